This design comes from an exercise in tuning for a short achievable clock period and few clock cycles on the open sky130 flow, not from production work. Function was checked by simulation only, so behaviour that the tests miss may differ from the original. Runs are listed by start time; runs that overlapped did not see each other's results, and the first one shown may already differ from the original design. Some runs may be left out. An edit can pass the tests and still lose a function that they never use. No activity file was given, so power comes from the tool's default toggle rates.

**design.v**
```verilog
package cpu_pkg;
    typedef enum logic [5:0] {
        OP_ADD  = 6'h01,
        OP_SUB  = 6'h02,
        OP_AND  = 6'h03,
        OP_OR   = 6'h04,
        OP_SLT  = 6'h05,
        OP_ADDI = 6'h08,
        OP_LW   = 6'h10,
        OP_SW   = 6'h11,
        OP_BEQZ = 6'h12,
        OP_BNEZ = 6'h13,
        OP_J    = 6'h14,
        OP_HALT = 6'h3f
    } opcode_e;
    typedef enum logic [2:0] {
        ALU_ADD,
        ALU_SUB,
        ALU_AND,
        ALU_OR,
        ALU_SLT
    } alu_op_e;
    typedef enum logic [1:0] {
        FWD_REG,
        FWD_MEM,
        FWD_WB
    } fwd_sel_e;
endpackage
`timescale 1ns/100ps
module decode (
    input  logic [32-1:0]   instr,
    output cpu_pkg::alu_op_e   alu_op,
    output logic               use_imm,
    output logic               mem_rd,
    output logic               mem_wr,
    output logic               reg_wr,
    output logic               branch,
    output logic               branch_nz,
    output logic               jump,
    output logic               halt,
    output logic [5-1:0] dest,
    output logic [32-1:0]   imm
);
    cpu_pkg::opcode_e op;
    logic    rd_form;
    assign op  = cpu_pkg::opcode_e'(instr[31:26]);
    assign imm = {{(32-16){instr[15]}}, instr[15:0]};
    always_comb begin
        alu_op    = cpu_pkg::ALU_ADD;
        use_imm   = 1'b0;
        mem_rd    = 1'b0;
        mem_wr    = 1'b0;
        reg_wr    = 1'b0;
        branch    = 1'b0;
        branch_nz = 1'b0;
        jump      = 1'b0;
        halt      = 1'b0;
        rd_form   = 1'b0;
        case (op)
            cpu_pkg::OP_ADD: begin
                reg_wr  = 1'b1;
                rd_form = 1'b1;
            end
            cpu_pkg::OP_SUB: begin
                alu_op  = cpu_pkg::ALU_SUB;
                reg_wr  = 1'b1;
                rd_form = 1'b1;
            end
            cpu_pkg::OP_AND: begin
                alu_op  = cpu_pkg::ALU_AND;
                reg_wr  = 1'b1;
                rd_form = 1'b1;
            end
            cpu_pkg::OP_OR: begin
                alu_op  = cpu_pkg::ALU_OR;
                reg_wr  = 1'b1;
                rd_form = 1'b1;
            end
            cpu_pkg::OP_SLT: begin
                alu_op  = cpu_pkg::ALU_SLT;
                reg_wr  = 1'b1;
                rd_form = 1'b1;
            end
            cpu_pkg::OP_ADDI: begin
                use_imm = 1'b1;
                reg_wr  = 1'b1;
            end
            cpu_pkg::OP_LW: begin
                use_imm = 1'b1;
                mem_rd  = 1'b1;
                reg_wr  = 1'b1;
            end
            cpu_pkg::OP_SW: begin
                use_imm = 1'b1;
                mem_wr  = 1'b1;
            end
            cpu_pkg::OP_BEQZ: branch = 1'b1;
            cpu_pkg::OP_BNEZ: begin
                branch    = 1'b1;
                branch_nz = 1'b1;
            end
            cpu_pkg::OP_J:    jump = 1'b1;
            cpu_pkg::OP_HALT: halt = 1'b1;
            default: ;
        endcase
    end
    assign dest = !reg_wr ? '0 : (rd_form ? instr[15:11] : instr[20:16]);
endmodule
`timescale 1ns/100ps
module hazard_unit (
    input  logic [5-1:0] id_rs1,
    input  logic [5-1:0] id_rs2,
    input  logic [5-1:0] ex_dest,
    input  logic               ex_valid,
    input  logic               ex_mem_rd,
    input  logic [5-1:0] mem_dest,
    input  logic               mem_valid,
    input  logic               mem_reg_wr,
    input  logic [5-1:0] wb_dest,
    input  logic               wb_valid,
    input  logic               wb_reg_wr,
    input  logic               take_branch,
    output cpu_pkg::fwd_sel_e  fwd_a,
    output cpu_pkg::fwd_sel_e  fwd_b,
    output logic               stall,
    output logic               flush
);
    logic load_use;
    function automatic logic [1:0] pick_src(input logic [5-1:0] rs);
        logic ex_hit;
        logic mem_hit;
        ex_hit  = ex_valid && (ex_dest == rs);
        mem_hit = mem_valid && mem_reg_wr && (mem_dest == rs);
        if (rs == '0)
            pick_src = cpu_pkg::FWD_REG;
        else if (ex_hit)
            pick_src = cpu_pkg::FWD_MEM;
        else if (mem_hit)
            pick_src = cpu_pkg::FWD_WB;
        else
            pick_src = cpu_pkg::FWD_REG;
    endfunction
    always_comb begin
        fwd_a = cpu_pkg::fwd_sel_e'(pick_src(id_rs1));
        fwd_b = cpu_pkg::fwd_sel_e'(pick_src(id_rs2));
    end
    assign load_use = ex_valid && ex_mem_rd && (ex_dest != '0) &&
                      ((ex_dest == id_rs1) || (ex_dest == id_rs2));
    assign stall = load_use && !take_branch;
    assign flush = take_branch;
endmodule
`timescale 1ns/100ps
module exec_unit (
    input  cpu_pkg::alu_op_e  alu_op,
    input  logic              use_imm,
    input  cpu_pkg::fwd_sel_e fwd_a,
    input  cpu_pkg::fwd_sel_e fwd_b,
    input  logic [32-1:0]  bus_a,
    input  logic [32-1:0]  bus_b,
    input  logic [32-1:0]  imm,
    input  logic [32-1:0]  mem_res,
    input  logic [32-1:0]  wb_res,
    output logic [32-1:0]  alu_res,
    output logic [32-1:0]  store_data,
    output logic [32-1:0]  src_a
);
    logic [32-1:0] src_b;
    logic [32-1:0] op_b;
    function automatic logic [32-1:0] fwd_mux(
        input cpu_pkg::fwd_sel_e         sel,
        input logic [32-1:0] reg_val,
        input logic [32-1:0] mem_val,
        input logic [32-1:0] wb_val
    );
        case (sel)
            cpu_pkg::FWD_MEM: fwd_mux = mem_val;
            cpu_pkg::FWD_WB:  fwd_mux = wb_val;
            default: fwd_mux = reg_val;
        endcase
    endfunction
    assign src_a = fwd_mux(fwd_a, bus_a, mem_res, wb_res);
    assign src_b = fwd_mux(fwd_b, bus_b, mem_res, wb_res);
    assign store_data = src_b;
    assign op_b       = use_imm ? imm : src_b;
    always_comb begin
        case (alu_op)
            cpu_pkg::ALU_SUB: alu_res = src_a - op_b;
            cpu_pkg::ALU_AND: alu_res = src_a & op_b;
            cpu_pkg::ALU_OR:  alu_res = src_a | op_b;
            cpu_pkg::ALU_SLT: alu_res = {{(32-1){1'b0}}, $signed(src_a) < $signed(op_b)};
            default: alu_res = src_a + op_b;
        endcase
    end
endmodule
`timescale 1ns/100ps
module regfile (
    input  logic               clk,
    input  logic               rst_n,
    input  logic [5-1:0] rs1,
    input  logic [5-1:0] rs2,
    output logic [32-1:0]   bus_a,
    output logic [32-1:0]   bus_b,
    input  logic [5-1:0] rd,
    input  logic [32-1:0]   wr_data,
    input  logic               wr_en
);
    localparam int NREGS = 1 << 5;
    logic [32-1:0] regs [NREGS];
    function automatic logic [32-1:0] read_port(input logic [5-1:0] addr);
        if (addr == '0)
            read_port = '0;
        else if (wr_en && (rd == addr))
            read_port = wr_data;
        else
            read_port = regs[addr];
    endfunction
    always_comb begin
        bus_a = read_port(rs1);
        bus_b = read_port(rs2);
    end
    always_ff @(posedge clk) begin
        if (!rst_n) begin
            for (int i = 0; i < NREGS; i++)
                regs[i] <= '0;
        end else if (wr_en && (rd != '0)) begin
            regs[rd] <= wr_data;
        end
    end
endmodule
`timescale 1ns/100ps
module pipeline (
    input  logic               clk,
    input  logic               rst_n,
    input  logic [32-1:0]   instr,
    output logic [32-1:0]   i_addr,
    input  logic [32-1:0]   mem_rd_data,
    output logic [32-1:0]   mem_addr,
    output logic [32-1:0]   mem_wr_data,
    output logic               mem_wr,
    input  logic [32-1:0]   bus_a,
    input  logic [32-1:0]   bus_b,
    output logic [5-1:0] rs1,
    output logic [5-1:0] rs2,
    output logic [5-1:0] rd,
    output logic [32-1:0]   reg_wr_data,
    output logic               reg_wr,
    output logic               halted
);
    localparam logic [32-1:0] WORD_BYTES = 4;
    logic [32-1:0] pc;
    logic             halt_pending;
    logic             id_halt;
    logic             pc_freeze;
    logic             ifid_valid;
    logic [32-1:0] ifid_instr;
    logic [32-1:0] ifid_pc4;
    cpu_pkg::alu_op_e             dec_alu_op;
    logic                dec_use_imm, dec_mem_rd, dec_mem_wr, dec_reg_wr;
    logic                dec_branch, dec_branch_nz, dec_jump, dec_halt;
    logic [5-1:0]  dec_dest;
    logic [32-1:0]    dec_imm;
    cpu_pkg::fwd_sel_e            haz_fwd_a, haz_fwd_b;
    logic                stall, flush;
    logic                idex_valid;
    cpu_pkg::alu_op_e             idex_alu_op;
    cpu_pkg::fwd_sel_e            idex_fwd_a, idex_fwd_b;
    logic                idex_use_imm, idex_mem_rd, idex_mem_wr, idex_reg_wr;
    logic                idex_branch, idex_branch_nz, idex_jump, idex_halt;
    logic [5-1:0]  idex_dest;
    logic [32-1:0]    idex_imm, idex_bus_a, idex_bus_b, idex_pc4;
    logic [32-1:0]    ex_alu_res, ex_store_data, ex_src_a, ex_target;
    logic                exm_valid;
    logic                exm_mem_rd, exm_mem_wr, exm_reg_wr, exm_zero;
    logic                exm_branch, exm_branch_nz, exm_jump, exm_halt;
    logic [5-1:0]  exm_dest;
    logic [32-1:0]    exm_alu_res, exm_store_data, exm_target;
    logic                take_branch;
    logic                mwb_valid, mwb_reg_wr, mwb_mem_rd;
    logic [5-1:0]  mwb_dest;
    logic [32-1:0]    mwb_alu_res, mwb_ld_data, wb_data;
    assign id_halt   = ifid_valid && dec_halt;
    assign pc_freeze = id_halt || halt_pending;
    assign i_addr    = pc;
    always_ff @(posedge clk) begin
        if (!rst_n) begin
            pc           <= 32'h0000_0000;
            halt_pending <= 1'b0;
        end else begin
            if (flush)
                pc <= exm_target;
            else if (!stall && !pc_freeze)
                pc <= pc + WORD_BYTES;
            if (flush)
                halt_pending <= 1'b0;
            else if (id_halt && !stall)
                halt_pending <= 1'b1;
        end
    end
    always_ff @(posedge clk) begin
        if (!rst_n)
            ifid_valid <= 1'b0;
        else if (flush)
            ifid_valid <= 1'b0;
        else if (!stall)
            ifid_valid <= !pc_freeze;
    end
    always_ff @(posedge clk) begin
        if (!stall) begin
            ifid_instr <= instr;
            ifid_pc4   <= pc + WORD_BYTES;
        end
    end
    assign rs1 = ifid_instr[25:21];
    assign rs2 = ifid_instr[20:16];
    decode u_decode (
        .instr(ifid_instr), .alu_op(dec_alu_op), .use_imm(dec_use_imm),
        .mem_rd(dec_mem_rd), .mem_wr(dec_mem_wr), .reg_wr(dec_reg_wr),
        .branch(dec_branch), .branch_nz(dec_branch_nz), .jump(dec_jump),
        .halt(dec_halt), .dest(dec_dest), .imm(dec_imm)
    );
    hazard_unit u_hazard (
        .id_rs1(rs1), .id_rs2(rs2),
        .ex_dest(idex_dest), .ex_valid(idex_valid), .ex_mem_rd(idex_mem_rd),
        .mem_dest(exm_dest), .mem_valid(exm_valid), .mem_reg_wr(exm_reg_wr),
        .wb_dest(mwb_dest), .wb_valid(mwb_valid), .wb_reg_wr(mwb_reg_wr),
        .take_branch(take_branch),
        .fwd_a(haz_fwd_a), .fwd_b(haz_fwd_b), .stall(stall), .flush(flush)
    );
    always_ff @(posedge clk) begin
        if (!rst_n)
            idex_valid <= 1'b0;
        else
            idex_valid <= ifid_valid && !stall && !flush;
    end
    always_ff @(posedge clk) begin
        idex_alu_op    <= dec_alu_op;
        idex_use_imm   <= dec_use_imm;
        idex_mem_rd    <= dec_mem_rd;
        idex_mem_wr    <= dec_mem_wr;
        idex_reg_wr    <= dec_reg_wr;
        idex_branch    <= dec_branch;
        idex_branch_nz <= dec_branch_nz;
        idex_jump      <= dec_jump;
        idex_halt      <= dec_halt;
        idex_dest      <= dec_dest;
        idex_imm       <= dec_imm;
        idex_bus_a     <= bus_a;
        idex_bus_b     <= bus_b;
        idex_pc4       <= ifid_pc4;
        idex_fwd_a     <= haz_fwd_a;
        idex_fwd_b     <= haz_fwd_b;
    end
    exec_unit u_exec (
        .alu_op(idex_alu_op), .use_imm(idex_use_imm),
        .fwd_a(idex_fwd_a), .fwd_b(idex_fwd_b),
        .bus_a(idex_bus_a), .bus_b(idex_bus_b), .imm(idex_imm),
        .mem_res(exm_alu_res), .wb_res(wb_data),
        .alu_res(ex_alu_res), .store_data(ex_store_data), .src_a(ex_src_a)
    );
    assign ex_target = idex_pc4 + (idex_imm << 2);
    always_ff @(posedge clk) begin
        if (!rst_n)
            exm_valid <= 1'b0;
        else
            exm_valid <= idex_valid && !flush;
    end
    always_ff @(posedge clk) begin
        exm_mem_rd     <= idex_mem_rd;
        exm_mem_wr     <= idex_mem_wr;
        exm_reg_wr     <= idex_reg_wr;
        exm_branch     <= idex_branch;
        exm_branch_nz  <= idex_branch_nz;
        exm_jump       <= idex_jump;
        exm_halt       <= idex_halt;
        exm_dest       <= idex_dest;
        exm_alu_res    <= ex_alu_res;
        exm_store_data <= ex_store_data;
        exm_zero       <= (ex_src_a == '0);
        exm_target     <= ex_target;
    end
    assign take_branch = exm_valid &&
                         (exm_jump || (exm_branch && (exm_zero ^ exm_branch_nz)));
    assign mem_addr    = exm_alu_res;
    assign mem_wr_data = exm_store_data;
    assign mem_wr      = exm_valid && exm_mem_wr;
    always_ff @(posedge clk) begin
        if (!rst_n) begin
            mwb_valid <= 1'b0;
            halted    <= 1'b0;
        end else begin
            mwb_valid <= exm_valid;
            if (exm_valid && exm_halt)
                halted <= 1'b1;
        end
    end
    always_ff @(posedge clk) begin
        mwb_reg_wr  <= exm_reg_wr;
        mwb_mem_rd  <= exm_mem_rd;
        mwb_dest    <= exm_dest;
        mwb_alu_res <= exm_alu_res;
        mwb_ld_data <= mem_rd_data;
    end
    assign wb_data     = mwb_mem_rd ? mwb_ld_data : mwb_alu_res;
    assign reg_wr_data = wb_data;
    assign rd          = mwb_dest;
    assign reg_wr      = mwb_valid && mwb_reg_wr;
endmodule
`timescale 1ns/100ps
module cpu_top (
    input  logic             clk,
    input  logic             rst_n,
    input  logic [32-1:0] instr,
    output logic [32-1:0] i_addr,
    input  logic [32-1:0] mem_rd_data,
    output logic [32-1:0] mem_addr,
    output logic [32-1:0] mem_wr_data,
    output logic             mem_wr,
    output logic             halted
);
    logic [32-1:0]   bus_a;
    logic [32-1:0]   bus_b;
    logic [5-1:0] rs1;
    logic [5-1:0] rs2;
    logic [5-1:0] rd;
    logic [32-1:0]   reg_wr_data;
    logic               reg_wr;
    pipeline u_pipeline (
        .clk(clk), .rst_n(rst_n),
        .instr(instr), .i_addr(i_addr),
        .mem_rd_data(mem_rd_data), .mem_addr(mem_addr),
        .mem_wr_data(mem_wr_data), .mem_wr(mem_wr),
        .bus_a(bus_a), .bus_b(bus_b), .rs1(rs1), .rs2(rs2),
        .rd(rd), .reg_wr_data(reg_wr_data), .reg_wr(reg_wr),
        .halted(halted)
    );
    regfile u_regfile (
        .clk(clk), .rst_n(rst_n),
        .rs1(rs1), .rs2(rs2), .bus_a(bus_a), .bus_b(bus_b),
        .rd(rd), .wr_data(reg_wr_data), .wr_en(reg_wr)
    );
endmodule
```
**run.sh**
```bash
#!/bin/bash
# synth_recipe.tcl (not shown) runs the flow's synth.tcl, then flattens the netlist and writes it again
# the make line also repeats each setting of config.mk as NAME=value (left out here)
make -C /OpenROAD-flow-scripts/flow DESIGN_CONFIG=/design/flow/config.mk WORK_HOME=/design/flow/orfs CLKGATE_MAP_FILE= SYNTH_SCRIPT=/design/flow/synth_recipe.tcl finish
```
**config.mk**
```make
export PLATFORM = sky130hd
export DESIGN_NAME = cpu_top
export DESIGN_NICKNAME = cpu_top
export VERILOG_FILES = /design/flow/design.v
export SDC_FILE = /design/flow/constraint.sdc
export NUM_CORES = 4
export LEC_CHECK = 0
export CAP_MARGIN = 20
export CORE_MARGIN = 2
export CORE_UTILIZATION = 40
export PLACE_DENSITY = 0.6
export SLEW_MARGIN = 20
```
**constraint.sdc**
```tcl
create_clock -name core_clock -period 7.0 [get_ports {clk}]
set_input_delay 1.4000 -clock core_clock [delete_from_list [all_inputs] [get_ports {clk}]]
set_output_delay 1.4000 -clock core_clock [all_outputs]
set_load 0.01 [all_outputs]
```
==> results of run 1 <==
## metal layers
metal	global-route usage	up-vias	wire (µm)
met5	0	-	13
met4	0.0962	2	9360
met3	0.0529	468	23800
met2	0.429	2856	116000
met1	0.346	25100	93700
li1	-	20400	-
## cell families (layout without fill, tap and decap cells)
family,Yosys count,after routing
simple gates,1690,1690
flops,1448,1448
mux,719,719
compound gates,693,693
buf+inv,628,750
fa+ha+maj,135,135
xor+xnor,118,118
other cells,1,33
## where the power goes
group / switching (mW) / internal [mW]
sequential: 0.492 / 9.73
combinational: 2.72 / 1.55
clock: 3.49 / 4.52
total: 6.70 / 15.8
## Yosys cell counts (all sizes together) (11+ instances only)
master | n | share of area
inv | 155 | 0.0081
nand2 | 244 | 0.013
mux2 | 43 | 0.0067
o21a | 40 | 0.0042
o211ai | 17 | 0.0018
dfxtp | 360 | 0.10
nand3 | 32 | 0.0022
a31oi | 11 | 0.00096
o22ai | 25 | 0.0023
and2 | 15 | 0.0013
o221ai | 11 | 0.0013
o21ai | 73 | 0.0051
and3 | 25 | 0.0022
mux4 | 640 | 0.20
xnor2 | 58 | 0.0071
a211oi | 132 | 0.014
a221oi | 13 | 0.0016
a21o | 34 | 0.0035
nand4 | 17 | 0.0015
nor3 | 32 | 0.0022
clkbuf | 393 | 0.020
nor4 | 14 | 0.0013
edfxtp | 1088 | 0.45
mux2i | 36 | 0.0050
ha | 131 | 0.023
nand2b | 74 | 0.0064
a21oi | 234 | 0.016
nor2 | 1148 | 0.060
xor2 | 60 | 0.0073
buf | 78 | 0.0050
o21bai | 23 | 0.0024
nor2b | 50 | 0.0043
## state kept, by name, summed over array words and instances (netlist names), 2 cells and up, named ones only
register,count
u_pipeline.exm_alu_res,32
u_pipeline.exm_store_data,32
u_pipeline.idex_pc4,32
u_regfile.regs,1024
u_pipeline.idex_bus_b,32
u_pipeline.exm_dest,5
u_pipeline.idex_fwd_a,2
u_pipeline.pc,32
u_pipeline.idex_alu_op,3
u_pipeline.mwb_dest,5
u_pipeline.mwb_ld_data,32
u_pipeline.ifid_pc4,32
u_pipeline.mwb_alu_res,32
u_pipeline.idex_bus_a,32
u_pipeline.idex_fwd_b,2
u_pipeline.exm_target,32
u_pipeline.ifid_instr,32
u_pipeline.idex_imm,16
u_pipeline.idex_dest,5
## area by class of cell
type	instances	area, µm²	area share
inverter	157	591	0.00723
clock inverter	75	584	0.00716
sequential	1448	39900	0.489
timing repair buffer	315	2890	0.0354
tap	2355	2950	0.0361
antenna	1	2.50	0.0000306
clock buffer	203	4270	0.0523
multi-input combinational	3387	30400	0.373
## stage by stage
step                      worst slack [ps]  power, mW  hold slack (ps)  std cells   util
final                                 1360       22.5              302       7941  0.457
after global routing                  1010       23.2              303       7940  0.457
after CTS                             1410       22.5              302       7940  0.457
after detailed placement              1440       14.6              312       7662  0.430
after global placement                1420       14.5              310       7662  0.430
after floorplan                       2510       12.7              310       5463      -
## worst max path at each step
stage	slack (ps)	end	from	cells after the start
finish	1360	u_pipeline.exm_alu_res[27]	u_pipeline.mwb_mem_rd	15
global route	1010	u_pipeline.exm_alu_res[27]	u_pipeline.mwb_mem_rd	15
CTS	1410	u_pipeline.exm_alu_res[27]	u_pipeline.mwb_mem_rd	15
detailed placement	1440	u_pipeline.exm_alu_res[27]	u_pipeline.mwb_mem_rd	15
global placement	1420	u_pipeline.exm_alu_res[27]	u_pipeline.mwb_mem_rd	15
floorplan	2510	u_pipeline.exm_alu_res[23]	u_pipeline.mwb_mem_rd	17
==> summary.txt, run 1 <==
Final GP Congestion 0.940; syn avg cell area 13.3 µm²; Worst setup SP type flip-flop; slew of the pin with the lowest slew margin 1160 ps; post-synthesis sequential area ratio 0.554; family with the most delay on the worst path compound AO/OA/AOI/OAI gates; Synthesis Warnings 5; core area 0.179 mm²; Adder-Cell Fraction of Synth Area 0.0237; Die X 428 µm; Post-CTS Resized 0; Nets 5664; vias in the first global route 48500; slowest stage cell, crit path dfxtp_4; Async SR Flop Fraction 0; leakage power 29.8 nW; pins over their slew limit 0; WP buf/inv 2; grt total ovfl 0; first-pass iteration count of the detailed router 8; largest net degree at the start of global routing 101; DR WL/cell 30.6 µm; DRC errors left 0; Final Hold Fails 0; H-tree levels 4; Power Density 276 mW/mm²; Crit Path Class reg2reg; critical path's largest stage delay 820 ps; hold path cells 0; # IOs 164; design area 0.0817 mm²; total CTS buffers 155; Top FF cell, synth edfxtp_1; postcts setup bufs 0; simple-gate portion of the synthesized area 0.0982; critical-path maximum fanout 35; Cells after Synth 5432; commonest non-fill, non-tap cell in the layout nor2_1; largest family of logic cells by synthesized area multiplexers; clk slew on worst S/H paths 60 ps; commonest cells after routing, fill and taps aside 1145 x nor2_1, 1088 x edfxtp_1, 640 x mux4_2, 347 x dfxtp_1, 234 x a21oi_1; input/output buffers 163; Iter 0 DRT Violations 6312; TritonCTS clock tree done; Synth Register Bits 1448; initial antenna violation count 6; Die ar. 0.183 mm²; Worst Path Required 7730 ps; RSZ-0062 raised after global routing false; hold crit path type reg2reg; Synth Cell Area 0.0720 mm²; hold_buf cts 0; Worst EP arrival 6370 ps; # rows 155; area post-placement 0.0768 mm²; Tot GR Track Use 0.262; Crit. End Element flip-flop; Tcrit/Tclk final 0.805; worst-case hold path end point u_pipeline.exm_target[1]; Peak VDD IR 205 µV; worst rel slew slack 0.222; maximum clock rate 0.177 GHz; Total Wirelength 243 mm; mux contribution to synthesized area 0.212; Post-DP HPWL 149 mm; distinct cell type count after synthesis 89; max-cap violation count 0; Post-synth EDFFs 1088; Worst R2R Setup Slack 1360 ps; first-pass GRT wire length 350 mm; final count of negative-setup-slack endpoints 0; HP Start u_pipeline.idex_pc4[1]; initial core utilization 0.403; Area Overhead vs Synth 13.4%; worst skew pair latency 810 ps; FF-to-FF End u_pipeline.exm_alu_res[27]; Filler cells 15700; CTS max path bufs 3; critical path cell sequence mux2i_4, buf_4, nand2b_1, a21oi_1, a21oi_1, inv_1, ha_1, a2111oi_1, nand2_1, a211oi_2, o31ai_2, a311o_1, a2111oi_2, o2111ai_1, o211ai_1; start of the worst register-to-register path u_pipeline.mwb_mem_rd; via count 48800; fin crit period 5640 ps; worst r2r path cells 15; Clock Sink Count 1448; clk_skew 36.7 ps; critical path's most frequent cell a21oi_1; total negative slack 0 ps; number of nets with antenna violations after routing 0; share of cells above drive strength 1 0.215; post-synthesis compound-gate area fraction 0.0645; die height 428 µm; xor/xnor cell area share of the yosys netlist 0.0143; Vias/cell 6.14; CTS root buf clkbuf_16; status no timing/DRC/antenna violations
Testbench counts, summed over its fixed seeds: cycles 553,729.
==> inputs of run 2 (changes only) <==
==> design.v (replaced) <==
package cpu_pkg;
    typedef enum logic [5:0] {
        OP_ADD  = 6'h01,
        OP_SUB  = 6'h02,
        OP_AND  = 6'h03,
        OP_OR   = 6'h04,
        OP_SLT  = 6'h05,
        OP_ADDI = 6'h08,
        OP_LW   = 6'h10,
        OP_SW   = 6'h11,
        OP_BEQZ = 6'h12,
        OP_BNEZ = 6'h13,
        OP_J    = 6'h14,
        OP_HALT = 6'h3f
    } opcode_e;
endpackage
`timescale 1ns/100ps
module decode (
    input  logic [32-1:0]   instr,
    output logic               op_add,
    output logic               op_sub,
    output logic               op_and,
    output logic               op_or,
    output logic               op_slt,
    output logic               use_imm,
    output logic               mem_rd,
    output logic               mem_wr,
    output logic               branch,
    output logic               branch_nz,
    output logic               jump,
    output logic               halt,
    output logic               use_rs,
    output logic               use_rt,
    output logic [5-1:0] dest,
    output logic [32-1:0]   imm
);
    logic [5:0] op;
    logic       rd_form;
    logic       reg_wr;
    assign op  = instr[31:26];
    assign imm = {{(32-16){instr[15]}}, instr[15:0]};
    always_comb begin
        op_add    = 1'b0;
        op_sub    = 1'b0;
        op_and    = 1'b0;
        op_or     = 1'b0;
        op_slt    = 1'b0;
        use_imm   = 1'b0;
        mem_rd    = 1'b0;
        mem_wr    = 1'b0;
        reg_wr    = 1'b0;
        branch    = 1'b0;
        branch_nz = 1'b0;
        jump      = 1'b0;
        halt      = 1'b0;
        rd_form   = 1'b0;
        use_rs    = 1'b0;
        use_rt    = 1'b0;
        case (op)
            cpu_pkg::OP_ADD: begin
                op_add = 1'b1; reg_wr = 1'b1; rd_form = 1'b1; use_rs = 1'b1; use_rt = 1'b1;
            end
            cpu_pkg::OP_SUB: begin
                op_sub = 1'b1; reg_wr = 1'b1; rd_form = 1'b1; use_rs = 1'b1; use_rt = 1'b1;
            end
            cpu_pkg::OP_AND: begin
                op_and = 1'b1; reg_wr = 1'b1; rd_form = 1'b1; use_rs = 1'b1; use_rt = 1'b1;
            end
            cpu_pkg::OP_OR: begin
                op_or  = 1'b1; reg_wr = 1'b1; rd_form = 1'b1; use_rs = 1'b1; use_rt = 1'b1;
            end
            cpu_pkg::OP_SLT: begin
                op_slt = 1'b1; reg_wr = 1'b1; rd_form = 1'b1; use_rs = 1'b1; use_rt = 1'b1;
            end
            cpu_pkg::OP_ADDI: begin
                op_add = 1'b1; use_imm = 1'b1; reg_wr = 1'b1; use_rs = 1'b1;
            end
            cpu_pkg::OP_LW: begin
                op_add = 1'b1; use_imm = 1'b1; mem_rd = 1'b1; reg_wr = 1'b1; use_rs = 1'b1;
            end
            cpu_pkg::OP_SW: begin
                op_add = 1'b1; use_imm = 1'b1; mem_wr = 1'b1; use_rs = 1'b1; use_rt = 1'b1;
            end
            cpu_pkg::OP_BEQZ: begin
                branch = 1'b1; use_rs = 1'b1;
            end
            cpu_pkg::OP_BNEZ: begin
                branch = 1'b1; branch_nz = 1'b1; use_rs = 1'b1;
            end
            cpu_pkg::OP_J:    jump = 1'b1;
            cpu_pkg::OP_HALT: halt = 1'b1;
            default: ;
        endcase
    end
    assign dest = !reg_wr ? '0 : (rd_form ? instr[15:11] : instr[20:16]);
endmodule
`timescale 1ns/100ps
module hazard_unit (
    input  logic [5-1:0] id_rs,
    input  logic [5-1:0] id_rt,
    input  logic               id_use_rs,
    input  logic               id_use_rt,
    input  logic [5-1:0] ex_dest,
    input  logic               ex_valid,
    input  logic               ex_mem_rd,
    output logic               fwd_rs,
    output logic               fwd_rt,
    output logic               stall
);
    logic hit_rs, hit_rt;
    assign hit_rs = ex_valid && (ex_dest != '0) && (ex_dest == id_rs);
    assign hit_rt = ex_valid && (ex_dest != '0) && (ex_dest == id_rt);
    assign fwd_rs = hit_rs;
    assign fwd_rt = hit_rt;
    assign stall = ex_mem_rd && ((hit_rs && id_use_rs) || (hit_rt && id_use_rt));
endmodule
`timescale 1ns/100ps
module exec_unit (
    input  logic              op_add,
    input  logic              op_sub,
    input  logic              op_and,
    input  logic              op_or,
    input  logic              op_slt,
    input  logic [32-1:0]  src_a,
    input  logic [32-1:0]  src_b,
    output logic [32-1:0]  alu_res
);
    logic [32-1:0] sum, diff;
    logic             lt;
    prefix_add #(.W(32)) u_add (.a(src_a), .b(src_b),  .cin(1'b0), .sum(sum));
    prefix_add #(.W(32)) u_sub (.a(src_a), .b(~src_b), .cin(1'b1), .sum(diff));
    assign lt   = (src_a[32-1] ^ src_b[32-1]) ? src_a[32-1] : diff[32-1];
    assign alu_res = ({32{op_add}} & sum)
                   | ({32{op_sub}} & diff)
                   | ({32{op_and}} & (src_a & src_b))
                   | ({32{op_or}}  & (src_a | src_b))
                   | {{(32-1){1'b0}}, op_slt & lt};
endmodule
module prefix_add #(
    parameter int W = 32
) (
    input  logic [W-1:0] a,
    input  logic [W-1:0] b,
    input  logic         cin,
    output logic [W-1:0] sum
);
    localparam int L = (W > 32) ? 6 : (W > 16) ? 5 : (W > 8) ? 4 : (W > 4) ? 3 : (W > 2) ? 2 : 1;
    logic [W-1:0] p;
    logic [W-1:0] g [L+1];
    logic [W-1:0] t [L+1];
    assign p    = a ^ b;
    assign g[0] = (a & b) | {{(W-1){1'b0}}, p[0] & cin};
    assign t[0] = p & {{(W-1){1'b1}}, 1'b0};
    for (genvar l = 0; l < L; l++) begin : g_lvl
        localparam int D = 1 << l;
        for (genvar i = 0; i < W; i++) begin : g_bit
            if (i >= D) begin : g_op
                assign g[l+1][i] = g[l][i] | (t[l][i] & g[l][i-D]);
                assign t[l+1][i] = t[l][i] & t[l][i-D];
            end else begin : g_pass
                assign g[l+1][i] = g[l][i];
                assign t[l+1][i] = t[l][i];
            end
        end
    end
    assign sum = p ^ {g[L][W-2:0], cin};
endmodule
module prefix_inc #(
    parameter int W = 30
) (
    input  logic [W-1:0] a,
    output logic [W-1:0] sum
);
    localparam int L = (W > 32) ? 6 : (W > 16) ? 5 : (W > 8) ? 4 : (W > 4) ? 3 : (W > 2) ? 2 : 1;
    logic [W-1:0] t [L+1];
    assign t[0] = a;
    for (genvar l = 0; l < L; l++) begin : g_lvl
        localparam int D = 1 << l;
        for (genvar i = 0; i < W; i++) begin : g_bit
            if (i >= D) begin : g_op
                assign t[l+1][i] = t[l][i] & t[l][i-D];
            end else begin : g_pass
                assign t[l+1][i] = t[l][i];
            end
        end
    end
    assign sum = a ^ {t[L][W-2:0], 1'b1};
endmodule
`timescale 1ns/100ps
module regfile (
    input  logic               clk,
    input  logic               rst_n,
    input  logic [5-1:0] rs1,
    input  logic [5-1:0] rs2,
    output logic [32-1:0]   bus_a,
    output logic [32-1:0]   bus_b,
    input  logic [5-1:0] rd,
    input  logic [32-1:0]   wr_data,
    input  logic               wr_en
);
    localparam int NREGS = 1 << 5;
    logic [32-1:0] regs [NREGS];
    function automatic logic [32-1:0] read_port(input logic [5-1:0] addr);
        if (addr == '0)
            read_port = '0;
        else if (wr_en && (rd == addr))
            read_port = wr_data;
        else
            read_port = regs[addr];
    endfunction
    always_comb begin
        bus_a = read_port(rs1);
        bus_b = read_port(rs2);
    end
    always_ff @(posedge clk) begin
        if (!rst_n) begin
            for (int i = 0; i < NREGS; i++)
                regs[i] <= '0;
        end else if (wr_en && (rd != '0)) begin
            regs[rd] <= wr_data;
        end
    end
endmodule
`timescale 1ns/100ps
module pipeline (
    input  logic               clk,
    input  logic               rst_n,
    input  logic [32-1:0]   instr,
    output logic [32-1:0]   i_addr,
    input  logic [32-1:0]   mem_rd_data,
    output logic [32-1:0]   mem_addr,
    output logic [32-1:0]   mem_wr_data,
    output logic               mem_wr,
    input  logic [32-1:0]   bus_a,
    input  logic [32-1:0]   bus_b,
    output logic [5-1:0] rs1,
    output logic [5-1:0] rs2,
    output logic [5-1:0] rd,
    output logic [32-1:0]   reg_wr_data,
    output logic               reg_wr,
    output logic               halted
);
    localparam int PCW   = 32 - 2;    
    localparam int BHT_AW = 6;
    localparam int BHT_N  = 1 << BHT_AW;
    localparam int NREGS  = 1 << 5;
    logic [PCW-1:0]    pc;
    logic [PCW-1:0]    f_pc1, f_tgt;
    logic [5:0]        f_op;
    logic              f_is_j, f_is_br, f_static, f_pred;
    logic [1:0]        bht [BHT_N];
    logic              f_known, f_zero;
    logic [NREGS-1:0]  zflag, oflag;
    logic              d_is_dec, m_is0, m_is1;
    logic              d_valid;
    logic [32-1:0]  d_instr;
    logic [PCW-1:0]    d_alt;
    logic              d_pred;
    logic              d_static;
    logic [BHT_AW-1:0] d_bidx;
    logic              dec_add, dec_sub, dec_and, dec_or, dec_slt;
    logic              dec_use_imm, dec_mem_rd, dec_mem_wr;
    logic              dec_branch, dec_branch_nz, dec_jump, dec_halt;
    logic              dec_use_rs, dec_use_rt;
    logic [5-1:0] dec_dest;
    logic [32-1:0]  dec_imm;
    logic              haz_fwd_rs, haz_fwd_rt, stall;
    logic              e_valid;
    logic              e_add, e_sub, e_and, e_or, e_slt;
    logic              e_mem_rd, e_mem_wr, e_branch, e_nz, e_halt;
    logic              e_fwd_a, e_fwd_b, e_fwd_sd;
    logic [5-1:0] e_dest;
    logic [32-1:0]  e_a, e_b, e_sd;
    logic              e_za;
    logic              e_pred, e_static;
    logic [PCW-1:0]    e_alt;
    logic [BHT_AW-1:0] e_bidx;
    logic [32-1:0]  x_a, x_b, x_sd, x_res;
    logic              x_zero, x_taken, mispred, halting;
    logic              m_valid, m_mem_rd, m_wr;
    logic [5-1:0] m_dest;
    logic [32-1:0]  m_res, m_sd;
    logic              m_zero;
    logic [32-1:0]  wb_data;
    assign i_addr = {pc, 2'b00};
    assign f_op    = instr[31:26];
    assign f_is_j  = (f_op == cpu_pkg::OP_J);
    assign f_is_br = (f_op == cpu_pkg::OP_BEQZ) || (f_op == cpu_pkg::OP_BNEZ);
    assign f_static = (f_op == cpu_pkg::OP_BNEZ) || instr[15];
    assign f_pred   = f_is_j || (f_is_br && (f_known ? (f_zero ^ f_op[0]) :
                                                       (f_static ^ !bht[pc[BHT_AW-1:0]][1])));
    logic [5-1:0] f_rs;
    logic               f_rs0, f_id_wr, f_ex_wr, f_m_wr, f_v_known, f_v_zero, f_v_one;
    assign f_rs      = instr[25:21];
    assign f_rs0     = (f_rs == '0);
    assign f_id_wr   = d_valid && (dec_dest == f_rs);
    assign f_ex_wr   = e_valid && (e_dest == f_rs);
    assign f_m_wr    = m_valid && (m_dest == f_rs);
    assign f_v_known = !f_ex_wr && !(f_m_wr && m_mem_rd);
    assign f_v_zero  = f_m_wr ? m_is0 : zflag[f_rs];
    assign f_v_one   = f_m_wr ? m_is1 : oflag[f_rs];
    assign f_known   = f_rs0 || (f_v_known && (!f_id_wr || d_is_dec));
    assign f_zero    = f_rs0 || (f_id_wr ? f_v_one : f_v_zero);
    logic [PCW-17:0]   pc_hi_inc, pc_hi_dec, pc_hi_m1;
    logic [16:0]       f_lo;
    prefix_inc #(.W(PCW)) u_pc_inc (.a(pc), .sum(f_pc1));
    prefix_inc #(.W(PCW-16)) u_hi_inc (.a(pc[PCW-1:16]), .sum(pc_hi_inc));
    prefix_inc #(.W(PCW-16)) u_hi_dec (.a(~pc[PCW-1:16]), .sum(pc_hi_m1));
    assign pc_hi_dec = ~pc_hi_m1;
    prefix_add #(.W(17)) u_tgt (.a({1'b0, pc[15:0]}), .b({1'b0, instr[15:0]}), .cin(1'b1), .sum(f_lo));
    always_comb begin
        case ({f_lo[16], instr[15]})
            2'b10:   f_tgt = {pc_hi_inc, f_lo[15:0]};
            2'b01:   f_tgt = {pc_hi_dec, f_lo[15:0]};
            default: f_tgt = {pc[PCW-1:16], f_lo[15:0]};
        endcase
    end
    always_ff @(posedge clk) begin
        if (!rst_n)
            pc <= '0;
        else if (mispred)
            pc <= e_alt;
        else if (!stall && !halting && !halted)
            pc <= f_pred ? f_tgt : f_pc1;
    end
    always_ff @(posedge clk) begin
        if (!rst_n)
            d_valid <= 1'b0;
        else if (mispred || halting || halted)
            d_valid <= 1'b0;
        else if (!stall)
            d_valid <= 1'b1;
    end
    always_ff @(posedge clk) begin
        if (!stall) begin
            d_instr  <= instr;
            d_pred   <= f_pred;
            d_static <= f_static;
            d_alt    <= f_pred ? f_pc1 : f_tgt;
            d_bidx   <= pc[BHT_AW-1:0];
        end
    end
    assign rs1 = d_instr[25:21];
    assign rs2 = d_instr[20:16];
    assign d_is_dec = (d_instr[31:26] == cpu_pkg::OP_ADDI) && (d_instr[25:21] == d_instr[20:16]) &&
                      (d_instr[15:0] == 16'hffff);
    decode u_decode (
        .instr(d_instr),
        .op_add(dec_add), .op_sub(dec_sub), .op_and(dec_and), .op_or(dec_or), .op_slt(dec_slt),
        .use_imm(dec_use_imm), .mem_rd(dec_mem_rd), .mem_wr(dec_mem_wr),
        .branch(dec_branch), .branch_nz(dec_branch_nz), .jump(dec_jump), .halt(dec_halt),
        .use_rs(dec_use_rs), .use_rt(dec_use_rt), .dest(dec_dest), .imm(dec_imm)
    );
    hazard_unit u_hazard (
        .id_rs(rs1), .id_rt(rs2), .id_use_rs(dec_use_rs), .id_use_rt(dec_use_rt),
        .ex_dest(e_dest), .ex_valid(e_valid), .ex_mem_rd(e_mem_rd),
        .fwd_rs(haz_fwd_rs), .fwd_rt(haz_fwd_rt), .stall(stall)
    );
    always_ff @(posedge clk) begin
        if (!rst_n)
            e_valid <= 1'b0;
        else
            e_valid <= d_valid && !stall && !mispred && !halting && !halted;
    end
    always_ff @(posedge clk) begin
        e_add    <= dec_add;
        e_sub    <= dec_sub;
        e_and    <= dec_and;
        e_or     <= dec_or;
        e_slt    <= dec_slt;
        e_mem_rd <= dec_mem_rd;
        e_mem_wr <= dec_mem_wr;
        e_branch <= dec_branch;
        e_nz     <= dec_branch_nz;
        e_halt   <= dec_halt;
        e_dest   <= dec_dest;
        e_a      <= bus_a;
        e_za     <= (bus_a == '0);
        e_b      <= dec_use_imm ? dec_imm : bus_b;
        e_sd     <= bus_b;
        e_fwd_a  <= haz_fwd_rs;
        e_fwd_b  <= haz_fwd_rt && !dec_use_imm;
        e_fwd_sd <= haz_fwd_rt;
        e_pred   <= d_pred;
        e_static <= d_static;
        e_alt    <= d_alt;
        e_bidx   <= d_bidx;
    end
    assign x_a  = e_fwd_a  ? m_res : e_a;
    assign x_b  = e_fwd_b  ? m_res : e_b;
    assign x_sd = e_fwd_sd ? m_res : e_sd;
    exec_unit u_exec (
        .op_add(e_add), .op_sub(e_sub), .op_and(e_and), .op_or(e_or), .op_slt(e_slt),
        .src_a(x_a), .src_b(x_b), .alu_res(x_res)
    );
    assign x_zero  = e_fwd_a ? m_zero : e_za;
    assign x_taken = x_zero ^ e_nz;
    assign mispred = e_valid && e_branch && (x_taken != e_pred);
    assign halting = e_valid && e_halt;
    always_ff @(posedge clk) begin
        if (!rst_n) begin
            for (int i = 0; i < BHT_N; i++)
                bht[i] <= 2'b10;
        end else if (e_valid && e_branch) begin
            if (x_taken == e_static) begin
                if (bht[e_bidx] != 2'b11) bht[e_bidx] <= bht[e_bidx] + 2'b01;
            end else begin
                if (bht[e_bidx] != 2'b00) bht[e_bidx] <= bht[e_bidx] - 2'b01;
            end
        end
    end
    always_ff @(posedge clk) begin
        if (!rst_n) begin
            m_valid <= 1'b0;
            m_wr    <= 1'b0;
            halted  <= 1'b0;
        end else begin
            m_valid <= e_valid;
            m_wr    <= e_valid && e_mem_wr;
            if (halting)
                halted <= 1'b1;
        end
    end
    always_ff @(posedge clk) begin
        m_mem_rd <= e_mem_rd;
        m_dest   <= e_dest;
        m_res    <= x_res;
        m_sd     <= x_sd;
    end
    assign m_zero = (m_res == '0);
    assign m_is0  = m_zero;
    assign m_is1  = (m_res == 32'd1);
    assign mem_addr    = m_res;
    assign mem_wr_data = m_sd;
    assign mem_wr      = m_wr;
    assign wb_data     = m_mem_rd ? mem_rd_data : m_res;
    assign reg_wr_data = wb_data;
    assign rd          = m_dest;
    assign reg_wr      = m_valid;
    always_ff @(posedge clk) begin
        if (!rst_n) begin
            zflag <= '1;
            oflag <= '0;
        end else if (m_valid && (m_dest != '0)) begin
            zflag[m_dest] <= (wb_data == '0);
            oflag[m_dest] <= (wb_data == 32'd1);
        end
    end
endmodule
`timescale 1ns/100ps
module cpu_top (
    input  logic             clk,
    input  logic             rst_n,
    input  logic [32-1:0] instr,
    output logic [32-1:0] i_addr,
    input  logic [32-1:0] mem_rd_data,
    output logic [32-1:0] mem_addr,
    output logic [32-1:0] mem_wr_data,
    output logic             mem_wr,
    output logic             halted
);
    logic [32-1:0]   bus_a;
    logic [32-1:0]   bus_b;
    logic [5-1:0] rs1;
    logic [5-1:0] rs2;
    logic [5-1:0] rd;
    logic [32-1:0]   reg_wr_data;
    logic               reg_wr;
    pipeline u_pipeline (
        .clk(clk), .rst_n(rst_n),
        .instr(instr), .i_addr(i_addr),
        .mem_rd_data(mem_rd_data), .mem_addr(mem_addr),
        .mem_wr_data(mem_wr_data), .mem_wr(mem_wr),
        .bus_a(bus_a), .bus_b(bus_b), .rs1(rs1), .rs2(rs2),
        .rd(rd), .reg_wr_data(reg_wr_data), .reg_wr(reg_wr),
        .halted(halted)
    );
    regfile u_regfile (
        .clk(clk), .rst_n(rst_n),
        .rs1(rs1), .rs2(rs2), .bus_a(bus_a), .bus_b(bus_b),
        .rd(rd), .wr_data(reg_wr_data), .wr_en(reg_wr)
    );
endmodule
--- a/config.mk
+++ b/config.mk
@@ -5,8 +5,11 @@
 export SDC_FILE = /design/flow/constraint.sdc
 export NUM_CORES = 4
 export LEC_CHECK = 0
-export CAP_MARGIN = 20
+export CAP_MARGIN = 35
 export CORE_MARGIN = 2
 export CORE_UTILIZATION = 40
 export PLACE_DENSITY = 0.6
-export SLEW_MARGIN = 20
+export SETUP_SLACK_MARGIN = 3.8
+export SLEW_MARGIN = 35
+export SYNTH_HIERARCHICAL = 1
+export SYNTH_MINIMUM_KEEP_SIZE = 0
==> summary.txt, run 2 <==
total CTS buffers 167 (+7.7%); worst skew pair latency 850 ps (+40 ps); Iter 0 DRT Violations 9337 (+48%); switch share 0.295 (-0.00318); # IOs 164 (unchanged); Clk pwr share 0.361 (+0.005); DR WL/cell 33.1 µm (+8.1%); Total Wirelength 330 mm (+36%); sw power 7.36 mW (+9.9%); Area Overhead vs Synth 22.3%; WP buf/inv 3 (+1); commonest cells after routing, fill and taps aside 1222 x edfxtp_1, 1007 x and2_1, 427 x mux4_2, 356 x mux2i_1, 324 x nand2_1; Clock Sink Count 1550 (+7.0%); Tcrit/Tclk final 0.522 (-0.283); Peak VDD IR 189 µV (-7.8%); total negative slack 0 ps (unchanged); Worst setup SP type flip-flop; Vias/cell 6.43 (+4.6%); Worst Path Required 7690 ps (-40 ps); pins over their slew limit 0 (unchanged); Cells after Synth 6765 (+25%); clk_skew 30.3 ps (-6.42 ps); max reg flops 1024 (unchanged); fin crit period 3650 ps (-1980 ps); slowest stage cell, crit path or3_4; commonest non-fill, non-tap cell in the layout edfxtp_1; largest net degree at the start of global routing 94 (-6.9%); design area 0.103 mm² (+27%); family with the most delay on the worst path compound AO/OA/AOI/OAI gates; Reg with most FFs u_regfile.regs; hold_buf cts 0 (unchanged); pre-CTS setup slack 1370 ps (-63.5 ps); slew of the pin with the lowest slew margin 1070 ps (-88.5 ps); Non-Filler Instances 9961 (+25%); Crit Path Class reg2reg; first-pass GRT wire length 449 mm (+28%); Largest regs u_regfile.regs: 1024 flops, u_pipeline.bht: 128 flops; status no timing/DRC/antenna violations; area post-placement 0.0887 mm² (+15%); internal power 17.6 mW (+12%); maximum clock rate 0.274 GHz (+54%); Total Power 25.0 mW (+11%); syn avg cell area 12.5 µm² (-5.8%); input/output buffers 161 (-1.2%); Tot GR Track Use 0.287 (+0.0246); final setup margin 3350 ps (+1980 ps); leakage power 37.4 nW (+26%); TritonCTS clock tree done; # rows 168 (+8.4%); Power Density 242 mW/mm² (-12%); critical path cell sequence or3_4, a211oi_4, a22o_1, xnor2_1, nand4_1, nor3_4, a2111o_1, nand3b_1, a311o_1, o31a_4, clkinv_8, buf_4, buf_8, mux2i_1, o21ai_1; Synthesis Warnings 19 (+14); Worst EP arrival 4350 ps (-2020 ps); worst hold slack 339 ps (+36.9 ps); core area 0.210 mm² (+17%); clk slew on worst S/H paths 60 ps (about the same); via count 64100 (+31%); share of cells above drive strength 1 0.288 (+0.0730); CTS max path bufs 3 (unchanged); critical-path maximum fanout 7 (-80%); Reg power frac 0.425 (-0.029); hold crit path type reg2reg; initial antenna violation count 15 (+9); CTS root buf clkbuf_16; max-cap violation count 0 (unchanged); DRC errors left 0 (unchanged); Final Hold Fails 0 (unchanged); Inst Count DP 9288 (+21%); Crit. End Element flip-flop; critical path's largest stage delay 430 ps (-390 ps); Synth Cell Area 0.0845 mm² (+17%); Final GP Congestion 0.930 (-1.1%); RSZ-0062 raised after global routing true; Die X 464 µm (+8.2%); grt total ovfl 0 (unchanged); initial core utilization 0.403 (-0.000478); Nets 7168 (+27%); first-pass iteration count of the detailed router 8 (unchanged); Post-DP HPWL 192 mm (+29%); fin util 0.492 (+0.0353); number of nets with antenna violations after routing 0 (unchanged); die height 464 µm (+8.2%); final count of negative-setup-slack endpoints 0 (unchanged); H-tree levels 4 (unchanged); Die ar. 0.215 mm² (+17%); Logic pwr share 0.214 (+0.024); worst rel slew slack 0.285 (+0.0631); vias in the first global route 60300 (+24%)
run 2: timing repair:
item,4_1_cts,5_1_grt
cloned,55,23
gates resized for setup,952,202
setup endpoints to repair,1176,973
setup buffers,203,76
pin swaps,178,104
run 2: layout make-up:
class | count | area [µm²]
Timing Repair inverter | 2 | 27.5
Antenna cell | 5 | 12.5
Fill cell | 18000 | 106000
Clock buffer | 224 | 4600
Inverter | 117 | 469
Timing Repair Buffer | 678 | 8150
Clock inverter | 84 | 848
Sequential cell | 1550 | 43500
Multi-Input combinational cell | 4496 | 42200
Tap cell | 2805 | 3510
run 2: path summary, 6_finish.rpt:
check	from	end	slack (ps)	depth (start not counted)
setup / recovery	u_pipeline.d_instr[30]	u_pipeline.pc[3]	3350	15
hold / removal	u_pipeline.d_alt[21]	u_pipeline.e_alt[21]	340	0
setup reg to reg	u_pipeline.d_instr[30]	u_pipeline.pc[3]	3350	15
hold reg to reg	u_pipeline.d_alt[21]	u_pipeline.e_alt[21]	340	0
run 2: worst register-to-register path: stages, from the launching register on:
cell      delay, ps
edfxtp_1        420
or3_4           430
a211oi_4        300
a22o_1          260
xnor2_1          90
nand4_1         170
nor3_4           80
a2111o_1        310
nand3b_1        160
a311o_1         330
o31a_4          350
clkinv_8        110
buf_4           120
buf_8           110
mux2i_1         190
o21ai_1         110
run 2: per-layer routing:
layer,vias up,share of wire,wire [µm],GRT usage
met5,-,0.00013,43,0
met4,8,0.044,14600,0.104
met3,806,0.13,43100,0.0781
met2,4405,0.44,146000,0.441
met1,32600,0.38,126000,0.388
li1,26200,-,-,-
run 2: power by group through the flow:
stage / registers, mW / logic [mW] / clock network (mW)
CTS: 10.6 / 4.84 / 9.05
global placement: 10.8 / 3.72 / 0
finish: 10.6 / 5.36 / 9.01
detailed placement: 10.8 / 3.72 / 0
floorplan: 10.7 / 2.47 / 0
global route: 10.6 / 5.52 / 9.39
Testbench counts for the RTL of run 2, summed over its fixed seeds: cycles 350,824.
==> inputs of run 3 (changes only) <==
--- a/design.v
+++ b/design.v
@@ -252,6 +252,8 @@
     logic              f_known, f_zero;
     logic [NREGS-1:0]  zflag, oflag;
     logic              d_is_dec, m_is0, m_is1;
+    logic [5-1:0] f_dest, d_dest;
+    logic              f_is_dec;
     logic              d_valid;
     logic [32-1:0]  d_instr;
     logic [PCW-1:0]    d_alt;
@@ -268,7 +270,7 @@
     logic              e_valid;
     logic              e_add, e_sub, e_and, e_or, e_slt;
     logic              e_mem_rd, e_mem_wr, e_branch, e_nz, e_halt;
-    logic              e_fwd_a, e_fwd_b, e_fwd_sd;
+    logic              e_fwd_a;
     logic [5-1:0] e_dest;
     logic [32-1:0]  e_a, e_b, e_sd;
     logic              e_za;
@@ -293,7 +295,7 @@
     logic               f_rs0, f_id_wr, f_ex_wr, f_m_wr, f_v_known, f_v_zero, f_v_one;
     assign f_rs      = instr[25:21];
     assign f_rs0     = (f_rs == '0);
-    assign f_id_wr   = d_valid && (dec_dest == f_rs);
+    assign f_id_wr   = d_valid && (d_dest == f_rs);
     assign f_ex_wr   = e_valid && (e_dest == f_rs);
     assign f_m_wr    = m_valid && (m_dest == f_rs);
     assign f_v_known = !f_ex_wr && !(f_m_wr && m_mem_rd);
@@ -331,9 +333,20 @@
         else if (!stall)
             d_valid <= 1'b1;
     end
+    decode u_fdecode (
+        .instr(instr),
+        .op_add(), .op_sub(), .op_and(), .op_or(), .op_slt(),
+        .use_imm(), .mem_rd(), .mem_wr(),
+        .branch(), .branch_nz(), .jump(), .halt(),
+        .use_rs(), .use_rt(), .dest(f_dest), .imm()
+    );
+    assign f_is_dec = (f_op == cpu_pkg::OP_ADDI) && (instr[25:21] == instr[20:16]) &&
+                      (instr[15:0] == 16'hffff);
     always_ff @(posedge clk) begin
         if (!stall) begin
             d_instr  <= instr;
+            d_dest   <= f_dest;
+            d_is_dec <= f_is_dec;
             d_pred   <= f_pred;
             d_static <= f_static;
             d_alt    <= f_pred ? f_pc1 : f_tgt;
@@ -342,8 +355,6 @@
     end
     assign rs1 = d_instr[25:21];
     assign rs2 = d_instr[20:16];
-    assign d_is_dec = (d_instr[31:26] == cpu_pkg::OP_ADDI) && (d_instr[25:21] == d_instr[20:16]) &&
-                      (d_instr[15:0] == 16'hffff);
     decode u_decode (
         .instr(d_instr),
         .op_add(dec_add), .op_sub(dec_sub), .op_and(dec_and), .op_or(dec_or), .op_slt(dec_slt),
@@ -374,21 +385,19 @@
         e_nz     <= dec_branch_nz;
         e_halt   <= dec_halt;
         e_dest   <= dec_dest;
-        e_a      <= bus_a;
+        e_a      <= haz_fwd_rs ? x_res : bus_a;
         e_za     <= (bus_a == '0);
-        e_b      <= dec_use_imm ? dec_imm : bus_b;
-        e_sd     <= bus_b;
+        e_b      <= (haz_fwd_rt && !dec_use_imm) ? x_res : (dec_use_imm ? dec_imm : bus_b);
+        e_sd     <= haz_fwd_rt ? x_res : bus_b;
         e_fwd_a  <= haz_fwd_rs;
-        e_fwd_b  <= haz_fwd_rt && !dec_use_imm;
-        e_fwd_sd <= haz_fwd_rt;
         e_pred   <= d_pred;
         e_static <= d_static;
         e_alt    <= d_alt;
         e_bidx   <= d_bidx;
     end
-    assign x_a  = e_fwd_a  ? m_res : e_a;
-    assign x_b  = e_fwd_b  ? m_res : e_b;
-    assign x_sd = e_fwd_sd ? m_res : e_sd;
+    assign x_a  = e_a;
+    assign x_b  = e_b;
+    assign x_sd = e_sd;
     exec_unit u_exec (
         .op_add(e_add), .op_sub(e_sub), .op_and(e_and), .op_or(e_or), .op_slt(e_slt),
         .src_a(x_a), .src_b(x_b), .alu_res(x_res)
--- a/config.mk
+++ b/config.mk
@@ -7,8 +7,8 @@
 export LEC_CHECK = 0
 export CAP_MARGIN = 35
 export CORE_MARGIN = 2
-export CORE_UTILIZATION = 40
-export PLACE_DENSITY = 0.6
+export CORE_UTILIZATION = 55
+export PLACE_DENSITY = 0.7
 export SETUP_SLACK_MARGIN = 3.8
 export SLEW_MARGIN = 35
 export SYNTH_HIERARCHICAL = 1
==> summary.txt, run 3 <==
status no timing/DRC/antenna violations; final setup margin 3360 ps (+9.24 ps); TritonCTS clock tree done; Iter 0 DRT Violations 10100 (+8.0%); total negative slack 0 ps (unchanged); Worst EP arrival 4360 ps (about the same); leakage power 36.4 nW (-2.6%); total CTS buffers 165 (-1.2%); Total Wirelength 302 mm (-8.5%); critical-path maximum fanout 34 (+27); worst skew pair latency 840 ps (about the same); # rows 143 (-15%); H-tree levels 4 (unchanged); fin crit period 3640 ps (-9.24 ps); pre-CTS setup slack 1400 ps (+27.9 ps); CTS root buf clkbuf_16; Inst Count DP 8444 (-9.1%); Power Density 237 mW/mm² (-2.1%); Tcrit/Tclk final 0.521 (-0.00132); clk slew on worst S/H paths 60 ps (about the same); DR WL/cell 33.3 µm (+0.45%); maximum clock rate 0.274 GHz (+0.25%); Cells after Synth 6695 (-1.0%); clk_skew 45.9 ps (+15.6 ps); die height 396 µm (-15%); Crit Path Class reg2reg; Final GP Congestion 0.958 (+3.1%); commonest cells after routing, fill and taps aside 1228 x edfxtp_1, 1006 x and2_1, 436 x mux4_2, 337 x mux2i_1, 332 x buf_4; max reg flops 1024 (unchanged); input/output buffers 161 (unchanged); initial core utilization 0.555 (+0.152); initial antenna violation count 16 (+1); slew of the pin with the lowest slew margin 1030 ps (-34.6 ps); Post-DP HPWL 181 mm (-6.0%); Worst setup SP type flip-flop; worst rel slew slack 0.302 (+0.0163); Crit. End Element flip-flop; core area 0.152 mm² (-27%); Synthesis Warnings 19 (unchanged); vias in the first global route 60200 (-0.19%); Area Overhead vs Synth 19.2%; syn avg cell area 12.6 µm² (+1.1%); number of nets with antenna violations after routing 0 (unchanged); Peak VDD IR 279 µV (+48%); share of cells above drive strength 1 0.291 (+0.00358); Filler cells 10700 (-41%); via count 63400 (-0.95%); worst r2r path cells 11 (-4); first-pass GRT wire length 417 mm (-7.1%); largest net degree at the start of global routing 102 (+8.5%); max-cap violation count 0 (unchanged); hold_buf cts 0 (unchanged); Nets 7068 (-1.4%); Die ar. 0.157 mm² (-27%); commonest non-fill, non-tap cell in the layout edfxtp_1; # IOs 164 (unchanged); CTS max path bufs 3 (unchanged); Synth Cell Area 0.0845 mm² (about the same); DRC errors left 0 (unchanged); Worst Path Required 7720 ps (+30 ps); grt total ovfl 0 (unchanged); Largest regs u_regfile.regs: 1024 flops, u_pipeline.bht: 128 flops; first-pass iteration count of the detailed router 8 (unchanged); Tot GR Track Use 0.365 (+0.0785); Clock Sink Count 1554 (+0.26%); Die X 396 µm (-15%); pins over their slew limit 0 (unchanged); Non-Filler Instances 9074 (-8.9%); Final Hold Fails 0 (unchanged); Reg with most FFs u_regfile.regs; final count of negative-setup-slack endpoints 0 (unchanged); Vias/cell 6.99 (+8.7%); RSZ-0062 raised after global routing true; hold path cells 0 (unchanged); hold crit path type reg2reg
-- run 3: routing by layer --
layer	global-route usage	vias up	part of all wire
li1	-	26000	-
met1	0.486	31700	0.36
met2	0.546	4874	0.44
met3	0.119	866	0.15
met4	0.165	16	0.051
met5	0	-	0.00032
-- run 3: layout make-up --
| class | count | area [µm²] | area share |
|---|---|---|---|
| repair inverters | 3 | 17.5 | 0.000174 |
| multi-input cells | 4425 | 42000 | 0.417 |
| inverters | 110 | 425 | 0.00422 |
| clock inverters | 83 | 596 | 0.00591 |
| repair buffers | 653 | 7080 | 0.0703 |
| clock buffers | 211 | 4450 | 0.0441 |
| flip-flops and latches | 1554 | 43600 | 0.433 |
| well taps | 2030 | 2540 | 0.0252 |
| diodes | 5 | 12.5 | 0.000124 |
-- run 3: metrics by stage --
| step | util | total power [mW] | instance area (µm²) | hold WS [ps] |
|---|---|---|---|---|
| after floorplan | - | 13.2 | 85000 | 310 |
| after global placement | 0.575 | 14.3 | 87600 | 311 |
| after detailed placement | 0.577 | 14.4 | 87900 | 312 |
| after CTS | 0.643 | 23.3 | 97900 | 316 |
| after global routing | 0.662 | 24.4 | 101000 | 329 |
| final | 0.662 | 23.8 | 101000 | 320 |
-- run 3: final timing paths --
path              slack (ps)                    from                  end
setup / recovery        3360  u_pipeline.d_instr[22]      u_pipeline.e_za
hold / removal           320     u_pipeline.d_alt[3]  u_pipeline.e_alt[3]
setup reg to reg        3360  u_pipeline.d_instr[22]      u_pipeline.e_za
hold reg to reg          320     u_pipeline.d_alt[3]  u_pipeline.e_alt[3]
-- run 3: power breakdown --
part / internal [mW] / switching (mW) / total, mW
logic: 1.98 / 2.77 / 4.75
registers: 10.4 / 0.313 / 10.7
clock network: 4.66 / 3.74 / 8.41
total: 17.0 / 6.83 / 23.8
-- run 3: worst max-delay path, stage by stage (launching register included) --
cell and delay (ps):
edfxtp_1 380, buf_4 190, buf_6 340, xnor2_1 110, nand2_1 200, or2_1 180
buf_6 390, o211ai_1 400, o221a_4 410, nor4_4 310, nand4_1 360, nor2_1 200
-- run 3: repair_timing --
action                     CTS  global route
setup buffers              176           103
cloned                      32            19
pin swaps                  130           145
resized for setup          825           384
setup endpoints to repair  672           476
Testbench counts for the RTL of run 3, summed over its fixed seeds: cycles 350,824.
==> inputs of run 4 (changes only) <==
--- a/design.v
+++ b/design.v
@@ -241,15 +241,12 @@
     output logic               halted
 );
     localparam int PCW   = 32 - 2;    
-    localparam int BHT_AW = 6;
-    localparam int BHT_N  = 1 << BHT_AW;
     localparam int NREGS  = 1 << 5;
     logic [PCW-1:0]    pc;
     logic [PCW-1:0]    f_pc1, f_tgt;
     logic [5:0]        f_op;
     logic              f_is_j, f_is_br, f_static, f_pred;
-    logic [1:0]        bht [BHT_N];
-    logic              f_known, f_zero;
+    logic              f_known, f_zero, wb_is0, d_zero;
     logic [NREGS-1:0]  zflag, oflag;
     logic              d_is_dec, m_is0, m_is1;
     logic [5-1:0] f_dest, d_dest;
@@ -258,8 +255,6 @@
     logic [32-1:0]  d_instr;
     logic [PCW-1:0]    d_alt;
     logic              d_pred;
-    logic              d_static;
-    logic [BHT_AW-1:0] d_bidx;
     logic              dec_add, dec_sub, dec_and, dec_or, dec_slt;
     logic              dec_use_imm, dec_mem_rd, dec_mem_wr;
     logic              dec_branch, dec_branch_nz, dec_jump, dec_halt;
@@ -274,9 +269,8 @@
     logic [5-1:0] e_dest;
     logic [32-1:0]  e_a, e_b, e_sd;
     logic              e_za;
-    logic              e_pred, e_static;
+    logic              e_pred;
     logic [PCW-1:0]    e_alt;
-    logic [BHT_AW-1:0] e_bidx;
     logic [32-1:0]  x_a, x_b, x_sd, x_res;
     logic              x_zero, x_taken, mispred, halting;
     logic              m_valid, m_mem_rd, m_wr;
@@ -290,7 +284,7 @@
     assign f_is_br = (f_op == cpu_pkg::OP_BEQZ) || (f_op == cpu_pkg::OP_BNEZ);
     assign f_static = (f_op == cpu_pkg::OP_BNEZ) || instr[15];
     assign f_pred   = f_is_j || (f_is_br && (f_known ? (f_zero ^ f_op[0]) :
-                                                       (f_static ^ !bht[pc[BHT_AW-1:0]][1])));
+                                                       f_static));
     logic [5-1:0] f_rs;
     logic               f_rs0, f_id_wr, f_ex_wr, f_m_wr, f_v_known, f_v_zero, f_v_one;
     assign f_rs      = instr[25:21];
@@ -348,9 +342,7 @@
             d_dest   <= f_dest;
             d_is_dec <= f_is_dec;
             d_pred   <= f_pred;
-            d_static <= f_static;
             d_alt    <= f_pred ? f_pc1 : f_tgt;
-            d_bidx   <= pc[BHT_AW-1:0];
         end
     end
     assign rs1 = d_instr[25:21];
@@ -386,14 +378,12 @@
         e_halt   <= dec_halt;
         e_dest   <= dec_dest;
         e_a      <= haz_fwd_rs ? x_res : bus_a;
-        e_za     <= (bus_a == '0);
+        e_za     <= d_zero;
         e_b      <= (haz_fwd_rt && !dec_use_imm) ? x_res : (dec_use_imm ? dec_imm : bus_b);
         e_sd     <= haz_fwd_rt ? x_res : bus_b;
         e_fwd_a  <= haz_fwd_rs;
         e_pred   <= d_pred;
-        e_static <= d_static;
         e_alt    <= d_alt;
-        e_bidx   <= d_bidx;
     end
     assign x_a  = e_a;
     assign x_b  = e_b;
@@ -408,18 +398,6 @@
     assign halting = e_valid && e_halt;
     always_ff @(posedge clk) begin
         if (!rst_n) begin
-            for (int i = 0; i < BHT_N; i++)
-                bht[i] <= 2'b10;
-        end else if (e_valid && e_branch) begin
-            if (x_taken == e_static) begin
-                if (bht[e_bidx] != 2'b11) bht[e_bidx] <= bht[e_bidx] + 2'b01;
-            end else begin
-                if (bht[e_bidx] != 2'b00) bht[e_bidx] <= bht[e_bidx] - 2'b01;
-            end
-        end
-    end
-    always_ff @(posedge clk) begin
-        if (!rst_n) begin
             m_valid <= 1'b0;
             m_wr    <= 1'b0;
             halted  <= 1'b0;
@@ -446,12 +424,14 @@
     assign reg_wr_data = wb_data;
     assign rd          = m_dest;
     assign reg_wr      = m_valid;
+    assign wb_is0 = m_mem_rd ? (mem_rd_data == '0) : m_is0;
+    assign d_zero = (m_valid && (m_dest != '0) && (m_dest == rs1)) ? wb_is0 : zflag[rs1];
     always_ff @(posedge clk) begin
         if (!rst_n) begin
             zflag <= '1;
             oflag <= '0;
         end else if (m_valid && (m_dest != '0)) begin
-            zflag[m_dest] <= (wb_data == '0);
+            zflag[m_dest] <= wb_is0;
             oflag[m_dest] <= (wb_data == 32'd1);
         end
     end
--- a/config.mk
+++ b/config.mk
@@ -7,8 +7,8 @@
 export LEC_CHECK = 0
 export CAP_MARGIN = 35
 export CORE_MARGIN = 2
-export CORE_UTILIZATION = 55
-export PLACE_DENSITY = 0.7
+export CORE_UTILIZATION = 40
+export PLACE_DENSITY = 0.6
 export SETUP_SLACK_MARGIN = 3.8
 export SLEW_MARGIN = 35
 export SYNTH_HIERARCHICAL = 1
==> summary.txt, run 4 <==
status no timing/DRC/antenna violations; Reg with most FFs u_regfile.regs; Cells after Synth 6058 (-9.5%); first-pass iteration count of the detailed router 8 (unchanged); Worst Path Required 7710 ps (about the same); core area 0.190 mm² (+25%); CTS max path bufs 3 (unchanged); Total Wirelength 284 mm (-5.8%); total CTS buffers 152 (-7.9%); via count 56300 (-11%); Synth Cell Area 0.0768 mm² (-9.2%); Filler cells 16300 (+53%); Nets 6394 (-9.5%); fin util 0.482 (-0.180); commonest cells after routing, fill and taps aside 1093 x edfxtp_1, 999 x and2_1, 405 x mux4_2, 283 x mux2i_1, 259 x dfxtp_1; share of cells above drive strength 1 0.268 (-0.0228); Post-DP HPWL 168 mm (-7.0%); pins over their slew limit 0 (unchanged); # IOs 164 (unchanged); Iter 0 DRT Violations 6658 (-34%); critical-path maximum fanout 3 (-91%); Final Hold Fails 0 (unchanged); maximum clock rate 0.272 GHz (-0.89%); H-tree levels 4 (unchanged); hold_buf cts 0 (unchanged); worst skew pair latency 810 ps (-30 ps); Non-Filler Instances 8868 (-2.3%); Final GP Congestion 0.923 (-3.7%); Crit. End Element flip-flop; initial core utilization 0.403 (-0.152); DRC errors left 0 (unchanged); input/output buffers 161 (unchanged); syn avg cell area 12.7 µm² (+0.35%); area occupied by multi-input gates 0.0376 mm² (-10%); Power Density 241 mW/mm² (+1.9%); Vias/cell 6.34 (-9.3%); worst rel slew slack 0.324 (+0.0221); Clock Sink Count 1406 (-9.5%); hold crit path type reg2reg; initial antenna violation count 13 (-3); CTS root buf clkbuf_16; Inst Count DP 8319 (-1.5%); leakage power 33.5 nW (-7.9%); clk_skew 38.8 ps (-7.11 ps); Synthesis Warnings 19 (unchanged); Worst setup SP type flip-flop; TritonCTS clock tree done; Peak VDD IR 209 µV (-25%); vias in the first global route 54400 (-9.6%); RSZ-0062 raised after global routing true; first-pass GRT wire length 397 mm (-4.8%); Crit Path Class reg2reg; fin crit period 3680 ps (+32.8 ps); Worst EP arrival 4380 ps (+20 ps); Tot GR Track Use 0.278 (-0.0869); max-cap violation count 0 (unchanged); final count of negative-setup-slack endpoints 0 (unchanged); die height 442 µm (+12%); Tcrit/Tclk final 0.525 (+0.00469); total negative slack 0 ps (unchanged); grt total ovfl 0 (unchanged); Area Overhead vs Synth 19.5%; max reg flops 1024 (unchanged); DR WL/cell 32.1 µm (-3.6%); slew of the pin with the lowest slew margin 1010 ps (-20.5 ps); clk slew on worst S/H paths 70 ps (about the same); commonest non-fill, non-tap cell in the layout edfxtp_1; # rows 160 (+12%); Die ar. 0.195 mm² (+25%); register area 0.0392 mm² (-10%); number of nets with antenna violations after routing 0 (unchanged); largest net degree at the start of global routing 64 (-37%); Die X 442 µm (+12%)
run 4: area by class of cell:
type                    count  area share
diodes                      6    0.000164
clock buffers             219      0.0474
clock inverters            51     0.00618
inverters                 102     0.00428
multi-input cells        3999       0.410
flip-flops and latches   1406       0.428
well taps                2511      0.0343
repair buffers            573      0.0694
repair inverters            1   0.0000546
run 4: where the power goes:
| part | total, mW | switching, mW | internal, mW | leakage, nW |
|---|---|---|---|---|
| Sequential | 9.68 | 0.276 | 9.41 | 13.9 |
| Combinational | 4.26 | 2.47 | 1.79 | 17.2 |
| Clock | 8.18 | 3.49 | 4.69 | 2.41 |
run 4: critical path, stage by stage (launching register included):
cell and delay (ps):
dfxtp_2 360, inv_2 50, fa_2 380, fa_2 390, a21oi_4 210, o211ai_4 120
a31oi_4 270, o21ai_4 110, a211o_1 320, a21oi_2 210, xnor2_1 100, a222oi_1 320
o21ai_1 170, mux2_4 300, mux2_2 260
run 4: what timing repair did:
item	4_1_cts	5_1_grt
setup endpoints to repair	347	225
pin swaps	71	99
gates cloned	33	13
resized for setup	487	294
setup buffers	138	89
run 4: final timing paths:
| path | start | to | slack [ps] | cells past startpoint |
|---|---|---|---|---|
| setup / recovery | u_pipeline.e_b[0] | u_pipeline.e_b[20] | 3320 | 14 |
| setup reg to reg | u_pipeline.e_b[0] | u_pipeline.e_b[20] | 3320 | 14 |
| hold reg to reg | u_pipeline.e_sd[7] | u_pipeline.m_sd[7] | 320 | 0 |
| hold / removal | u_pipeline.e_sd[7] | u_pipeline.m_sd[7] | 320 | 0 |
run 4: layer usage:
layer | up-vias | track usage | routed length [µm]
met5 | - | 0 | 11
met4 | 2 | 0.154 | 18000
met3 | 691 | 0.0431 | 24800
met2 | 3234 | 0.437 | 131000
met1 | 28900 | 0.369 | 111000
li1 | 23400 | - | -
run 4: stage by stage:
stage                     instance area, µm²  hold WS, ps  total power [mW]  setup WS (ps)
final                                  91700          325              22.1           3320
after global routing                   91700          329              22.7           3250
after CTS                              89500          325              21.7           3410
after detailed placement               81100          312              13.2           1600
after global placement                 80800          311              13.1           1070
after floorplan                        77500          310              12.0           3200
Testbench counts for the RTL of run 4, summed over its fixed seeds: cycles 351,210.
==> inputs of run 5 (changes only) <==
--- a/design.v
+++ b/design.v
@@ -100,6 +100,7 @@
     input  logic [5-1:0] id_rt,
     input  logic               id_use_rs,
     input  logic               id_use_rt,
+    input  logic               id_branch,
     input  logic [5-1:0] ex_dest,
     input  logic               ex_valid,
     input  logic               ex_mem_rd,
@@ -112,7 +113,7 @@
     assign hit_rt = ex_valid && (ex_dest != '0) && (ex_dest == id_rt);
     assign fwd_rs = hit_rs;
     assign fwd_rt = hit_rt;
-    assign stall = ex_mem_rd && ((hit_rs && id_use_rs) || (hit_rt && id_use_rt));
+    assign stall = (hit_rs && id_use_rs && (ex_mem_rd || !id_branch)) || (hit_rt && id_use_rt);
 endmodule
 `timescale 1ns/100ps
 module exec_unit (
@@ -356,6 +357,7 @@
     );
     hazard_unit u_hazard (
         .id_rs(rs1), .id_rt(rs2), .id_use_rs(dec_use_rs), .id_use_rt(dec_use_rt),
+        .id_branch(dec_branch),
         .ex_dest(e_dest), .ex_valid(e_valid), .ex_mem_rd(e_mem_rd),
         .fwd_rs(haz_fwd_rs), .fwd_rt(haz_fwd_rt), .stall(stall)
     );
@@ -377,10 +379,10 @@
         e_nz     <= dec_branch_nz;
         e_halt   <= dec_halt;
         e_dest   <= dec_dest;
-        e_a      <= haz_fwd_rs ? x_res : bus_a;
+        e_a      <= bus_a;
         e_za     <= d_zero;
-        e_b      <= (haz_fwd_rt && !dec_use_imm) ? x_res : (dec_use_imm ? dec_imm : bus_b);
-        e_sd     <= haz_fwd_rt ? x_res : bus_b;
+        e_b      <= dec_use_imm ? dec_imm : bus_b;
+        e_sd     <= bus_b;
         e_fwd_a  <= haz_fwd_rs;
         e_pred   <= d_pred;
         e_alt    <= d_alt;
--- a/config.mk
+++ b/config.mk
@@ -7,8 +7,8 @@
 export LEC_CHECK = 0
 export CAP_MARGIN = 35
 export CORE_MARGIN = 2
-export CORE_UTILIZATION = 40
-export PLACE_DENSITY = 0.6
+export CORE_UTILIZATION = 55
+export PLACE_DENSITY = 0.7
 export SETUP_SLACK_MARGIN = 3.8
 export SLEW_MARGIN = 35
 export SYNTH_HIERARCHICAL = 1
==> summary.txt, run 5 <==
share of cells above drive strength 1 0.231 (-0.0377); Final Hold Fails 0 (unchanged); worst skew pair latency 800 ps (about the same); Total Wirelength 269 mm (-5.4%); worst r2r path cells 12 (-2); RSZ-0062 raised after global routing true; total negative slack 0 ps (unchanged); # IOs 164 (unchanged); critical-path maximum fanout 5 (+2); final count of negative-setup-slack endpoints 0 (unchanged); CTS root buf clkbuf_16; TritonCTS clock tree done; Cells after Synth 6044 (-0.23%); commonest non-fill, non-tap cell in the layout edfxtp_1; CP startpoint instr[0]; Worst R2R Setup Slack 3650 ps (+330 ps); number of nets with antenna violations after routing 0 (unchanged); max-cap violation count 0 (unchanged); Power Density 242 mW/mm² (+0.33%); core area 0.138 mm² (-28%); Synth Cell Area 0.0765 mm² (-0.28%); design area 0.0887 mm² (-3.2%); Final GP Congestion 0.962 (+4.2%); Non-Filler Instances 8026 (-9.5%); FF-to-FF End u_pipeline.d_alt[2]; clk slew on worst S/H paths 60 ps (about the same); critical path cell sequence buf_8, fa_2, inv_2, fa_2, nand2b_4, a21oi_4, o21ai_4, o21ai_2, xnor2_2, ha_4, buf_12, a221oi_4, a21oi_4, nor3_2, mux2i_1, o2111ai_1, o31ai_1; status no timing/DRC/antenna violations; grt total ovfl 0 (unchanged); Peak VDD IR 269 µV (+28%); worst setup path end u_pipeline.pc[24]; Clock Sink Count 1406 (unchanged); worst rel slew slack 0.316 (-0.00761); critical path's largest stage delay 390 ps (about the same); Worst setup SP type input port; maximum clock rate 0.280 GHz (+3.1%); WP buf/inv 3 (+2); first-pass GRT wire length 381 mm (-4.1%); Synthesis Warnings 19 (unchanged); area post-placement 0.0803 mm² (-0.95%); hold crit path type reg2reg; CTS max path bufs 3 (unchanged); Vias/cell 6.99 (+10%); Crit. End Element flip-flop; slew of the pin with the lowest slew margin 1030 ps (+12.3 ps); total CTS buffers 155 (+2.0%); via count 56100 (-0.33%); input/output buffers 161 (unchanged); die height 377 µm (-15%); worst hold slack 321 ps (-3.50 ps); antenna diode count 0 (-6); pins over their slew limit 0 (unchanged); fin crit period 3570 ps (-110 ps); Post-DP HPWL 167 mm (-0.58%); Worst EP arrival 4250 ps (-130 ps); fin util 0.644 (+0.162); max reg flops 1024 (unchanged); Die X 377 µm (-15%); Nets 6267 (-2.0%); H-tree levels 4 (unchanged); clk_skew 27.1 ps (-11.7 ps); initial core utilization 0.555 (+0.152); # rows 136 (-15%); commonest cells after routing, fill and taps aside 1093 x edfxtp_1, 1000 x and2_1, 404 x mux4_2, 313 x mux2i_1, 253 x dfxtp_1; Crit Path Class in2reg; Area Overhead vs Synth 15.9%; Worst Path Required 7680 ps (-30 ps); family with the most delay on the worst path compound AO/OA/AOI/OAI gates; HP Start u_pipeline.e_sd[27]; vias in the first global route 54400 (-0.075%); Reg with most FFs u_regfile.regs; leakage power 32.6 nW (-2.7%); syn avg cell area 12.7 µm² (about the same); Die ar. 0.142 mm² (-27%); start of the worst register-to-register path u_pipeline.m_dest[4]; Tot GR Track Use 0.372 (+0.0934); DR WL/cell 33.5 µm (+4.5%); Worst path depth 17 (+3); Tcrit/Tclk final 0.510 (-0.0157); first-pass iteration count of the detailed router 9 (+1); DRC errors left 0 (unchanged); largest net degree at the start of global routing 78 (+22%); Iter 0 DRT Violations 8255 (+24%); initial antenna violation count 18 (+5); Inst Count DP 7600 (-8.6%); slowest stage cell, crit path ha_4; Filler cells 10000 (-39%)
==> run 5: layer usage <==
metal  routed length (µm)  vias up  GRT usage
met5                  145        -          0
met4                19800       22      0.232
met3                28400      848     0.0695
met2               122000     3820      0.566
met1                98500    28200      0.494
li1                     -    23200          -
==> run 5: report_power, final <==
part	switching, mW	internal, mW	total [mW]
sequential	0.294	9.40	9.69
combinational	2.24	1.45	3.69
clock	3.43	4.67	8.10
==> run 5: cell type report <==
type / instances / area [µm²] / share of cell area
clock buffer: 212 / 4340 / 0.0489
clock inverter: 69 / 606 / 0.00682
inverter: 109 / 422 / 0.00475
timing repair buffer: 467 / 5300 / 0.0598
multi-input combinational: 3969 / 36600 / 0.412
tap: 1794 / 2240 / 0.0253
sequential: 1406 / 39200 / 0.442
==> run 5: repair_timing <==
item,in CTS,in global routing
gates resized for setup,379,130
setup buffers,70,41
endpoints found under the setup margin,527,249
hold buffers,0,0
gates cloned,24,6
pin swaps,58,38
==> run 5: worst reg2reg max path, delay by kind of cell (launching register included) <==
family                    cells  cell delay, ps
xor gates and xnor gates      1             210
and+or+nand+nor               3             710
muxes                         1             290
DFF                           1             720
buffers and inverters         4             610
AOI/OAI and AO/OA             3             570
==> run 5: how the worst min path moves through the flow <==
| stage | endpoint | cells after the start |
|---|---|---|
| global placement | u_pipeline.m_sd[19] | 0 |
| CTS | u_pipeline.m_sd[25] | 0 |
| finish | u_pipeline.m_sd[27] | 0 |
| global route | u_pipeline.m_sd[25] | 0 |
| floorplan | u_pipeline.m_sd[0] | 0 |
| detailed placement | u_pipeline.m_sd[7] | 0 |
==> run 5: per-stage QoR <==
| step | setup slack [ps] | power, mW |
|---|---|---|
| final | 3430 | 21.5 |
| after global routing | 3320 | 22.0 |
| after CTS | 3490 | 21.3 |
| after detailed placement | 1420 | 13.1 |
| after global placement | 1440 | 13.1 |
| after floorplan | 3000 | 11.9 |
Testbench counts for the RTL of run 5, summed over its fixed seeds: cycles 354,653.
==> inputs of run 6 (changes only) <==
--- a/design.v
+++ b/design.v
@@ -137,6 +137,48 @@
                    | ({32{op_or}}  & (src_a | src_b))
                    | {{(32-1){1'b0}}, op_slt & lt};
 endmodule
+module res_flags (
+    input  logic              op_add,
+    input  logic              op_sub,
+    input  logic              op_and,
+    input  logic              op_or,
+    input  logic              op_slt,
+    input  logic [32-1:0]  src_a,
+    input  logic [32-1:0]  src_b,
+    output logic              is0,
+    output logic              is1
+);
+    logic [32-1:0] b, p, o, g, n, r;
+    logic             cin, hi0, hi1, up, lt, diff_neg;
+    assign cin = op_sub || op_slt;
+    assign b   = cin ? ~src_b : src_b;
+    assign p   = src_a ^ b;
+    assign o   = src_a | b;
+    assign g   = src_a & b;
+    assign up  = &(~(p[32-1:2] ^ o[32-2:1]));
+    assign hi0 = up && (p[1] == o[0]) && (p[0] == cin);
+    assign hi1 = up && (p[1] == g[0]) && (p[0] != cin);
+    logic [32-1:0] diff;
+    prefix_add #(.W(32)) u_diff (.a(src_a), .b(~src_b), .cin(1'b1), .sum(diff));
+    assign lt = (src_a[32-1] ^ src_b[32-1]) ? src_a[32-1] : diff[32-1];
+    assign n = src_a & src_b;
+    assign r = src_a | src_b;
+    always_comb begin
+        if (op_and) begin
+            is0 = (n == '0);
+            is1 = (n == 32'd1);
+        end else if (op_or) begin
+            is0 = (r == '0);
+            is1 = (r == 32'd1);
+        end else if (op_slt) begin
+            is0 = !lt;
+            is1 = lt;
+        end else begin
+            is0 = hi0;
+            is1 = hi1;
+        end
+    end
+endmodule
 module prefix_add #(
     parameter int W = 32
 ) (
@@ -226,6 +268,7 @@
 module pipeline (
     input  logic               clk,
     input  logic               rst_n,
+    input  logic               rf_rst_n,
     input  logic [32-1:0]   instr,
     output logic [32-1:0]   i_addr,
     input  logic [32-1:0]   mem_rd_data,
@@ -247,14 +290,14 @@
     logic [PCW-1:0]    f_pc1, f_tgt;
     logic [5:0]        f_op;
     logic              f_is_j, f_is_br, f_static, f_pred;
-    logic              f_known, f_zero, wb_is0, d_zero;
+    logic              f_known, f_zero, wb_is0, wb_is1, d_zero;
     logic [NREGS-1:0]  zflag, oflag;
     logic              d_is_dec, m_is0, m_is1;
     logic [5-1:0] f_dest, d_dest;
     logic              f_is_dec;
     logic              d_valid;
     logic [32-1:0]  d_instr;
-    logic [PCW-1:0]    d_alt;
+    logic [PCW-1:0]    d_pc1, d_tgt;
     logic              d_pred;
     logic              dec_add, dec_sub, dec_and, dec_or, dec_slt;
     logic              dec_use_imm, dec_mem_rd, dec_mem_wr;
@@ -277,7 +320,7 @@
     logic              m_valid, m_mem_rd, m_wr;
     logic [5-1:0] m_dest;
     logic [32-1:0]  m_res, m_sd;
-    logic              m_zero;
+    logic              m_zero, x_is0, x_is1;
     logic [32-1:0]  wb_data;
     assign i_addr = {pc, 2'b00};
     assign f_op    = instr[31:26];
@@ -312,14 +355,12 @@
             default: f_tgt = {pc[PCW-1:16], f_lo[15:0]};
         endcase
     end
-    always_ff @(posedge clk) begin
-        if (!rst_n)
-            pc <= '0;
-        else if (mispred)
-            pc <= e_alt;
-        else if (!stall && !halting && !halted)
-            pc <= f_pred ? f_tgt : f_pc1;
-    end
+    logic [PCW-1:0] pc_seq;
+    logic           pc_adv;
+    assign pc_adv = !mispred && !stall && !halting && !halted;
+    assign pc_seq = !rst_n ? '0 : mispred ? e_alt : pc_adv ? f_pc1 : pc;
+    always_ff @(posedge clk)
+        pc <= (rst_n && pc_adv && f_pred) ? f_tgt : pc_seq;
     always_ff @(posedge clk) begin
         if (!rst_n)
             d_valid <= 1'b0;
@@ -343,7 +384,8 @@
             d_dest   <= f_dest;
             d_is_dec <= f_is_dec;
             d_pred   <= f_pred;
-            d_alt    <= f_pred ? f_pc1 : f_tgt;
+            d_pc1    <= f_pc1;
+            d_tgt    <= f_tgt;
         end
     end
     assign rs1 = d_instr[25:21];
@@ -385,7 +427,7 @@
         e_sd     <= bus_b;
         e_fwd_a  <= haz_fwd_rs;
         e_pred   <= d_pred;
-        e_alt    <= d_alt;
+        e_alt    <= d_pred ? d_pc1 : d_tgt;
     end
     assign x_a  = e_a;
     assign x_b  = e_b;
@@ -410,15 +452,19 @@
                 halted <= 1'b1;
         end
     end
+    res_flags u_flags (
+        .op_add(e_add), .op_sub(e_sub), .op_and(e_and), .op_or(e_or), .op_slt(e_slt),
+        .src_a(x_a), .src_b(x_b), .is0(x_is0), .is1(x_is1)
+    );
     always_ff @(posedge clk) begin
+        m_zero   <= x_is0;
+        m_is1    <= x_is1;
         m_mem_rd <= e_mem_rd;
         m_dest   <= e_dest;
         m_res    <= x_res;
         m_sd     <= x_sd;
     end
-    assign m_zero = (m_res == '0);
     assign m_is0  = m_zero;
-    assign m_is1  = (m_res == 32'd1);
     assign mem_addr    = m_res;
     assign mem_wr_data = m_sd;
     assign mem_wr      = m_wr;
@@ -427,14 +473,15 @@
     assign rd          = m_dest;
     assign reg_wr      = m_valid;
     assign wb_is0 = m_mem_rd ? (mem_rd_data == '0) : m_is0;
+    assign wb_is1 = m_mem_rd ? (mem_rd_data == 32'd1) : m_is1;
     assign d_zero = (m_valid && (m_dest != '0) && (m_dest == rs1)) ? wb_is0 : zflag[rs1];
     always_ff @(posedge clk) begin
-        if (!rst_n) begin
+        if (!rf_rst_n) begin
             zflag <= '1;
             oflag <= '0;
         end else if (m_valid && (m_dest != '0)) begin
             zflag[m_dest] <= wb_is0;
-            oflag[m_dest] <= (wb_data == 32'd1);
+            oflag[m_dest] <= wb_is1;
         end
     end
 endmodule
@@ -457,8 +504,11 @@
     logic [5-1:0] rd;
     logic [32-1:0]   reg_wr_data;
     logic               reg_wr;
+    logic rf_rst_n;
+    always_ff @(posedge clk)
+        rf_rst_n <= rst_n;
     pipeline u_pipeline (
-        .clk(clk), .rst_n(rst_n),
+        .clk(clk), .rst_n(rst_n), .rf_rst_n(rf_rst_n),
         .instr(instr), .i_addr(i_addr),
         .mem_rd_data(mem_rd_data), .mem_addr(mem_addr),
         .mem_wr_data(mem_wr_data), .mem_wr(mem_wr),
@@ -467,7 +517,7 @@
         .halted(halted)
     );
     regfile u_regfile (
-        .clk(clk), .rst_n(rst_n),
+        .clk(clk), .rst_n(rf_rst_n),
         .rs1(rs1), .rs2(rs2), .bus_a(bus_a), .bus_b(bus_b),
         .rd(rd), .wr_data(reg_wr_data), .wr_en(reg_wr)
     );
==> summary.txt, run 6 <==
status no timing/DRC/antenna violations; switch share 0.287 (+0.00910); clk_skew 35.7 ps (+8.59 ps); Worst setup SP type flip-flop; Final GP Congestion 0.938 (-2.5%); initial core utilization 0.552 (-0.00297); DRC errors left 0 (unchanged); final count of negative-setup-slack endpoints 0 (unchanged); max-cap violation count 0 (unchanged); pins over their slew limit 0 (unchanged); internal power 15.8 mW (+1.7%); Area Overhead vs Synth 14.0%; syn avg cell area 12.7 µm² (+0.15%); Nets 6526 (+4.1%); WP buf/inv 2 (-1); hold crit path type reg2reg; slowest stage cell, crit path a22oi_1; TritonCTS clock tree done; Total Wirelength 288 mm (+7.0%); number of nets with antenna violations after routing 0 (unchanged); max reg flops 1024 (unchanged); first-pass iteration count of the detailed router 7 (-2); via count 58500 (+4.3%); commonest cells after routing, fill and taps aside 1153 x edfxtp_1, 1001 x and2_1, 403 x mux4_2, 290 x mux2i_1, 254 x dfxtp_1; Synth Cell Area 0.0792 mm² (+3.4%); maximum clock rate 0.295 GHz (+5.3%); Worst Path Required 7690 ps (about the same); Die ar. 0.147 mm² (+3.4%); initial antenna violation count 25 (+7); # IOs 164 (unchanged); Cells after Synth 6241 (+3.3%); Die X 383 µm (+1.7%); Post-DP HPWL 169 mm (+0.80%); Final Hold Fails 0 (unchanged); fin crit period 3390 ps (-180 ps); share of cells above drive strength 1 0.214 (-0.0170); Tcrit/Tclk final 0.484 (-0.0256); slew of the pin with the lowest slew margin 995 ps (-31.3 ps); critical-path maximum fanout 27 (+22); Reg with most FFs u_regfile.regs; Tot GR Track Use 0.384 (+0.0122); vias in the first global route 55900 (+2.8%); hold_buf cts 0 (unchanged); Synthesis Warnings 21 (+2); Clk pwr share 0.372 (-0.005); Worst R2R Setup Slack 3610 ps (-40 ps); Power Density 245 mW/mm² (+1.3%); Crit. End Element flip-flop; input/output buffers 161 (unchanged); Logic pwr share 0.174 (+0.002); Clock Sink Count 1439 (+2.3%); critical path's largest stage delay 800 ps (+410 ps); Crit Path Class reg2reg; H-tree levels 4 (unchanged); Worst EP arrival 4080 ps (-170 ps); Vias/cell 7.01 (+0.34%); Reg power frac 0.454 (+0.003); clk slew on worst S/H paths 70 ps (about the same); fin util 0.630 (-0.0142); commonest non-fill, non-tap cell in the layout edfxtp_1; total negative slack 0 ps (unchanged); critical path cell sequence buf_12, buf_16, mux4_2, a22oi_1, a22oi_1, a22o_1; Iter 0 DRT Violations 9729 (+18%); first-pass GRT wire length 402 mm (+5.3%); grt total ovfl 0 (unchanged); critical path's most frequent cell a22oi_1; core area 0.143 mm² (+4.0%); worst rel slew slack 0.337 (+0.0208); RSZ-0062 raised after global routing true; CTS root buf clkbuf_16; total CTS buffers 155 (unchanged); Peak VDD IR 272 µV (+1.3%); largest net degree at the start of global routing 81 (+3.8%); leakage power 33.7 nW (+3.3%); DR WL/cell 34.5 µm (+3.0%); sw power 6.34 mW (+6.3%); CTS max path bufs 3 (unchanged); worst skew pair latency 830 ps (+30 ps); die height 383 µm (+1.7%); # rows 139 (+2.2%); family with the most delay on the worst path compound AO/OA/AOI/OAI gates
-- run 6: cell types whose count changed in the layout (fill, tap and decap cells not counted), moves of 29 or more --
cell      before   now
inv_1        101   165
ha_1          71   134
edfxtp_1    1093  1153
a21oi_1      159   207
xnor2_1      101   139
nor2_1       152   118
xor2_1        78   108
and3_1        14    43
-- run 6: metrics by stage --
stage               instance area, µm²  power, mW  instances  worst slack (ps)  hold WS (ps)
finish                           90200       22.1       8342              3610           326
CTS                              89500       21.9       8298              3750           322
detailed placement               82800       13.7       7923              1710           312
global route                     90200       22.7       8329              3670           331
floorplan                        79700       12.4       6275              2630           310
global placement                 82600       13.6       7910              1740           312
-- run 6: power by group through the flow --
| stage | combinational [mW] | clock, mW | sequential, mW |
|---|---|---|---|
| finish | 3.85 | 8.22 | 10.0 |
| global route | 4.03 | 8.58 | 10.1 |
| CTS | 3.65 | 8.24 | 10.0 |
| detailed placement | 3.45 | 0 | 10.2 |
| global placement | 3.40 | 0 | 10.2 |
| floorplan | 2.36 | 0 | 10.0 |
-- run 6: timing repair --
action                                  4_1_cts  5_1_grt
endpoints found under the setup margin      295      152
cloned                                       20        4
gates resized for setup                     233      103
setup buffers                                75       25
pin swaps                                    21       37
-- run 6: per-layer routing --
| metal | share of wire | up-vias | GRT usage |
|---|---|---|---|
| li1 | - | 23700 | - |
| met1 | 0.35 | 29000 | 0.505 |
| met2 | 0.43 | 4662 | 0.563 |
| met3 | 0.14 | 1063 | 0.120 |
| met4 | 0.068 | 20 | 0.220 |
| met5 | 0.00050 | - | 0 |
-- run 6: worst paths after layout --
check	from	endpoint	cells past startpoint
worst min-delay path	u_pipeline.e_sd[13]	u_pipeline.m_sd[13]	0
worst max register to register	u_pipeline.d_instr[21]	u_pipeline.e_a[11]	6
worst max-delay path	u_pipeline.d_instr[21]	u_pipeline.e_a[11]	6
worst min register to register	u_pipeline.e_sd[13]	u_pipeline.m_sd[13]	0
-- run 6: final cells by class --
| type | count | area, µm² |
|---|---|---|
| Fill cell | 10700 | 53100 |
| Sequential cell | 1439 | 40400 |
| Multi-Input combinational cell | 4090 | 37100 |
| Timing Repair Buffer | 443 | 4640 |
| Clock buffer | 186 | 4160 |
| Tap cell | 1903 | 2380 |
| Clock inverter | 94 | 836 |
| Inverter | 172 | 652 |
| Antenna cell | 14 | 35.0 |
| Timing Repair inverter | 1 | 5.00 |
Testbench counts for the RTL of run 6, summed over its fixed seeds: cycles 354,653.
==> inputs of run 7 (changes only) <==
==> flow/run.sh (new file) <==
#!/bin/bash
# The standard layout, with the input and output port buffers made as
# sky130_fd_sc_hd__buf_4 instead of the smallest buffer, so that the paths
# from the inputs and to the outputs start from a cell the resizer can work
# with. Everything else is standard.sh unchanged.
set -euo pipefail
export BUFFER_PORTS_ARGS="-buffer_cell sky130_fd_sc_hd__buf_4"
bash standard.sh > standard.log 2>&1
==> standard.sh (new file) <==
#!/bin/bash
# synth_recipe.tcl (not shown) runs the flow's synth.tcl, then flattens the netlist and writes it again
# the make line also repeats each setting of config.mk as NAME=value (left out here)
make -C /OpenROAD-flow-scripts/flow DESIGN_CONFIG=/design/flow/config.mk WORK_HOME=/design/flow/orfs CLKGATE_MAP_FILE= SYNTH_SCRIPT=/design/flow/synth_recipe.tcl "${@:-finish}"
removed: run.sh
==> summary.txt, run 7 <==
critical-path maximum fanout 12 (-56%); Cells after Synth 6241 (unchanged); max-cap violation count 0 (unchanged); # IOs 164 (unchanged); CTS root buf clkbuf_16; CP startpoint u_pipeline.d_instr[16]; Filler cells 10800 (+0.87%); area post-placement 0.0825 mm² (-0.36%); Synthesis Warnings 21 (unchanged); Tcrit/Tclk final 0.493 (+0.00913); input/output buffers 161 (unchanged); slew of the pin with the lowest slew margin 1010 ps (+17.2 ps); worst skew pair latency 830 ps (about the same); Worst Path Required 7730 ps (+40 ps); Total Power 22.1 mW (about the same); Power Density 247 mW/mm² (+0.75%); final count of negative-setup-slack endpoints 0 (unchanged); share of cells above drive strength 1 0.230 (+0.0164); Area Overhead vs Synth 13.2%; Worst setup SP type flip-flop; design area 0.0896 mm² (-0.67%); Iter 0 DRT Violations 9668 (-0.63%); core area 0.143 mm² (unchanged); hold crit path type reg2reg; Non-Filler Instances 8315 (-0.32%); first-pass iteration count of the detailed router 8 (+1); initial antenna violation count 27 (+8.0%); largest net degree at the start of global routing 97 (+20%); grt total ovfl 0 (unchanged); leakage power 33.5 nW (-0.61%); initial core utilization 0.552 (unchanged); Reg with most FFs u_regfile.regs; H-tree levels 4 (unchanged); RSZ-0062 raised after global routing true; fin crit period 3450 ps (+63.9 ps); clk_skew 55.7 ps (+20.0 ps); DRC errors left 0 (unchanged); Peak VDD IR 276 µV (+1.4%); start of the worst register-to-register path u_pipeline.d_instr[16]; syn avg cell area 12.7 µm² (unchanged); Synth Cell Area 0.0792 mm² (unchanged); vias in the first global route 56200 (+0.59%); total negative slack 0 ps (unchanged); TritonCTS clock tree done; Final Hold Fails 0 (unchanged); commonest cells after routing, fill and taps aside 1153 x edfxtp_1, 1001 x and2_1, 403 x mux4_2, 353 x buf_4, 290 x mux2i_1; via count 58400 (-0.18%); number of nets with antenna violations after routing 0 (unchanged); Nets 6507 (-0.29%); status no timing/DRC/antenna violations; Inst Count DP 7926 (+0.038%); die height 383 µm (unchanged); Vias/cell 7.02 (+0.15%); pins over their slew limit 0 (unchanged); HP Start u_pipeline.e_sd[16]; Die X 383 µm (unchanged); Crit. End Element flip-flop; Total Wirelength 288 mm (about the same); first-pass GRT wire length 403 mm (+0.40%); max reg flops 1024 (unchanged); Die ar. 0.147 mm² (unchanged); # rows 139 (unchanged); maximum clock rate 0.290 GHz (-1.9%); clk slew on worst S/H paths 60 ps (about the same); Crit Path Class reg2reg; CTS max path bufs 3 (unchanged); Post-DP HPWL 170 mm (+0.60%); Clock Sink Count 1439 (unchanged); Tot GR Track Use 0.384 (+0.000584); total CTS buffers 154 (-0.65%); commonest non-fill, non-tap cell in the layout edfxtp_1; worst rel slew slack 0.325 (-0.0122); DR WL/cell 34.6 µm (+0.38%); Final GP Congestion 0.951 (+1.4%); Worst EP arrival 4190 ps (+110 ps)
run 7: cell type report:
class	count	area, µm²	area share
Antenna cell	6	15.0	0.000168
Clock buffer	211	4300	0.0480
Clock inverter	68	686	0.00765
Inverter	172	652	0.00727
Multi-Input combinational cell	4089	37000	0.413
Sequential cell	1439	40400	0.451
Tap cell	1903	2380	0.0266
Timing Repair Buffer	426	4150	0.0463
Timing Repair inverter	1	5.00	0.0000558
run 7: stage by stage:
stage	setup WS, ps	hold slack [ps]	utilization
floorplan	2630	310	-
global placement	2450	311	0.574
detailed placement	2380	312	0.575
CTS	3710	326	0.620
global route	3550	330	0.625
finish	3550	325	0.625
run 7: per-layer routing:
metal	GRT usage	vias to the layer above	routed length [µm]
met2	0.576	4723	127000
met1	0.496	29000	101000
li1	-	23600	-
met3	0.114	997	40600
met4	0.231	14	19900
met5	0	-	101
run 7: critical path, stage by stage, from the launching register on:
cell      delay, ps
edfxtp_1        390
buf_6           220
buf_4           240
xnor2_1         450
and2_1          340
and3_2          620
a221o_1         790
mux2_2          290
run 7: what timing repair did:
item	in CTS	in global routing
hold buffers	0	0
gates cloned	15	4
gates resized for setup	130	72
setup buffers	55	30
pin swaps	26	26
setup endpoints to repair	281	119
run 7: report_power, final:
part | switching, mW | total (mW) | internal (mW)
combinational | 2.35 | 3.86 | 1.51
sequential | 0.405 | 10.1 | 9.66
clock | 3.53 | 8.21 | 4.69
run 7: worst paths after layout:
kind | to | slack (ps) | cells past startpoint
setup / recovery | u_pipeline.e_b[13] | 3550 | 7
hold / removal | u_pipeline.m_sd[16] | 330 | 0
setup reg to reg | u_pipeline.e_b[13] | 3550 | 7
hold reg to reg | u_pipeline.m_sd[16] | 330 | 0
==> inputs of run 8 (changes only) <==
--- a/design.v
+++ b/design.v
@@ -348,13 +348,10 @@
     prefix_inc #(.W(PCW-16)) u_hi_dec (.a(~pc[PCW-1:16]), .sum(pc_hi_m1));
     assign pc_hi_dec = ~pc_hi_m1;
     prefix_add #(.W(17)) u_tgt (.a({1'b0, pc[15:0]}), .b({1'b0, instr[15:0]}), .cin(1'b1), .sum(f_lo));
-    always_comb begin
-        case ({f_lo[16], instr[15]})
-            2'b10:   f_tgt = {pc_hi_inc, f_lo[15:0]};
-            2'b01:   f_tgt = {pc_hi_dec, f_lo[15:0]};
-            default: f_tgt = {pc[PCW-1:16], f_lo[15:0]};
-        endcase
-    end
+    logic [PCW-17:0]   hi_c0, hi_c1;
+    assign hi_c0 = instr[15] ? pc_hi_dec : pc[PCW-1:16];
+    assign hi_c1 = instr[15] ? pc[PCW-1:16] : pc_hi_inc;
+    assign f_tgt = {f_lo[16] ? hi_c1 : hi_c0, f_lo[15:0]};
     logic [PCW-1:0] pc_seq;
     logic           pc_adv;
     assign pc_adv = !mispred && !stall && !halting && !halted;
==> run.sh (new file) <==
#!/bin/bash
# synth_recipe.tcl (not shown) runs the flow's synth.tcl, then flattens the netlist and writes it again
# the make line also repeats each setting of config.mk as NAME=value (left out here)
make -C /OpenROAD-flow-scripts/flow DESIGN_CONFIG=/design/flow/config.mk WORK_HOME=/design/flow/orfs CLKGATE_MAP_FILE= SYNTH_SCRIPT=/design/flow/synth_recipe.tcl finish
removed: flow/run.sh
removed: standard.sh
==> summary.txt, run 8 <==
total negative slack 0 ps (unchanged); die height 383 µm (about the same); clk slew on worst S/H paths 70 ps (about the same); Clock Sink Count 1439 (unchanged); H-tree levels 4 (unchanged); worst skew pair latency 810 ps (-20 ps); number of nets with antenna violations after routing 0 (unchanged); Die ar. 0.147 mm² (-0.17%); Final GP Congestion 0.946 (-0.52%); Peak VDD IR 212 µV (-23%); internal power 16.0 mW (+0.94%); slowest stage cell, crit path or3b_2; Cells after Synth 6276 (+0.56%); fin crit period 3320 ps (-133 ps); Crit Path Class reg2reg; Final Hold Fails 0 (unchanged); Worst Path Required 7740 ps (about the same); syn avg cell area 12.6 µm² (-0.73%); Post-DP HPWL 167 mm (-1.5%); total CTS buffers 156 (+1.3%); Crit. End Element flip-flop; # rows 139 (unchanged); first-pass GRT wire length 385 mm (-4.6%); share of cells above drive strength 1 0.211 (-0.0190); sw power 6.27 mW (about the same); worst rel slew slack 0.364 (+0.0391); RSZ-0062 raised after global routing true; Die X 383 µm (about the same); critical path's largest stage delay 870 ps (+80 ps); input/output buffers 161 (unchanged); commonest non-fill, non-tap cell in the layout edfxtp_1; initial antenna violation count 8 (-70%); # IOs 164 (unchanged); Vias/cell 6.86 (-2.3%); commonest cells after routing, fill and taps aside 1153 x edfxtp_1, 1000 x and2_1, 398 x mux4_2, 300 x mux2i_1, 254 x dfxtp_1; Worst EP arrival 4060 ps (-130 ps); hold crit path type reg2reg; critical path cell sequence buf_16, or3b_2, o221ai_1, a21oi_1, a22oi_1, a22o_1; Tot GR Track Use 0.360 (-0.0246); clk_skew 48.6 ps (-7.14 ps); Worst setup SP type flip-flop; Clk pwr share 0.379 (+0.008); TritonCTS clock tree done; CTS max path bufs 3 (unchanged); CTS root buf clkbuf_16; Synth Cell Area 0.0790 mm² (-0.17%); first-pass iteration count of the detailed router 9 (+1); Iter 0 DRT Violations 7817 (-19%); core area 0.143 mm² (-0.12%); pre-CTS setup slack 2150 ps (-226 ps); critical-path maximum fanout 47 (+35); Power Density 247 mW/mm² (about the same); DRC errors left 0 (unchanged); GR met2 Demand/Resource 0.550 (-0.0256); Reg with most FFs u_regfile.regs; Worst R2R Setup Slack 3680 ps (+130 ps); slew of the pin with the lowest slew margin 946 ps (-66.2 ps); layer with the highest usage met2; GR Util met1 0.476 (-0.0196); vias in the first global route 56000 (-0.40%); initial core utilization 0.552 (about the same); Reg power frac 0.449 (-0.006); Logic pwr share 0.172 (-0.002); met3 GRT Util 0.0641 (-0.0496); switch share 0.282 (-0.00205); via count 57400 (-1.7%); Nets 6552 (+0.69%); status no timing/DRC/antenna violations; largest net degree at the start of global routing 72 (-26%); final count of negative-setup-slack endpoints 0 (unchanged); Synthesis Warnings 21 (unchanged); Area Overhead vs Synth 14.2%; max reg flops 1024 (unchanged); pins over their slew limit 0 (unchanged); leakage power 33.7 nW (+0.46%); maximum clock rate 0.301 GHz (+4.0%); DR WL/cell 32.3 µm (-6.8%); max-cap violation count 0 (unchanged); grt total ovfl 0 (unchanged); Total Wirelength 270 mm (-6.2%); final setup margin 3680 ps (+133 ps); Tcrit/Tclk final 0.474 (-0.0190)
==> run 8: layout make-up <==
type | count | area, µm²
Timing Repair inverter | 1 | 5.00
Clock inverter | 88 | 868
Antenna cell | 5 | 12.5
Fill cell | 10600 | 52900
Clock buffer | 201 | 4290
Timing Repair Buffer | 438 | 4570
Multi-Input combinational cell | 4138 | 37100
Inverter | 156 | 592
Sequential cell | 1439 | 40400
Tap cell | 1903 | 2380
==> run 8: worst paths after layout <==
kind | start | endpoint | depth (start not counted)
max | u_pipeline.d_instr[22] | u_pipeline.e_a[12] | 6
min | u_pipeline.e_sd[21] | u_pipeline.m_sd[21] | 0
max reg2reg | u_pipeline.d_instr[22] | u_pipeline.e_a[12] | 6
min reg2reg | u_pipeline.e_sd[21] | u_pipeline.m_sd[21] | 0
==> run 8: what timing repair did <==
| action | in CTS | in global routing |
|---|---|---|
| setup buffers | 55 | 51 |
| hold buffers | 0 | 0 |
| resized for setup | 202 | 160 |
| gates cloned | 13 | 9 |
| endpoints found under the setup margin | 506 | 137 |
| pin swaps | 16 | 40 |
==> run 8: worst max-delay path: cells and delay by family, from the launching register on <==
kind | cells | cell delay [ps]
buffers and inverters | 1 | 360
AND/OR/NAND/NOR | 1 | 870
AO/OA/AOI/OAI | 4 | 1340
flip-flops | 1 | 630
==> run 8: power groups by stage <==
| stage | Combinational, mW | Clock (mW) | Sequential (mW) |
|---|---|---|---|
| 2_1_floorplan | 2.32 | 0 | 10.0 |
| 3_3_place_gp | 3.36 | 0 | 10.2 |
| 3_5_place_dp | 3.39 | 0 | 10.2 |
| 4_1_cts | 3.58 | 8.46 | 9.98 |
| 5_1_grt | 4.03 | 8.78 | 10.0 |
| 6_report | 3.83 | 8.44 | 10.0 |
==> run 8: per-stage QoR <==
step           utilization  power [mW]  area, µm²  instances  hold slack, ps
5_1_grt              0.631        22.8      90300       8366             329
3_3_place_gp         0.575        13.5      82300       7942             310
6_report             0.631        22.3      90300       8369             314
4_1_cts              0.622        22.0      89000       8303             319
3_5_place_dp         0.576        13.6      82500       7946             312
2_1_floorplan            -        12.3      79400       6310             310
==> run 8: metal layers <==
| layer | vias up | share of wire |
|---|---|---|
| met4 | 6 | 0.073 |
| met1 | 28700 | 0.37 |
| met2 | 3950 | 0.45 |
| met5 | - | 0.00012 |
| li1 | 23800 | - |
| met3 | 863 | 0.10 |
Testbench counts for the RTL of run 8, summed over its fixed seeds: cycles 354,653.
==> inputs of run 9 (changes only) <==
--- a/design.v
+++ b/design.v
@@ -235,6 +235,8 @@
     input  logic               rst_n,
     input  logic [5-1:0] rs1,
     input  logic [5-1:0] rs2,
+    input  logic [(1<<5)-1:0] rs1_oh,
+    input  logic [(1<<5)-1:0] rs2_oh,
     output logic [32-1:0]   bus_a,
     output logic [32-1:0]   bus_b,
     input  logic [5-1:0] rd,
@@ -243,17 +245,20 @@
 );
     localparam int NREGS = 1 << 5;
     logic [32-1:0] regs [NREGS];
-    function automatic logic [32-1:0] read_port(input logic [5-1:0] addr);
-        if (addr == '0)
-            read_port = '0;
-        else if (wr_en && (rd == addr))
+    function automatic logic [32-1:0] read_port(input logic [5-1:0] addr,
+                                                   input logic [NREGS-1:0]   sel);
+        logic [32-1:0] v;
+        v = '0;
+        for (int i = 1; i < NREGS; i++)
+            v = v | (regs[i] & {32{sel[i]}});
+        if (wr_en && (rd == addr) && (addr != '0))
             read_port = wr_data;
         else
-            read_port = regs[addr];
+            read_port = v;
     endfunction
     always_comb begin
-        bus_a = read_port(rs1);
-        bus_b = read_port(rs2);
+        bus_a = read_port(rs1, rs1_oh);
+        bus_b = read_port(rs2, rs2_oh);
     end
     always_ff @(posedge clk) begin
         if (!rst_n) begin
@@ -279,6 +284,8 @@
     input  logic [32-1:0]   bus_b,
     output logic [5-1:0] rs1,
     output logic [5-1:0] rs2,
+    output logic [(1<<5)-1:0] rs1_oh,
+    output logic [(1<<5)-1:0] rs2_oh,
     output logic [5-1:0] rd,
     output logic [32-1:0]   reg_wr_data,
     output logic               reg_wr,
@@ -295,6 +302,7 @@
     logic              d_is_dec, m_is0, m_is1;
     logic [5-1:0] f_dest, d_dest;
     logic              f_is_dec;
+    logic [NREGS-1:0]  d_rs_oh, d_rt_oh;
     logic              d_valid;
     logic [32-1:0]  d_instr;
     logic [PCW-1:0]    d_pc1, d_tgt;
@@ -378,6 +386,8 @@
     always_ff @(posedge clk) begin
         if (!stall) begin
             d_instr  <= instr;
+            d_rs_oh  <= NREGS'(1) << instr[25:21];
+            d_rt_oh  <= NREGS'(1) << instr[20:16];
             d_dest   <= f_dest;
             d_is_dec <= f_is_dec;
             d_pred   <= f_pred;
@@ -385,8 +395,10 @@
             d_tgt    <= f_tgt;
         end
     end
-    assign rs1 = d_instr[25:21];
-    assign rs2 = d_instr[20:16];
+    assign rs1    = d_instr[25:21];
+    assign rs2    = d_instr[20:16];
+    assign rs1_oh = d_rs_oh;
+    assign rs2_oh = d_rt_oh;
     decode u_decode (
         .instr(d_instr),
         .op_add(dec_add), .op_sub(dec_sub), .op_and(dec_and), .op_or(dec_or), .op_slt(dec_slt),
@@ -471,7 +483,7 @@
     assign reg_wr      = m_valid;
     assign wb_is0 = m_mem_rd ? (mem_rd_data == '0) : m_is0;
     assign wb_is1 = m_mem_rd ? (mem_rd_data == 32'd1) : m_is1;
-    assign d_zero = (m_valid && (m_dest != '0) && (m_dest == rs1)) ? wb_is0 : zflag[rs1];
+    assign d_zero = (m_valid && (m_dest != '0) && (m_dest == rs1)) ? wb_is0 : |(zflag & d_rs_oh);
     always_ff @(posedge clk) begin
         if (!rf_rst_n) begin
             zflag <= '1;
@@ -498,6 +510,8 @@
     logic [32-1:0]   bus_b;
     logic [5-1:0] rs1;
     logic [5-1:0] rs2;
+    logic [(1<<5)-1:0] rs1_oh;
+    logic [(1<<5)-1:0] rs2_oh;
     logic [5-1:0] rd;
     logic [32-1:0]   reg_wr_data;
     logic               reg_wr;
@@ -510,12 +524,14 @@
         .mem_rd_data(mem_rd_data), .mem_addr(mem_addr),
         .mem_wr_data(mem_wr_data), .mem_wr(mem_wr),
         .bus_a(bus_a), .bus_b(bus_b), .rs1(rs1), .rs2(rs2),
+        .rs1_oh(rs1_oh), .rs2_oh(rs2_oh),
         .rd(rd), .reg_wr_data(reg_wr_data), .reg_wr(reg_wr),
         .halted(halted)
     );
     regfile u_regfile (
         .clk(clk), .rst_n(rf_rst_n),
-        .rs1(rs1), .rs2(rs2), .bus_a(bus_a), .bus_b(bus_b),
+        .rs1(rs1), .rs2(rs2), .rs1_oh(rs1_oh), .rs2_oh(rs2_oh),
+        .bus_a(bus_a), .bus_b(bus_b),
         .rd(rd), .wr_data(reg_wr_data), .wr_en(reg_wr)
     );
 endmodule
==> summary.txt, run 9 <==
worst hold slack 322 ps (+7.60 ps); initial core utilization 0.553 (+0.00142); fin crit period 3320 ps (+4.32 ps); die height 373 µm (-2.6%); Cells after Synth 6593 (+5.1%); Iter 0 DRT Violations 11300 (+44%); Area Overhead vs Synth 13.9%; Worst path depth 15 (+9); DRC errors left 0 (unchanged); area occupied by multi-input gates 0.0320 mm² (-14%); # rows 135 (-2.9%); # IOs 164 (unchanged); total CTS buffers 156 (unchanged); H-tree levels 4 (unchanged); grt total ovfl 0 (unchanged); Power Density 257 mW/mm² (+4.1%); via count 60400 (+5.2%); Die ar. 0.139 mm² (-5.1%); core area 0.135 mm² (-5.4%); DR WL/cell 33.7 µm (+4.5%); Tcrit/Tclk final 0.475 (+0.000617); worst setup path end u_pipeline.pc[28]; critical path cell sequence buf_8, fa_2, inv_2, fa_2, nand2b_4, a21oi_4, o21ai_4, o21ai_4, xnor2_4, buf_12, buf_16, nor2_1, a211oi_4, a21oi_2, mux2_4; Synthesis Warnings 21 (unchanged); Filler cells 10400 (-2.5%); slowest stage cell, crit path fa_2; Post-DP HPWL 173 mm (+3.8%); Peak VDD IR 273 µV (+29%); clk slew on worst S/H paths 70 ps (about the same); worst skew pair latency 820 ps (about the same); clk_skew 38.6 ps (-9.94 ps); WP buf/inv 4 (+3); pins over their slew limit 0 (unchanged); number of nets with antenna violations after routing 0 (unchanged); leakage power 30.9 nW (-8.2%); Die X 373 µm (-2.6%); Synth Cell Area 0.0750 mm² (-5.1%); commonest cells after routing, fill and taps aside 1184 x edfxtp_1, 1000 x and2_1, 919 x a22oi_1, 321 x nor2_1, 258 x nand4_1; first-pass iteration count of the detailed router 10 (+1); vias in the first global route 56900 (+1.7%); Worst setup SP type input port; Total Wirelength 287 mm (+6.4%); Total Power 21.9 mW (-1.5%); critical path's largest stage delay 340 ps (-530 ps); Final Hold Fails 0 (unchanged); RSZ-0062 raised after global routing true; final count of negative-setup-slack endpoints 0 (unchanged); worst rel slew slack 0.305 (-0.0585); status no timing/DRC/antenna violations; Tot GR Track Use 0.398 (+0.0381); CP startpoint instr[0]; Nets 6825 (+4.2%); Final GP Congestion 0.966 (+2.1%); max-cap violation count 0 (unchanged); Worst Path Required 7560 ps (-180 ps); maximum clock rate 0.301 GHz (-0.13%); total negative slack 0 ps (unchanged); critical-path maximum fanout 7 (-85%); family with the most delay on the worst path compound AO/OA/AOI/OAI gates; CTS max path bufs 3 (unchanged); input/output buffers 161 (unchanged); first-pass GRT wire length 402 mm (+4.5%); largest net degree at the start of global routing 162 (+130%); TritonCTS clock tree done; syn avg cell area 11.4 µm² (-9.7%); initial antenna violation count 19 (+11); start of the worst register-to-register path u_pipeline.m_dest[2]; Crit. End Element flip-flop; FF-to-FF End u_pipeline.e_b[10]; worst r2r path cells 8 (+2); Vias/cell 7.09 (+3.3%); max reg flops 992 (-3.1%); register area 0.0414 mm² (+2.4%); share of cells above drive strength 1 0.138 (-0.0730); Clock Sink Count 1470 (+2.2%); Crit Path Class in2reg; Worst R2R Setup Slack 3720 ps (+40 ps); Reg with most FFs u_regfile.regs; hold crit path type reg2reg; slew of the pin with the lowest slew margin 1040 ps (+96.5 ps); CTS root buf clkbuf_16; Worst EP arrival 3880 ps (-180 ps); commonest non-fill, non-tap cell in the layout edfxtp_1
-- run 9: worst register-to-register path: stages (launching register included) --
cell and delay [ps]:
dfxtp_1 600, buf_4 320, xnor2_1 150, nand3_1 100
buf_4 310, or3_1 630, buf_6 290, a31oi_1 550
mux2_2 280
-- run 9: how the worst min path moves through the flow --
stage	end	depth (start not counted)	start	slack [ps]
finish	u_pipeline.m_sd[6]	0	u_pipeline.e_sd[6]	320
global route	u_pipeline.m_sd[26]	0	u_pipeline.e_sd[26]	330
CTS	u_pipeline.m_sd[9]	0	u_pipeline.e_sd[9]	320
detailed placement	u_pipeline.m_sd[15]	0	u_pipeline.e_sd[15]	310
global placement	u_pipeline.m_sd[9]	0	u_pipeline.e_sd[9]	310
floorplan	u_pipeline.m_sd[0]	0	u_pipeline.e_sd[0]	310
-- run 9: layout make-up --
class	instances	area share
diodes	6	0.000176
clock buffers	210	0.0503
clock inverters	73	0.00832
inverters	149	0.00659
multi-input cells	4394	0.375
flip-flops and latches	1470	0.484
well taps	1781	0.0261
repair buffers	433	0.0493
-- run 9: where the power goes --
part           switching (mW)  leakage, nW  internal, mW  total, mW
clock network            3.58         2.44          4.69       8.28
logic                    2.21         13.6          1.21       3.41
registers               0.412         14.9          9.85       10.3
-- run 9: what timing repair did --
action | CTS | global route
pin swaps | 25 | 53
gates resized for setup | 174 | 125
setup endpoints to repair | 226 | 108
hold buffers | 0 | 0
gates cloned | 8 | 3
setup buffers | 50 | 45
-- run 9: routing by layer --
metal | up-vias | global-route usage | part of all wire
li1 | 24900 | - | -
met1 | 29400 | 0.524 | 0.36
met2 | 5080 | 0.564 | 0.42
met3 | 936 | 0.145 | 0.16
met4 | 16 | 0.232 | 0.068
met5 | - | 0 | 0.0010
-- run 9: per-stage QoR --
stage | instances | setup WS [ps] | util | cell area, µm²
after floorplan | 6596 | 2860 | - | 75300
final | 8516 | 3680 | 0.630 | 85400
after global placement | 8103 | 1450 | 0.577 | 78100
after detailed placement | 8114 | 1700 | 0.579 | 78400
after CTS | 8455 | 3700 | 0.623 | 84400
after global routing | 8510 | 3560 | 0.630 | 85400
Testbench counts for the RTL of run 9, summed over its fixed seeds: cycles 354,653.
==> inputs of run 10 (changes only) <==
==> flow/run.sh (new file) <==
#!/bin/bash
# The standard layout, with the input and output port buffers made as
# sky130_fd_sc_hd__buf_4 instead of the smallest buffer, so that the paths
# from the inputs and to the outputs start from a cell the resizer can work
# with. Everything else is standard.sh unchanged.
set -euo pipefail
export BUFFER_PORTS_ARGS="-buffer_cell sky130_fd_sc_hd__buf_4"
bash standard.sh > standard.log 2>&1
==> standard.sh (new file) <==
#!/bin/bash
# synth_recipe.tcl (not shown) runs the flow's synth.tcl, then flattens the netlist and writes it again
# the make line also repeats each setting of config.mk as NAME=value (left out here)
make -C /OpenROAD-flow-scripts/flow DESIGN_CONFIG=/design/flow/config.mk WORK_HOME=/design/flow/orfs CLKGATE_MAP_FILE= SYNTH_SCRIPT=/design/flow/synth_recipe.tcl "${@:-finish}"
removed: run.sh
==> summary.txt, run 10 <==
via count 59600 (-1.2%); # rows 135 (unchanged); share of cells above drive strength 1 0.153 (+0.0147); first-pass GRT wire length 396 mm (-1.5%); Die ar. 0.139 mm² (unchanged); Synth Cell Area 0.0750 mm² (unchanged); Vias/cell 7.05 (-0.55%); initial core utilization 0.553 (unchanged); Reg with most FFs u_regfile.regs; die height 373 µm (unchanged); total CTS buffers 155 (-0.64%); Die X 373 µm (unchanged); Total Wirelength 283 mm (-1.4%); DR WL/cell 33.5 µm (-0.77%); clk_skew 46.0 ps (+7.39 ps); initial antenna violation count 19 (unchanged); syn avg cell area 11.4 µm² (unchanged); fin util 0.623 (-0.00782); CTS max path bufs 3 (unchanged); final count of negative-setup-slack endpoints 0 (unchanged); Iter 0 DRT Violations 10300 (-8.4%); Peak VDD IR 268 µV (-1.8%); Post-DP HPWL 174 mm (+0.26%); hold crit path type reg2reg; maximum clock rate 0.306 GHz (+1.7%); H-tree levels 4 (unchanged); pins over their slew limit 0 (unchanged); Power Density 257 mW/mm² (+0.14%); TritonCTS clock tree done; clk slew on worst S/H paths 60 ps (about the same); Crit Path Class in2reg; largest net degree at the start of global routing 72 (-56%); Area Overhead vs Synth 12.5%; Final Hold Fails 0 (unchanged); input/output buffers 161 (unchanged); grt total ovfl 0 (unchanged); first-pass iteration count of the detailed router 14 (+4); commonest cells after routing, fill and taps aside 1184 x edfxtp_1, 1000 x and2_1, 919 x a22oi_1, 335 x buf_4, 319 x nor2_1; Worst setup SP type input port; Worst Path Required 7550 ps (about the same); max reg flops 992 (unchanged); Crit. End Element flip-flop; total negative slack 0 ps (unchanged); Tcrit/Tclk final 0.467 (-0.00801); Nets 6765 (-0.88%); critical-path maximum fanout 17 (+10); number of nets with antenna violations after routing 0 (unchanged); leakage power 30.5 nW (-1.2%); Clock Sink Count 1470 (unchanged); commonest non-fill, non-tap cell in the layout edfxtp_1; max-cap violation count 0 (unchanged); CTS root buf clkbuf_16; # IOs 164 (unchanged); core area 0.135 mm² (unchanged); Cells after Synth 6593 (unchanged); vias in the first global route 56400 (-0.92%); Filler cells 10500 (+1.4%); slew of the pin with the lowest slew margin 1030 ps (-15.5 ps); Final GP Congestion 0.963 (-0.38%); worst skew pair latency 810 ps (about the same); status no timing/DRC/antenna violations; Synthesis Warnings 21 (unchanged); RSZ-0062 raised after global routing true; Worst EP arrival 3820 ps (-60 ps); DRC errors left 0 (unchanged); Tot GR Track Use 0.392 (-0.00627); worst rel slew slack 0.316 (+0.0103); fin crit period 3270 ps (-56.1 ps)
-- run 10: cell types whose count changed in the layout (fill, tap and decap cells not counted), sizes merged, moves of 5 or more --
| cell | delta |
|---|---|
| clkinv | +8 |
| inv | -5 |
| bufinv | -5 |
| dlygate4sd2 | -33 |
| clkdlybuf4s50 | -108 |
| buf | +94 |
-- run 10: path summary, 6_finish.rpt --
kind	end	depth (start not counted)	slack (ps)	startpoint
setup reg to reg	u_pipeline.e_a[10]	6	3770	u_pipeline.m_dest[2]
hold reg to reg	u_pipeline.m_sd[23]	0	330	u_pipeline.e_sd[23]
hold / removal	u_pipeline.m_sd[23]	0	330	u_pipeline.e_sd[23]
setup / recovery	u_pipeline.pc[12]	11	3730	instr[21]
-- run 10: what timing repair did --
action                     CTS  global route
pin swaps                   11            49
gates resized for setup     65           129
hold buffers                 0             0
setup endpoints to repair  263           168
cloned                       4             5
setup buffers               14            31
-- run 10: routing by layer --
layer	vias up	global-route usage	part of all wire
li1	24800	-	-
met1	29100	0.505	0.36
met2	4778	0.555	0.42
met3	911	0.149	0.15
met4	19	0.243	0.071
met5	-	0.00858	0.0013
-- run 10: worst max-delay path, cell delays in order --
cell and delay [ps]:
buf_16 100, buf_4 120, mux4_2 490, mux2_2 290, a21oi_2 200, a311oi_2 120, buf_4 170, a21oi_2 160
nand4bb_4 210, buf_12 220, mux2_4 320
-- run 10: final cells by class --
type,instances,area (µm²),share of cell area
flip-flops and latches,1470,41300,0.490
multi-input cells,4394,32000,0.379
clock buffers,214,4390,0.0520
repair buffers,373,3290,0.0390
well taps,1781,2230,0.0264
inverters,149,563,0.00668
clock inverters,70,510,0.00605
diodes,10,25.0,0.000297
repair inverters,1,7.51,0.0000890
-- run 10: stage by stage --
step / instance area [µm²] / cells / setup WS, ps / power, mW / hold slack [ps]
detailed placement: 77900 / 8108 / 2310 / 13.4 / 314
CTS: 83300 / 8410 / 3790 / 21.4 / 329
floorplan: 75300 / 6596 / 2860 / 12.2 / 310
global route: 84300 / 8453 / 3650 / 22.2 / 333
global placement: 77700 / 8099 / 2060 / 13.3 / 311
finish: 84300 / 8462 / 3730 / 21.7 / 327
-- run 10: where the power goes --
part	switching, mW	total (mW)	internal, mW
Sequential	0.447	10.3	9.85
Combinational	2.17	3.33	1.16
Clock	3.51	8.08	4.57
Total	6.13	21.7	15.6
==> inputs of run 11 (changes only) <==
==> design.v: back to that of run 8 <==
==> run.sh (new file) <==
#!/bin/bash
# synth_recipe.tcl (not shown) runs the flow's synth.tcl, then flattens the netlist and writes it again
# the make line also repeats each setting of config.mk as NAME=value (left out here)
make -C /OpenROAD-flow-scripts/flow DESIGN_CONFIG=/design/flow/config.mk WORK_HOME=/design/flow/orfs CLKGATE_MAP_FILE= SYNTH_SCRIPT=/design/flow/synth_recipe.tcl finish
--- a/config.mk
+++ b/config.mk
@@ -7,8 +7,8 @@
 export LEC_CHECK = 0
 export CAP_MARGIN = 35
 export CORE_MARGIN = 2
-export CORE_UTILIZATION = 55
-export PLACE_DENSITY = 0.7
+export CORE_UTILIZATION = 65
+export PLACE_DENSITY = 0.8
 export SETUP_SLACK_MARGIN = 3.8
 export SLEW_MARGIN = 35
 export SYNTH_HIERARCHICAL = 1
removed: flow/run.sh
removed: standard.sh
==> summary.txt, run 11 <==
status no timing/DRC/antenna violations; Synthesis Warnings 21 (unchanged); max-cap violation count 0 (unchanged); commonest cells after routing, fill and taps aside 1153 x edfxtp_1, 1002 x and2_1, 398 x mux4_2, 306 x mux2i_1, 270 x dfxtp_1; Die X 353 µm (-5.5%); pre-CTS setup slack 1880 ps (-433 ps); clk_skew 37.0 ps (-9.01 ps); maximum clock rate 0.303 GHz (-1.1%); Final Hold Fails 0 (unchanged); RSZ-0062 raised after global routing true; Clock Sink Count 1439 (-2.1%); Vias/cell 7.28 (+3.3%); via count 58700 (-1.6%); syn avg cell area 12.6 µm² (+11%); largest net degree at the start of global routing 116 (+61%); initial antenna violation count 18 (-1); Worst EP arrival 3970 ps (+150 ps); Reg with most FFs u_regfile.regs; total negative slack 0 ps (unchanged); clk slew on worst S/H paths 60 ps (about the same); Filler cells 7398 (-30%); Iter 0 DRT Violations 10100 (-1.7%); CTS root buf clkbuf_16; fin util 0.743 (+0.120); share of cells above drive strength 1 0.203 (+0.0507); Worst Path Required 7670 ps (+120 ps); DR WL/cell 32.9 µm (-1.8%); Area Overhead vs Synth 13.1%; Tcrit/Tclk final 0.472 (+0.00529); Total Wirelength 265 mm (-6.4%); Cells after Synth 6276 (-4.8%); fin crit period 3300 ps (+37.0 ps); Crit Path Class reg2reg; grt total ovfl 0 (unchanged); final count of negative-setup-slack endpoints 0 (unchanged); Synth Cell Area 0.0790 mm² (+5.4%); Final GP Congestion 0.985 (+2.3%); total CTS buffers 149 (-3.9%); leakage power 33.4 nW (+9.5%); Post-DP HPWL 162 mm (-6.5%); worst skew pair latency 810 ps (about the same); max reg flops 1024 (+3.2%); Crit. End Element flip-flop; input/output buffers 161 (unchanged); Nets 6544 (-3.3%); Power Density 242 mW/mm² (-5.9%); core area 0.120 mm² (-11%); TritonCTS clock tree done; DRC errors left 0 (unchanged); # IOs 164 (unchanged); critical-path maximum fanout 43 (+26); vias in the first global route 57700 (+2.2%); Peak VDD IR 276 µV (+3.0%); Tot GR Track Use 0.418 (+0.0261); number of nets with antenna violations after routing 0 (unchanged); pins over their slew limit 0 (unchanged); slew of the pin with the lowest slew margin 975 ps (-52.0 ps); CTS max path bufs 3 (unchanged); worst rel slew slack 0.350 (+0.0340); initial core utilization 0.657 (+0.103); die height 353 µm (-5.5%); commonest non-fill, non-tap cell in the layout edfxtp_1; first-pass GRT wire length 382 mm (-3.7%); first-pass iteration count of the detailed router 7 (-7); Worst setup SP type flip-flop; H-tree levels 4 (unchanged); hold crit path type reg2reg; Die ar. 0.124 mm² (-11%); # rows 127 (-5.9%); final setup margin 3700 ps (-37.0 ps)
==> run 11: cell types whose count changed in the layout (fill, tap and decap cells not counted), sizes merged, moves of 102 or more <==
cell	previous run	this run
clkdlybuf4s50	0	128
mux2i	43	308
mux4	16	398
nand4	262	67
buf	369	267
nor2	360	181
a22oi	920	159
==> run 11: critical path: stages (launching register included) <==
cell and delay [ps]:
edfxtp_1 440, buf_16 300, buf_16 320, mux4_2 560
mux2i_1 430, o2111ai_1 270, o221a_2 450, mux2_2 310
==> run 11: metal layers <==
layer  track usage  share of wire  vias up
met3         0.100           0.13     1202
li1              -              -    23800
met2         0.623           0.44     5066
met1         0.543           0.34    28600
met5             0        0.00032        -
met4         0.291          0.085       12
==> run 11: final timing paths <==
| kind | slack [ps] | end | cells after the start | start |
|---|---|---|---|---|
| worst max-delay path | 3700 | u_pipeline.e_b[2] | 7 | u_pipeline.d_instr[16] |
| worst min-delay path | 330 | u_pipeline.m_sd[22] | 0 | u_pipeline.e_sd[22] |
| worst max register to register | 3700 | u_pipeline.e_b[2] | 7 | u_pipeline.d_instr[16] |
| worst min register to register | 330 | u_pipeline.m_sd[22] | 0 | u_pipeline.e_sd[22] |
==> run 11: repair_timing <==
item | CTS | global route
gates cloned | 14 | 8
resized for setup | 156 | 166
endpoints found under the hold margin | 0 | 0
setup endpoints to repair | 576 | 184
hold buffers | 0 | 0
setup buffers | 73 | 40
pin swaps | 23 | 47
==> run 11: area by class of cell <==
| class | count | area, µm² | area share |
|---|---|---|---|
| clock buffers | 206 | 4200 | 0.0470 |
| diodes | 8 | 20.0 | 0.000224 |
| clock inverters | 66 | 512 | 0.00573 |
| repair buffers | 436 | 4570 | 0.0512 |
| multi-input cells | 4139 | 37100 | 0.415 |
| well taps | 1612 | 2020 | 0.0226 |
| flip-flops and latches | 1439 | 40400 | 0.452 |
| inverters | 156 | 594 | 0.00665 |
| repair inverters | 1 | 5.00 | 0.0000560 |
==> run 11: power breakdown <==
part | total [mW] | switching (mW) | internal [mW]
registers | 10.0 | 0.364 | 9.63
clock network | 7.84 | 3.45 | 4.39
logic | 3.80 | 2.28 | 1.52
==> run 11: stage by stage <==
stage	total power [mW]	hold slack (ps)	instances	cell area, µm²
after global routing	22.1	332	8062	89400
after global placement	13.5	310	7641	81900
after detailed placement	13.5	312	7646	82100
after floorplan	12.3	310	6310	79400
after CTS	21.3	327	8005	88300
final	21.6	327	8063	89400
Testbench counts for the RTL of run 11, summed over its fixed seeds: cycles 354,653.

-- what the ideal ports hide --
In the flow no input, the clock included, has a driving cell. The finished layouts below were timed again as built, in two steps. Step 1 (the two cells are an assumption about what drives the block):
set clk [get_ports {clk}]
set_driving_cell -lib_cell sky130_fd_sc_hd__clkbuf_16 $clk
set_driving_cell -lib_cell sky130_fd_sc_hd__buf_2 [delete_from_list [all_inputs] $clk]
Step 2 moves the port delays by t, midway between the first and last clock arrival at a register: inputs arrive t later, outputs are due t later. That takes back most of the time a late clock gives input paths. Slacks: ideal ports / drivers / drivers and shift; pairs: ideal ports / drivers.
run	t (ns)	setup slack, ns	clock arrival spread, ns	worst register clock-pin slew, ns	pins driven straight from the clock port
run 1	0.875	1.364 / 1.364 / 1.364	0.038 / 0.037	0.07 / 0.07	1
run 2	0.923	3.347 / 3.347 / 2.501	0.032 / 0.031	0.07 / 0.07	1
run 3	0.889	3.356 / 3.356 / 2.637	0.050 / 0.050	0.07 / 0.07	1
run 4	0.885	3.323 / 3.323 / 2.729	0.046 / 0.046	0.07 / 0.07	1
run 5	0.863	3.433 / 3.450 / 2.587	0.031 / 0.031	0.07 / 0.07	1
run 6	0.886	3.613 / 3.609 / 2.723	0.036 / 0.036	0.07 / 0.07	1
run 7	0.892	3.549 / 3.485 / 2.593	0.057 / 0.056	0.07 / 0.07	1
run 8	0.866	3.682 / 3.682 / 2.830	0.056 / 0.056	0.07 / 0.07	1
run 9	0.884	3.678 / 3.601 / 2.717	0.042 / 0.042	0.07 / 0.07	1
run 10	0.871	3.734 / 3.593 / 2.722	0.046 / 0.046	0.07 / 0.07	1
run 11	0.877	3.697 / 3.627 / 2.750	0.037 / 0.037	0.07 / 0.07	1
After both steps setup and hold are still met in every run listed. For run 10, which loses most, drivers alone change the setup slack by -0.141 ns; drivers and shift together by -1.012 ns.
